Background: an optimization exercise with open tools, aiming at small area. Do not read the settings as production practice. Where RTL was checked, it was by simulation tests only, not by an equivalence proof against the original. The runs stand in the order in which they began. Some may have run side by side, so a run need not build on the results above it, and the first need not be the original design. Some runs may be left out. An edit can pass the tests and still lose a function that they never use. For runs 1 and 4 to 9, only the layout was checked, not whether the RTL still works. The flow treats the clock pin as an ideal source, which a real chip does not have.

`flow/constraint.sdc`:
```
create_clock -name core_clock -period 7.0 [get_ports {clk}]
set_input_delay 1.4000 -clock core_clock [delete_from_list [all_inputs] [get_ports {clk}]]
set_output_delay 1.4000 -clock core_clock [all_outputs]
set_load 0.01 [all_outputs]
```
`flow/config.mk`:
```
export PLATFORM = sky130hd
export DESIGN_NAME = mas_prog_loader
export DESIGN_NICKNAME = mas_prog_loader
export VERILOG_FILES = /design/flow/design.v
export SDC_FILE = /design/flow/constraint.sdc
export NUM_CORES = 4
export LEC_CHECK = 0
export CAP_MARGIN = 20
export CORE_MARGIN = 2
export CORE_UTILIZATION = 35
export PLACE_DENSITY = 0.45
export SLEW_MARGIN = 20
export SYNTH_HIERARCHICAL = 1
```
`flow/run.sh`:
```
#!/bin/bash
# synth_recipe.tcl (not shown) runs the flow's synth.tcl, then flattens the netlist and writes it again
# the make line also repeats each setting of config.mk as NAME=value (left out here)
make -C /OpenROAD-flow-scripts/flow DESIGN_CONFIG=/design/flow/config.mk WORK_HOME=/design/flow/orfs CLKGATE_MAP_FILE= SYNTH_SCRIPT=/design/flow/synth_recipe.tcl finish
```
`flow/design.v`:
```
module mas_prog_loader #(
  parameter int unsigned       DATA_W   = 16,
  parameter int unsigned       ADDR_W   = 8,
  parameter logic [3:0]        END_OP   = 4'hF,
  parameter logic [DATA_W-1:0] NOP_WORD = '0
) (
  input  logic              clk,
  input  logic              rstz,
  input  logic              pg,
  input  logic              pg_valid,
  input  logic [DATA_W-1:0] pg_instr,
  output logic              pg_ready,
  input  logic              fetch_en,
  input  logic [ADDR_W-1:0] fetch_addr,
  output logic [DATA_W-1:0] fetch_instr,
  output logic              fetch_valid,
  output logic [ADDR_W:0]   prog_len,
  output logic              prog_done,
  output logic              prog_err
);
  localparam int unsigned DEPTH = 2 ** ADDR_W;
  logic              load_q;
  logic              done_q;
  logic              err_q;
  logic              pg_q;
  logic [ADDR_W-1:0] wr_ptr_q;
  logic [ADDR_W:0]   prog_len_q;
  logic [DATA_W-1:0] fetch_instr_q;
  logic              fetch_valid_q;
  logic [DATA_W-1:0] mem_q [DEPTH];
  logic              accept;
  logic              is_end;
  logic              last_slot;
  logic              start;
  logic              finish;
  logic [ADDR_W:0]   wr_inc;
  logic              in_prog;
  logic              row_en;
  logic [ADDR_W-1:0] addr;
  logic [DEPTH-1:0]  row;
  logic [DATA_W-1:0] rd_data;
  logic [DATA_W-1:0] wr_data;
  assign accept    = load_q && pg && pg_valid;
  assign is_end    = (pg_instr[DATA_W-1 -: 4] == END_OP);
  assign last_slot = &wr_ptr_q;
  assign start     = pg && !load_q && (!(done_q || err_q) || !pg_q);
  assign finish    = load_q && (!pg || (pg_valid && (is_end || last_slot)));
  assign wr_inc    = {1'b0, wr_ptr_q} + (ADDR_W + 1)'(1);
  assign in_prog   = ({1'b0, fetch_addr} < prog_len_q);
  assign pg_ready    = load_q && pg;
  assign fetch_instr = fetch_instr_q;
  assign fetch_valid = fetch_valid_q;
  assign prog_len    = prog_len_q;
  assign prog_done   = done_q;
  assign prog_err    = err_q;
  assign row_en = load_q ? (pg && pg_valid) : (done_q && in_prog);
  assign addr   = load_q ? wr_ptr_q : fetch_addr;
  always_comb begin
    for (int i = 0; i < DEPTH; i++) begin
      row[i] = row_en && (addr == ADDR_W'(i));
    end
  end
  for (genvar b = 0; b < DATA_W; b++) begin : g_col
    logic [DEPTH-1:0] col;
    for (genvar i = 0; i < DEPTH; i++) begin : g_bit
      assign col[i] = mem_q[i][b];
    end
    mpl_rd_col #(.N(DEPTH)) u_col (.sel(row), .d(col), .y(rd_data[b]));
  end
  assign wr_data = load_q ? pg_instr : rd_data;
  for (genvar i = 0; i < DEPTH; i++) begin : g_row
    always_ff @(posedge clk) begin
      if (row[i]) begin
        mem_q[i] <= wr_data;
      end
    end
  end
  always_ff @(posedge clk) begin
    if (!load_q) begin
      wr_ptr_q <= '0;
    end else if (accept) begin
      wr_ptr_q <= wr_inc[ADDR_W-1:0];
    end
  end
  always_ff @(posedge clk or negedge rstz) begin
    if (!rstz) begin
      load_q     <= 1'b0;
      done_q     <= 1'b0;
      err_q      <= 1'b0;
      pg_q       <= 1'b0;
      prog_len_q <= '0;
    end else begin
      pg_q <= pg;
      if (start) begin
        load_q <= 1'b1;
        done_q <= 1'b0;
        err_q  <= 1'b0;
      end else if (finish) begin
        load_q     <= 1'b0;
        done_q     <= pg && is_end;
        err_q      <= !pg || !is_end;
        prog_len_q <= pg ? wr_inc : {1'b0, wr_ptr_q};
      end
    end
  end
  always_ff @(posedge clk or negedge rstz) begin
    if (!rstz) begin
      fetch_instr_q <= NOP_WORD;
      fetch_valid_q <= 1'b0;
    end else begin
      fetch_valid_q <= done_q && !pg && fetch_en;
      fetch_instr_q <= rd_data;
    end
  end
endmodule
module mpl_rd_col #(
  parameter int unsigned N = 256
) (
  input  logic [N-1:0] sel,
  input  logic [N-1:0] d,
  output logic         y
);
  localparam int unsigned N1 = (N + 2) / 3;    
  localparam int unsigned N2 = (N1 + 3) / 4;   
  localparam int unsigned N3 = (N2 + 3) / 4;   
  logic [3*N1-1:0] sel_p, d_p;
  logic [4*N2-1:0] l1;
  logic [4*N3-1:0] l2;
  logic [N3-1:0]   l3;
  assign sel_p = (3*N1)'(sel);
  assign d_p   = (3*N1)'(d);
  for (genvar k = 0; k < 4*N2; k++) begin : g_l1
    if (k < N1) begin : g_aoi
      mpl_aoi222 u (.a0(sel_p[3*k]), .b0(d_p[3*k]), .a1(sel_p[3*k+1]),
                    .b1(d_p[3*k+1]), .a2(sel_p[3*k+2]), .b2(d_p[3*k+2]),
                    .y(l1[k]));
    end else begin : g_pad
      assign l1[k] = 1'b1;
    end
  end
  for (genvar k = 0; k < 4*N3; k++) begin : g_l2
    if (k < N2) begin : g_nand
      assign l2[k] = ~&l1[4*k +: 4];
    end else begin : g_pad
      assign l2[k] = 1'b0;
    end
  end
  for (genvar k = 0; k < N3; k++) begin : g_l3
    assign l3[k] = ~|l2[4*k +: 4];
  end
  assign y = ~&l3;
endmodule
module mpl_aoi222 (
  input  logic a0, b0, a1, b1, a2, b2,
  output logic y
);
  assign y = ~((a0 & b0) | (a1 & b1) | (a2 & b2));
endmodule
```
==> parameters.txt, run 1 <==
Parameter                              Value

Global route
  GRT Util Overall    21.1%
  Met1 track demand over resource    29.4%
  Largest net degree at the start of global routing    88
  Met3 demand-to-capacity share in global routing    2.97%
  Global routing usage on met2    34.6%
  Congestion Overflow GR    0
  Number of global-route vias before repair    83704
  First-pass GRT wire length    639000 µm
  Antenna violations before repair    28
  Global-route layer with the greatest usage    met2

STA
  Maximum clock skew at final layout    0.0945 ns
  Fin Hold WS    0.527 ns
  Max frequency    141 MHz
  Worst Max-Slew Pin Slew    1.17 ns
  Share of the clock period used by the worst path    101%
  Final slew viol count    0
  Final number of setup-violating endpoints    285
  Crit path setup slack, layout    -0.0773 ns
  Time the final worst path needs with I/O delays and setup    7.08 ns
  Unrepaired setup endpoints after global routing    true
  Worst slew margin relative to its limit    21.7%
  Hold violation count in the final report    0

Critical path
  Category of cells accounting for the largest share of critical-path delay    buffers and inverters
  Critical path data required time    7.59 ns
  Critical Path Slowest Stage Cell    sky130_fd_sc_hd__nor4_4
  Type of element launching the critical path    input pin
  Ordered cell list for the critical path    clkdlybuf4s50_1, ha_1, a211o_1, a21oi_1, o211ai_1, clkbuf_16, buf_12, bufbuf_16, buf_6, a21oi_4, buf_12, buf_4, a222oi_1, nand4_1, nor4_4, buf_4, nand4_1, buf_4, or4_1, mux2_8, buf_12
  Arrival time reported for the critical path endpoint    7.67 ns
  Path type of the worst setup path    input pin to flip-flop
  Slowest stage delay, CP    0.63 ns
  Type of destination of the critical path    flip-flop
  Buf/Inv on CP    10
  Biggest fanout along the worst timing path    67

Floorplan
  Die span in y    648 µm
  I/O Pins    58
  Initial cell density of the core    35.1%
  Core Box Area    413000 µm²
  X dimension of the die    648 µm
  Site Rows    236
  Die ar.    420000 µm²

Place
  Final weighted congestion in routability-driven placement    0.851
  DP Worst Slack    -1.69 ns
  Number of placed instances with taps included    13876
  Count of input and output buffers    57
  Detailed placer's ending HPWL    296000 µm

Detailed routing
  Total length of routed wires    454000 µm
  Detailed-router iteration count before antenna repair    9
  Detailed-route vias per instance    5.76
  Final antenna-violating net count    0
  Routed wire length per instance    30.8 µm
  Violation count after the first detailed-routing iteration    12159
  Overall via count from detail_route    84847
  Final routed DRC violation total    0

Yosys
  Flip-flop and latch count after synthesis    4134
  Cell type with the largest total area after synthesis    sky130_fd_sc_hd__edfxtp_1
  Share of synthesized area occupied by flip-flops and latches    85.3%
  Syn Area/Cell    21.5 µm²
  Number of flops mapped to enable cells by yosys    4096
  Async set or reset register ratio after synthesis    0.726%
  Dominant register cell in the synthesized netlist    sky130_fd_sc_hd__edfxtp_1
  Number of warnings reported in the yosys synthesis log    8
  Area share of the largest cell type after synthesis    84.6%
  Post-synth cell types    57
  Gate Count Post-Synth    6743
  Cell area after synthesis    145000 µm²
  Dominant cells by area after synthesis    sky130_fd_sc_hd__edfxtp_1, sky130_fd_sc_hd__a222oi_1, sky130_fd_sc_hd__nand4_1

Final layout
  Share of post-route cells with drive strength above 1    28.9%
  Area grow syn2layout    29.3%
  Nets    8918
  Final standard cell count with taps included and fillers excluded    14735
  End-of-flow core utilization    45.5%
  Commonest cells after routing, fill and taps aside    sky130_fd_sc_hd__edfxtp_1, sky130_fd_sc_hd__a222oi_1, sky130_fd_sc_hd__buf_4, sky130_fd_sc_hd__clkbuf_16, sky130_fd_sc_hd__buf_12
  Leading cell type in the layout, fill and taps excluded    sky130_fd_sc_hd__edfxtp_1

CTS
  Clock Pin Slew Worst Setup and Hold Paths    0.06 ns
  # clock sinks    4134
  Clock root buffer master    sky130_fd_sc_hd__clkbuf_16
  Buffer depth of the longest clock path    4
  CTS Buf Count    435
  Clock insertion delay at the later pin of the skew report    1.02 ns
  H-Tree Level Count    5
  TritonCTS clock tree    built

Outcome
  Layout Check Failures    setup timing
  Result of the run    finished with violations

Flow run
  Max-capacitance violation count    0

Min path
  Hold Path Class    input pin to asynchronous set/reset pin
==> registers in the layout, summed over array words and instances, names as in the netlist <==
| signal | flops |
|---|---|
| mem_q | 4096 |
| fetch_valid_q | 1 |
| err_q | 1 |
| prog_len_q | 9 |
| pg_q | 1 |
| fetch_instr_q | 16 |
| wr_ptr_q | 8 |
| done_q | 1 |
| load_q | 1 |
==> per-module statistics from Yosys (local to each module, per instance), excerpt <==
module,cells,copies in the design,area [µm²],flops+latches
mpl_aoi222,1,1376,10.0,0
mas_prog_loader,4887,1,129000,4134
==> metrics by stage <==
stage | cell area, µm² | setup TNS (ns)
3_5_place_dp | 173000 | -4103.91
3_3_place_gp | 173000 | -4909.76
5_1_grt | 188000 | -0.443
2_1_floorplan | 146000 | -131.07
4_1_cts | 188000 | 0
6_report | 188000 | -11.00
==> kinds of logic (layout without fill, tap and decap cells) <==
logic type / count (synthesis) / in the layout / share of synthesized area, %
AO/OA/AOI/OAI: 1684 / 1684 / 10.9
XOR/XNOR: 12 / 12 / 0.0723
adder cells (fa/ha/maj): 8 / 8 / 0.0689
buffers and inverters: 125 / 2579 / 0.444
flip-flops: 4134 / 4134 / 85.3
multiplexers: 25 / 28 / 0.187
other: 16 / 77 / 0.0413
AND/OR/NAND/NOR: 739 / 739 / 3.01
==> worst register-to-register path, delay by kind of cell (launching register included) <==
family | cells | cell delay, ns
muxes | 1 | 0.42
and+or+nand+nor | 4 | 1.74
adders and majority gates | 1 | 0.30
buffers and inverters | 10 | 2.00
DFF | 1 | 0.34
AOI/OAI and AO/OA | 5 | 1.34
==> layer usage <==
layer,up-vias,share of wire (%)
li1,36008,-
met1,45174,43
met2,3115,48
met3,540,6.2
met4,10,2.8
met5,-,0.014
==> cell usage after synthesis (3+ instances only) <==
master                     number
sky130_fd_sc_hd__edfxtp_1    4096
sky130_fd_sc_hd__a222oi_1    1376
sky130_fd_sc_hd__nand4_1      379
sky130_fd_sc_hd__nand2_1      174
sky130_fd_sc_hd__a21oi_1      166
sky130_fd_sc_hd__a211oi_1      82
sky130_fd_sc_hd__nor4_1        64
sky130_fd_sc_hd__clkbuf_1      52
sky130_fd_sc_hd__buf_2         33
sky130_fd_sc_hd__or4_1         32
sky130_fd_sc_hd__dfrtp_1       30
sky130_fd_sc_hd__a22oi_2       24
sky130_fd_sc_hd__nand3_1       23
sky130_fd_sc_hd__mux2_2        17
sky130_fd_sc_hd__conb_1        16
sky130_fd_sc_hd__buf_4         14
sky130_fd_sc_hd__and2_1        11
sky130_fd_sc_hd__a211oi_2       9
sky130_fd_sc_hd__inv_1          9
sky130_fd_sc_hd__buf_6          8
sky130_fd_sc_hd__dfxtp_1        8
sky130_fd_sc_hd__ha_1           8
sky130_fd_sc_hd__mux2i_1        8
sky130_fd_sc_hd__nand3b_1       8
sky130_fd_sc_hd__buf_1          7
sky130_fd_sc_hd__nand3_2        7
sky130_fd_sc_hd__xor2_1         7
sky130_fd_sc_hd__or3b_4         6
sky130_fd_sc_hd__nand3_4        5
sky130_fd_sc_hd__nor2_1         5
sky130_fd_sc_hd__o21ai_0        5
sky130_fd_sc_hd__xnor2_1        5
sky130_fd_sc_hd__a21boi_0       4
sky130_fd_sc_hd__a21oi_2        4
sky130_fd_sc_hd__or3_1          4
sky130_fd_sc_hd__a21o_1         3
sky130_fd_sc_hd__nand2b_1       3
sky130_fd_sc_hd__nand3b_2       3
sky130_fd_sc_hd__nor3_1         3
==> final timing paths <==
check                                endpoint  slack (ns)           from  depth (start not counted)
worst max-delay path            mem_q[27][11]       -0.08  fetch_addr[4]                         21
worst min-delay path            fetch_valid_q        0.53           rstz                          2
worst max register to register  mem_q[27][11]        0.31  prog_len_q[2]                         21
worst min register to register  prog_len_q[3]        0.56  prog_len_q[3]                          2
max in group asynchronous              load_q        5.68           rstz                          2
min in group core_clock         prog_len_q[3]        0.56  prog_len_q[3]                          2
==> area by class of cell <==
type	instances	area, µm²
fillers	35096	225000
flip-flops and latches	4134	124000
multi-input cells	2535	24500
repair buffers	1766	18700
clock buffers	532	11300
well taps	5474	6850
clock inverters	272	2650
inverters	9	33.8
diodes	13	32.5
==> timing repair <==
item | CTS | global route
pin swaps | 15 | 20
cloned | 10 | 4
setup buffers | 9 | 15
hold buffers | 0 | 0
resized for setup | 28 | 14
setup endpoints to repair | 1270 | 441
Power of run 1 is not shown: the default activity estimate is doubtful for this run.
==> run 2: changes to the inputs <==
--- a/flow/design.v
+++ b/flow/design.v
@@ -36,9 +36,7 @@
   logic [ADDR_W:0]   wr_inc;
   logic              in_prog;
-  logic              row_en;
-  logic [ADDR_W-1:0] addr;
-  logic [DEPTH-1:0]  row;
+  logic [DEPTH-1:0]  wrow;
+  logic [DEPTH-1:0]  rrow;
   logic [DATA_W-1:0] rd_data;
-  logic [DATA_W-1:0] wr_data;
   assign accept    = load_q && pg && pg_valid;
   assign is_end    = (pg_instr[DATA_W-1 -: 4] == END_OP);
@@ -54,10 +52,16 @@
   assign prog_done   = done_q;
   assign prog_err    = err_q;
-  assign row_en = load_q ? (pg && pg_valid) : (done_q && in_prog);
-  assign addr   = load_q ? wr_ptr_q : fetch_addr;
+  logic [15:0] wlo_n, whi_n, rlo_n, rhi_n;
   always_comb begin
-    for (int i = 0; i < DEPTH; i++) begin
-      row[i] = row_en && (addr == ADDR_W'(i));
+    for (int j = 0; j < 16; j++) begin
+      wlo_n[j] = !(wr_ptr_q[3:0] == 4'(j));
+      whi_n[j] = !(accept && (wr_ptr_q[7:4] == 4'(j)));
+      rlo_n[j] = !(fetch_addr[3:0] == 4'(j));
+      rhi_n[j] = !(in_prog && (fetch_addr[7:4] == 4'(j)));
     end
+  end
+  for (genvar i = 0; i < DEPTH; i++) begin : g_dec
+    mpl_nor2 u_wrow (.a(whi_n[i / 16]), .b(wlo_n[i % 16]), .y(wrow[i]));
+    mpl_nor2 u_rrow (.a(rhi_n[i / 16]), .b(rlo_n[i % 16]), .y(rrow[i]));
   end
   for (genvar b = 0; b < DATA_W; b++) begin : g_col
@@ -66,11 +70,10 @@
       assign col[i] = mem_q[i][b];
     end
-    mpl_rd_col #(.N(DEPTH)) u_col (.sel(row), .d(col), .y(rd_data[b]));
+    mpl_rd_col #(.N(DEPTH)) u_col (.sel(rrow), .d(col), .y(rd_data[b]));
   end
-  assign wr_data = load_q ? pg_instr : rd_data;
   for (genvar i = 0; i < DEPTH; i++) begin : g_row
     always_ff @(posedge clk) begin
-      if (row[i]) begin
-        mem_q[i] <= wr_data;
+      if (wrow[i]) begin
+        mem_q[i] <= pg_instr;
       end
     end
@@ -157,2 +160,8 @@
   assign y = ~((a0 & b0) | (a1 & b1) | (a2 & b2));
 endmodule
+module mpl_nor2 (
+  input  logic a, b,
+  output logic y
+);
+  assign y = ~(a | b);
+endmodule
--- a/flow/config.mk
+++ b/flow/config.mk
@@ -9,4 +9,7 @@
 export CORE_MARGIN = 2
 export CORE_UTILIZATION = 35
+export CTS_BUF_LIST = sky130_fd_sc_hd__clkbuf_8
+export CTS_CLUSTER_DIAMETER = 60
+export CTS_CLUSTER_SIZE = 18
 export PLACE_DENSITY = 0.45
 export SLEW_MARGIN = 20
==> run 2 against run 1 <==
  * Now clean on timing, DRC and antenna
  * Clock-buffer cell count down 179
  * Die area down 0.99%
  * Hold slack worse by 0.15 ns
  * Highest routed layer unchanged
  * Global-route usage up 1.7 points
==> parameters.txt, run 2 <==
Parameter                              Value

CTS
  Clock root buffer master    sky130_fd_sc_hd__clkbuf_8
  Number of buffers added to fix hold violations after cts    0
  Total of cells resized after clock tree synthesis    0
  Number of setup buffers added after CTS    0
  Buffer depth of the longest clock path    4
  H-Tree Level Count    5
  TritonCTS clock tree    built
  CTS Buf Count    347
  Clock Pin Slew Worst Setup and Hold Paths    0.11 ns
  # clock sinks    4134
  Clock insertion delay at the later pin of the skew report    1.17 ns

Critical path
  Type of destination of the critical path    flip-flop
  Arrival time reported for the critical path endpoint    7.48 ns
  Type of element launching the critical path    flip-flop
  Biggest fanout along the worst timing path    16
  Critical path data required time    8.05 ns
  Path type of the worst setup path    flip-flop to flip-flop

Floorplan
  Initial cell density of the core    35.1%
  X dimension of the die    645 µm
  I/O Pins    58
  Site Rows    235
  Die span in y    645 µm
  Core Box Area    410000 µm²
  Die ar.    416000 µm²

Place
  Detailed placer's ending HPWL    309000 µm
  Count of input and output buffers    57
  Final weighted congestion in routability-driven placement    0.875
  Number of placed instances with taps included    12992

Outcome
  Result of the run  no timing/DRC/antenna violations

Final layout
  Nets    7930
  End-of-flow core utilization    40.4%
  Final standard cell count with taps included and fillers excluded    13639
  Share of post-route cells with drive strength above 1    18.2%
  Register with the most flip-flops    mem_q
  Commonest cells after routing, fill and taps aside    sky130_fd_sc_hd__edfxtp_1, sky130_fd_sc_hd__a222oi_1, sky130_fd_sc_hd__buf_4, sky130_fd_sc_hd__nor2_1, sky130_fd_sc_hd__nand4_1
  Leading cell type in the layout, fill and taps excluded    sky130_fd_sc_hd__edfxtp_1
  Max FFs per register    4096
  Registers with the highest flip-flop counts    mem_q (4096), fetch_instr_q (16), prog_len_q (9)
  Area grow syn2layout    15.1%

Yosys
  Number of flops mapped to enable cells by yosys    4096
  Cell with the most instances after synthesis    sky130_fd_sc_hd__edfxtp_1
  Cell type with the largest total area after synthesis    sky130_fd_sc_hd__edfxtp_1
  Dominant register cell in the synthesized netlist    sky130_fd_sc_hd__edfxtp_1
  Number of warnings reported in the yosys synthesis log    8
  Gate Count Post-Synth    6718
  Post-synth cell types    44
  Area share of the largest cell type after synthesis    85.5%
  Share of synthesized area occupied by flip-flops and latches    86.1%
  Dominant cells by area after synthesis    sky130_fd_sc_hd__edfxtp_1, sky130_fd_sc_hd__a222oi_1, sky130_fd_sc_hd__nand4_1
  Cell area after synthesis    144000 µm²
  Async set or reset register ratio after synthesis    0.726%
  Syn Area/Cell    21.4 µm²
  Flip-flop and latch count after synthesis    4134
  Leading cell types by count after synthesis    sky130_fd_sc_hd__edfxtp_1, sky130_fd_sc_hd__a222oi_1, sky130_fd_sc_hd__nor2_1

Detailed routing
  Final routed DRC violation total    0
  Overall via count from detail_route    81647
  Detailed-route vias per instance    5.99
  Routed wire length per instance    35.9 µm
  Total length of routed wires    490000 µm
  Violation count after the first detailed-routing iteration    15640
  Detailed-router iteration count before antenna repair    10
  Final antenna-violating net count    0

STA
  Max frequency    155 MHz
  Worst slew margin relative to its limit    20.3%
  Worst Max-Slew Pin Slew    1.19 ns
  Share of the clock period used by the worst path    91.9%
  Final slew viol count    0
  Final number of setup-violating endpoints    0
  Hold violation count in the final report    0
  Time the final worst path needs with I/O delays and setup    6.43 ns
  Unrepaired setup endpoints after global routing    false
  Maximum clock skew at final layout    0.0926 ns

Global route
  First-pass GRT wire length    659000 µm
  Antenna violations before repair    54
  Number of global-route vias before repair    78268
  GRT Util Overall    22.8%
  Congestion Overflow GR    0
  Largest net degree at the start of global routing    150

Flow run
  Max-capacitance violation count    0

Min path
  Hold Path Class    input pin to asynchronous set/reset pin
## run 2: cell types whose count changed after synthesis, moves of 7 or more
cell and delta:
sky130_fd_sc_hd__buf_4 -14, sky130_fd_sc_hd__nor2_1 +519, sky130_fd_sc_hd__clkbuf_1 -42, sky130_fd_sc_hd__buf_2 -32, sky130_fd_sc_hd__nor2b_1 +8, sky130_fd_sc_hd__a21oi_1 -161, sky130_fd_sc_hd__nand4_1 -19, sky130_fd_sc_hd__nand3_2 -7
sky130_fd_sc_hd__a211oi_2 -9, sky130_fd_sc_hd__nand2_1 -97, sky130_fd_sc_hd__a211oi_1 -79, sky130_fd_sc_hd__a22oi_2 -24, sky130_fd_sc_hd__mux2_2 -17, sky130_fd_sc_hd__nand3b_1 -8
## run 2: modules after synthesis (local to each module, per instance), excerpt
module,times used,flip-flops and latches,cell area [µm²]
mpl_aoi222,1376,0,10.0
mpl_nor2,512,0,3.75
mas_prog_loader,1,4134,125000
## run 2: metal layers
metal	vias up	GRT usage (%)	wire length, µm
met4	2	7.31	17300
li1	33454	-	-
met2	4022	36.1	228000
met5	-	0	14
met1	43620	32.3	205000
met3	549	3.49	40100
## run 2: final timing paths
kind	from	end	slack (ns)	cells past startpoint
setup reg to reg	prog_len_q[6]	fetch_instr_q[3]	0.57	16
max in group asynchronous	rstz	prog_len_q[1]	6.02	2
min in group core_clock	prog_len_q[1]	prog_len_q[1]	0.57	2
hold / removal	rstz	fetch_instr_q[1]	0.38	2
hold reg to reg	prog_len_q[1]	prog_len_q[1]	0.57	2
setup / recovery	prog_len_q[6]	fetch_instr_q[3]	0.57	16
## run 2: cells by family after synthesis
logic type      after synthesis  share of synthesized area [%]
mux                           9                         0.0661
xor+xnor                     14                         0.0852
simple gates               1109                           3.81
fa+ha+maj                    11                         0.0957
buf+inv                      28                         0.0913
compound gates             1397                           9.67
flops                      4134                           86.1
other cells                  16                         0.0418
## run 2: through the flow
step	setup slack (ns)	cell area [µm²]	TNS, ns	hold WS, ns
6_report	0.565	166000	0	0.376
2_1_floorplan	2.55	144000	0	0.513
3_3_place_gp	-0.328	158000	-2.88	0.546
4_1_cts	0.581	165000	0	0.272
5_1_grt	0.542	165000	0	0.315
3_5_place_dp	-0.176	158000	-0.197	0.559
## run 2: cell type report
type	instances	area (µm²)
Timing Repair Buffer	790	6430
Inverter	13	51.3
Clock inverter	269	2780
Clock buffer	353	4860
Sequential cell	4134	124000
Multi-Input combinational cell	2604	20600
Tap cell	5451	6820
Antenna cell	25	62.6
Fill cell	36478	244000
## run 2: worst max-delay path: stages, from the launching register on
cell and delay [ns]:
sky130_fd_sc_hd__dfrtp_1 0.63, sky130_fd_sc_hd__inv_1 0.31, sky130_fd_sc_hd__ha_1 0.39, sky130_fd_sc_hd__a211oi_1 0.09, sky130_fd_sc_hd__o32ai_1 0.44, sky130_fd_sc_hd__a211oi_2 0.25
sky130_fd_sc_hd__nand2_1 0.30, sky130_fd_sc_hd__buf_4 0.28, sky130_fd_sc_hd__nor2_1 0.06, sky130_fd_sc_hd__buf_4 0.23, sky130_fd_sc_hd__a222oi_1 0.69, sky130_fd_sc_hd__nand4_1 0.48
sky130_fd_sc_hd__nor4_1 1.02, sky130_fd_sc_hd__buf_4 0.31, sky130_fd_sc_hd__nand4_1 0.11, sky130_fd_sc_hd__buf_4 0.16, sky130_fd_sc_hd__or4_1 0.50
Power of run 2 is not shown: the default activity estimate is doubtful for this run.
==> run 3: changes to the inputs <==
--- a/flow/config.mk
+++ b/flow/config.mk
@@ -9,7 +9,7 @@
 export CORE_MARGIN = 2
 export CORE_UTILIZATION = 35
-export CTS_BUF_LIST = sky130_fd_sc_hd__clkbuf_8
-export CTS_CLUSTER_DIAMETER = 60
-export CTS_CLUSTER_SIZE = 18
+export CTS_BUF_LIST = sky130_fd_sc_hd__clkbuf_16
+export CTS_CLUSTER_DIAMETER = 80
+export CTS_CLUSTER_SIZE = 30
 export PLACE_DENSITY = 0.45
 export SLEW_MARGIN = 20
==> run 3 against run 2 <==
  * Sequential share of layout area increased by 0.71 points
  * Synthesized cell count unchanged
  * Still clean
  * Worst setup slack improved by 0.13 ns
  * Core utilization decreased by 0.38 points
  * Clock-buffer cell count decreased by 163
  * Non-clock buffer count unchanged
==> parameters.txt, run 3 <==
Parameter                              Value

STA
  Fin Hold WS    0.543 ns
  Worst Max-Slew Pin Slew    1.20 ns
  Maximum clock skew at final layout    0.0866 ns
  Worst slew margin relative to its limit    19.7%
  Final number of setup-violating endpoints    0
  Final slew viol count    0
  Max frequency    159 MHz
  Share of the clock period used by the worst path    90.0%
  Time the final worst path needs with I/O delays and setup    6.30 ns
  Hold violation count in the final report    0
  Unrepaired setup endpoints after global routing    false

Critical path
  Critical path data required time    7.88 ns
  Path type of the worst setup path    flip-flop to flip-flop
  Worst R2R End    fetch_instr_q[3]
  Depth of the worst register-to-register path    16
  Type of element launching the critical path    flip-flop
  Arrival time reported for the critical path endpoint    7.18 ns
  Type of destination of the critical path    flip-flop
  Critical Path Slowest Stage Cell    sky130_fd_sc_hd__nor4_1
  Ordered cell list for the critical path    inv_1, ha_1, a211oi_1, o32ai_1, a211oi_2, nand2_1, buf_4, nor2_1, buf_4, a222oi_1, nand4_1, nor4_1, buf_4, nand4_1, buf_4, or4_1
  Category of cells accounting for the largest share of critical-path delay    simple AND/OR/NAND/NOR gates
  Buf/Inv on CP    5
  Slowest stage delay, CP    0.94 ns
  Launch point of the worst reg-to-reg path    prog_len_q[6]
  Worst reg2reg setup slack    0.70 ns
  Most frequent cell on the critical path    sky130_fd_sc_hd__buf_4
  Biggest fanout along the worst timing path    16

Detailed routing
  Overall via count from detail_route    80868
  Detailed-route vias per instance    6.06
  Total length of routed wires    486000 µm
  Detailed-router iteration count before antenna repair    10
  Final routed DRC violation total    0
  Routed wire length per instance    36.4 µm
  Final antenna-violating net count    0
  Violation count after the first detailed-routing iteration    16009

Final layout
  Nets    7769
  Registers with the highest flip-flop counts    mem_q (4096), fetch_instr_q (16), prog_len_q (9)
  End-of-flow core utilization    40.0%
  Leading cell type in the layout, fill and taps excluded    sky130_fd_sc_hd__edfxtp_1
  Commonest cells after routing, fill and taps aside    sky130_fd_sc_hd__edfxtp_1, sky130_fd_sc_hd__a222oi_1, sky130_fd_sc_hd__buf_4, sky130_fd_sc_hd__nor2_1, sky130_fd_sc_hd__nand4_1
  Area grow syn2layout    14.0%
  Fillers    36462
  Share of post-route cells with drive strength above 1    15.2%
  Register with the most flip-flops    mem_q
  Max FFs per register    4096

Yosys
  Number of flops mapped to enable cells by yosys    4096
  Cell type with the largest total area after synthesis    sky130_fd_sc_hd__edfxtp_1
  Dominant register cell in the synthesized netlist    sky130_fd_sc_hd__edfxtp_1
  Gate Count Post-Synth    6718
  Cell area after synthesis    144000 µm²
  Leading cell types by count after synthesis    sky130_fd_sc_hd__edfxtp_1, sky130_fd_sc_hd__a222oi_1, sky130_fd_sc_hd__nor2_1
  Number of warnings reported in the yosys synthesis log    8
  Area share of the largest cell type after synthesis    85.5%
  Syn Area/Cell    21.4 µm²
  Post-synth cell types    44
  Async set or reset register ratio after synthesis    0.726%
  Share of synthesized area occupied by flip-flops and latches    86.1%
  Flip-flop and latch count after synthesis    4134
  Dominant cells by area after synthesis    sky130_fd_sc_hd__edfxtp_1, sky130_fd_sc_hd__a222oi_1, sky130_fd_sc_hd__nand4_1
  Cell with the most instances after synthesis    sky130_fd_sc_hd__edfxtp_1

Flow run
  Max-capacitance violation count    0

Outcome
  Result of the run  no timing/DRC/antenna violations

CTS
  Clock insertion delay at the later pin of the skew report    0.99 ns
  Clock root buffer master    sky130_fd_sc_hd__clkbuf_16
  H-Tree Level Count    4
  Number of buffers added to fix hold violations after cts    0
  Total of cells resized after clock tree synthesis    0
  Number of setup buffers added after CTS    0
  CTS Buf Count    186
  Buffer depth of the longest clock path    4
  Clock Pin Slew Worst Setup and Hold Paths    0.12 ns
  # clock sinks    4134
  TritonCTS clock tree    built

Floorplan
  I/O Pins    58
  Die span in y    645 µm
  Die ar.    416000 µm²
  X dimension of the die    645 µm
  Site Rows    235
  Core Box Area    410000 µm²
  Initial cell density of the core    35.1%

Global route
  Antenna violations before repair    49
  GRT Util Overall    22.6%
  Number of global-route vias before repair    76581
  Congestion Overflow GR    0
  First-pass GRT wire length    652000 µm
  Largest net degree at the start of global routing    150

Min path
  Hold Path Class    input pin to asynchronous set/reset pin

Place
  Detailed placer's ending HPWL    309000 µm
  Count of input and output buffers    57
  Final weighted congestion in routability-driven placement    0.875
[run 3: cell counts after synthesis]
Identical to the previous run, type by type.
[run 3: kinds of logic (layout without fill, tap and decap cells)]
| group | Yosys count | after routing | synth area share (%) |
|---|---|---|---|
| AO/OA/AOI/OAI | 1397 | 1397 | 9.67 |
| XOR/XNOR | 14 | 14 | 0.0852 |
| adder cells (fa/ha/maj) | 11 | 11 | 0.0957 |
| buffers and inverters | 28 | 1125 | 0.0913 |
| flip-flops | 4134 | 4134 | 86.1 |
| multiplexers | 9 | 9 | 0.0661 |
| other | 16 | 86 | 0.0418 |
| AND/OR/NAND/NOR | 1109 | 1109 | 3.81 |
[run 3: area by class of cell]
cell class                 instances  area [µm²]  share of cell area (%)
sequential                      4134      124000                    75.6
tap                             5451        6820                    4.16
antenna                           22        55.1                  0.0336
multi-input combinational       2604       20600                    12.6
inverter                          13        51.3                  0.0313
clock inverter                   132        1330                   0.813
clock buffer                     190        4750                    2.90
timing repair buffer             790        6430                    3.92
[run 3: layer usage]
layer | part of all wire [%] | GRT usage [%] | wire length [µm]
met4 | 3.3 | 6.54 | 16200
met5 | 0.0064 | 0 | 31
met1 | 42 | 32.5 | 206000
met2 | 47 | 36.2 | 228000
met3 | 7.4 | 2.74 | 36100
[run 3: per-stage QoR]
| stage | area (µm²) | setup slack (ns) | instances | setup TNS, ns |
|---|---|---|---|---|
| after floorplan | 144000 | 2.55 | 6766 | 0 |
| after global placement | 158000 | -0.328 | 12986 | -2.88 |
| after detailed placement | 158000 | -0.176 | 12992 | -0.197 |
| after CTS | 164000 | 0.598 | 13314 | 0 |
| after global routing | 164000 | 0.554 | 13317 | 0 |
| final | 164000 | 0.698 | 13336 | 0 |
[run 3: worst max path at each step]
stage | slack [ns] | startpoint | endpoint | depth (start not counted)
6_report | 0.70 | prog_len_q[6] | fetch_instr_q[3] | 16
5_1_grt | 0.55 | prog_len_q[6] | fetch_instr_q[3] | 16
4_1_cts | 0.60 | prog_len_q[6] | fetch_instr_q[3] | 15
3_5_place_dp | -0.18 | fetch_addr[6] | fetch_instr_q[3] | 15
3_3_place_gp | -0.33 | fetch_addr[6] | fetch_instr_q[3] | 15
2_1_floorplan | 2.55 | fetch_addr[6] | fetch_instr_q[0] | 10
[run 3: worst register-to-register path, cell delays in order (launching register included)]
cell                       delay (ns)
sky130_fd_sc_hd__dfrtp_1         0.66
sky130_fd_sc_hd__inv_1           0.33
sky130_fd_sc_hd__ha_1            0.40
sky130_fd_sc_hd__a211oi_1        0.09
sky130_fd_sc_hd__o32ai_1         0.44
sky130_fd_sc_hd__a211oi_2        0.25
sky130_fd_sc_hd__nand2_1         0.31
sky130_fd_sc_hd__buf_4           0.28
sky130_fd_sc_hd__nor2_1          0.07
sky130_fd_sc_hd__buf_4           0.23
sky130_fd_sc_hd__a222oi_1        0.69
sky130_fd_sc_hd__nand4_1         0.48
sky130_fd_sc_hd__nor4_1          0.94
sky130_fd_sc_hd__buf_4           0.30
sky130_fd_sc_hd__nand4_1         0.12
sky130_fd_sc_hd__buf_4           0.17
sky130_fd_sc_hd__or4_1           0.50
[run 3: Yosys stat by module (local to each module, per instance), a selection]
module,cells,cell area [µm²],flops+latches,times used
mpl_aoi222,1,10.0,0,1376
mas_prog_loader,4350,125000,4134,1
mpl_nor2,1,3.75,0,512
Power of run 3 is not shown: the default activity estimate is doubtful for this run.
==> run 4: changes to the inputs <==
--- a/flow/design.v
+++ b/flow/design.v
@@ -28,5 +28,5 @@
   logic [DATA_W-1:0] fetch_instr_q;
   logic              fetch_valid_q;
-  logic [DATA_W-1:0] mem_q [DEPTH];
+  logic [DATA_W-1:0] mem_n_q [DEPTH];
   logic              accept;
   logic              is_end;
@@ -37,5 +37,5 @@
   logic              in_prog;
   logic [DEPTH-1:0]  wrow;
-  logic [DEPTH-1:0]  rrow;
+  logic [DEPTH-1:0]  rrow_n;
   logic [DATA_W-1:0] rd_data;
   assign accept    = load_q && pg && pg_valid;
@@ -52,28 +52,28 @@
   assign prog_done   = done_q;
   assign prog_err    = err_q;
-  logic [15:0] wlo_n, whi_n, rlo_n, rhi_n;
+  logic [15:0] wlo, whi, rlo, rhi;
   always_comb begin
     for (int j = 0; j < 16; j++) begin
-      wlo_n[j] = !(wr_ptr_q[3:0] == 4'(j));
-      whi_n[j] = !(accept && (wr_ptr_q[7:4] == 4'(j)));
-      rlo_n[j] = !(fetch_addr[3:0] == 4'(j));
-      rhi_n[j] = !(in_prog && (fetch_addr[7:4] == 4'(j)));
+      wlo[j] = (wr_ptr_q[3:0] == 4'(j));
+      whi[j] = accept && (wr_ptr_q[7:4] == 4'(j));
+      rlo[j] = (fetch_addr[3:0] == 4'(j));
+      rhi[j] = in_prog && (fetch_addr[7:4] == 4'(j));
     end
   end
   for (genvar i = 0; i < DEPTH; i++) begin : g_dec
-    mpl_nor2 u_wrow (.a(whi_n[i / 16]), .b(wlo_n[i % 16]), .y(wrow[i]));
-    mpl_nor2 u_rrow (.a(rhi_n[i / 16]), .b(rlo_n[i % 16]), .y(rrow[i]));
+    mpl_and2  u_wrow (.a(whi[i / 16]), .b(wlo[i % 16]), .y(wrow[i]));
+    mpl_nand2 u_rrow (.a(rhi[i / 16]), .b(rlo[i % 16]), .y(rrow_n[i]));
   end
   for (genvar b = 0; b < DATA_W; b++) begin : g_col
-    logic [DEPTH-1:0] col;
+    logic [DEPTH-1:0] col_n;
     for (genvar i = 0; i < DEPTH; i++) begin : g_bit
-      assign col[i] = mem_q[i][b];
+      assign col_n[i] = mem_n_q[i][b];
     end
-    mpl_rd_col #(.N(DEPTH)) u_col (.sel(rrow), .d(col), .y(rd_data[b]));
+    mpl_rd_col u_col (.sel_n(rrow_n), .d_n(col_n), .y(rd_data[b]));
   end
   for (genvar i = 0; i < DEPTH; i++) begin : g_row
     always_ff @(posedge clk) begin
       if (wrow[i]) begin
-        mem_q[i] <= pg_instr;
+        mem_n_q[i] <= ~pg_instr;
       end
     end
@@ -117,51 +117,44 @@
   end
 endmodule
-module mpl_rd_col #(
-  parameter int unsigned N = 256
-) (
-  input  logic [N-1:0] sel,
-  input  logic [N-1:0] d,
+module mpl_rd_col (
+  input  logic [255:0] sel_n,
+  input  logic [255:0] d_n,
   output logic         y
 );
-  localparam int unsigned N1 = (N + 2) / 3;    
-  localparam int unsigned N2 = (N1 + 3) / 4;   
-  localparam int unsigned N3 = (N2 + 3) / 4;   
-  logic [3*N1-1:0] sel_p, d_p;
-  logic [4*N2-1:0] l1;
-  logic [4*N3-1:0] l2;
-  logic [N3-1:0]   l3;
-  assign sel_p = (3*N1)'(sel);
-  assign d_p   = (3*N1)'(d);
-  for (genvar k = 0; k < 4*N2; k++) begin : g_l1
-    if (k < N1) begin : g_aoi
-      mpl_aoi222 u (.a0(sel_p[3*k]), .b0(d_p[3*k]), .a1(sel_p[3*k+1]),
-                    .b1(d_p[3*k+1]), .a2(sel_p[3*k+2]), .b2(d_p[3*k+2]),
-                    .y(l1[k]));
-    end else begin : g_pad
-      assign l1[k] = 1'b1;
-    end
+  logic [127:0] l1;   
+  logic [31:0]  l2;   
+  logic [7:0]   l3;   
+  logic [1:0]   l4;   
+  for (genvar k = 0; k < 128; k++) begin : g_l1
+    mpl_oai22 u (.a0(sel_n[2*k]), .b0(d_n[2*k]), .a1(sel_n[2*k+1]),
+                 .b1(d_n[2*k+1]), .y(l1[k]));
   end
-  for (genvar k = 0; k < 4*N3; k++) begin : g_l2
-    if (k < N2) begin : g_nand
-      assign l2[k] = ~&l1[4*k +: 4];
-    end else begin : g_pad
-      assign l2[k] = 1'b0;
-    end
+  for (genvar k = 0; k < 32; k++) begin : g_l2
+    assign l2[k] = ~|l1[4*k +: 4];
   end
-  for (genvar k = 0; k < N3; k++) begin : g_l3
-    assign l3[k] = ~|l2[4*k +: 4];
+  for (genvar k = 0; k < 8; k++) begin : g_l3
+    assign l3[k] = ~&l2[4*k +: 4];
   end
-  assign y = ~&l3;
+  for (genvar k = 0; k < 2; k++) begin : g_l4
+    assign l4[k] = ~|l3[4*k +: 4];
+  end
+  assign y = ~&l4;
 endmodule
-module mpl_aoi222 (
-  input  logic a0, b0, a1, b1, a2, b2,
+module mpl_oai22 (
+  input  logic a0, b0, a1, b1,
   output logic y
 );
-  assign y = ~((a0 & b0) | (a1 & b1) | (a2 & b2));
+  assign y = ~((a0 | b0) & (a1 | b1));
 endmodule
-module mpl_nor2 (
+module mpl_and2 (
   input  logic a, b,
   output logic y
 );
-  assign y = ~(a | b);
+  assign y = a & b;
 endmodule
+module mpl_nand2 (
+  input  logic a, b,
+  output logic y
+);
+  assign y = ~(a & b);
+endmodule
==> run 4 against run 3 <==
  * Core utilization fell by 0.73 points
  * Non-clock buffer count down 372
  * Maximum frequency up 4.1%
  * Still clean on timing, DRC and antenna
  * Wire length fell by 1.5%
==> parameters.txt, run 4 <==
Parameter                              Value

Final layout
  Area of the multi-input gates    21300 µm²
  Area grow syn2layout    11.9%
  Fillers    37321
  Final standard cell count with taps included and fillers excluded    13882
  Leading cell type in the layout, fill and taps excluded    sky130_fd_sc_hd__edfxtp_1
  Registers with the highest flip-flop counts    mem_n_q (4096), fetch_instr_q (16), prog_len_q (9)
  Max FFs per register    4096
  Share of post-route cells with drive strength above 1    9.31%
  Register Area    124000 µm²
  Commonest cells after routing, fill and taps aside    sky130_fd_sc_hd__edfxtp_1, sky130_fd_sc_hd__o22ai_1, sky130_fd_sc_hd__nor4_1, sky130_fd_sc_hd__buf_4, sky130_fd_sc_hd__nand2_1
  Nets    8236
  Register with the most flip-flops    mem_n_q

Place
  Number of placed instances with taps included    13481
  Detailed placer's ending HPWL    298000 µm
  Final weighted congestion in routability-driven placement    0.887
  Count of input and output buffers    57

Global route
  Number of global-route vias before repair    77589
  GRT Util Overall    22.3%
  Congestion Overflow GR    0
  Largest net degree at the start of global routing    159
  Antenna violations before repair    47
  First-pass GRT wire length    652000 µm

CTS
  Buffer depth of the longest clock path    4
  TritonCTS clock tree    built
  Clock root buffer master    sky130_fd_sc_hd__clkbuf_16
  Number of buffers added to fix hold violations after cts    0
  Total of cells resized after clock tree synthesis    0
  # clock sinks    4134
  Clock Pin Slew Worst Setup and Hold Paths    0.11 ns
  H-Tree Level Count    4
  CTS Buf Count    185
  Number of setup buffers added after CTS    0
  Clock insertion delay at the later pin of the skew report    0.97 ns

Detailed routing
  Violation count after the first detailed-routing iteration    10196
  Detailed-router iteration count before antenna repair    6
  Detailed-route vias per instance    5.87
  Total length of routed wires    479000 µm
  Final antenna-violating net count    0
  Final routed DRC violation total    0
  Routed wire length per instance    34.5 µm
  Overall via count from detail_route    81509

STA
  Unrepaired setup endpoints after global routing    false
  Hold violation count in the final report    0
  Maximum clock skew at final layout    0.0736 ns
  Worst slew margin relative to its limit    21.0%
  Final slew viol count    0
  Fin Hold WS    0.569 ns
  Time the final worst path needs with I/O delays and setup    6.06 ns
  Worst Max-Slew Pin Slew    1.18 ns
  Max frequency    165 MHz
  Final number of setup-violating endpoints    0
  Share of the clock period used by the worst path    86.5%
  Sum of negative setup slack    0 ns

Yosys
  Number of flops mapped to enable cells by yosys    4096
  Area share of the largest cell type after synthesis    84.8%
  Share of synthesized area occupied by flip-flops and latches    85.5%
  Dominant cells by area after synthesis    sky130_fd_sc_hd__edfxtp_1, sky130_fd_sc_hd__o22ai_1, sky130_fd_sc_hd__nor4_1
  Cell type with the largest total area after synthesis    sky130_fd_sc_hd__edfxtp_1
  Async set or reset register ratio after synthesis    0.726%
  Cell area after synthesis    145000 µm²
  Gate Count Post-Synth    7604
  Dominant register cell in the synthesized netlist    sky130_fd_sc_hd__edfxtp_1
  Number of warnings reported in the yosys synthesis log    8
  Cell with the most instances after synthesis    sky130_fd_sc_hd__edfxtp_1
  Post-synth cell types    49
  Leading cell types by count after synthesis    sky130_fd_sc_hd__edfxtp_1, sky130_fd_sc_hd__o22ai_1, sky130_fd_sc_hd__nor4_1
  Syn Area/Cell    19.1 µm²
  Flip-flop and latch count after synthesis    4134

Flow run
  Max-capacitance violation count    0

Critical path
  Arrival time reported for the critical path endpoint    6.88 ns
  Path type of the worst setup path    input pin to flip-flop
  Type of destination of the critical path    flip-flop
  Critical path data required time    7.82 ns
  Type of element launching the critical path    input pin
  Biggest fanout along the worst timing path    16

Floorplan
  Core Box Area    413000 µm²
  Die ar.    419000 µm²
  X dimension of the die    648 µm
  Site Rows    236
  I/O Pins    58
  Die span in y    648 µm
  Initial cell density of the core    35.1%

Min path
  Hold Path Class    flip-flop to flip-flop

Outcome
  Result of the run  no timing/DRC/antenna violations
run 4: changes by cell type after synthesis, moves of 227 or more:
cell,before,now
sky130_fd_sc_hd__o22ai_1,1,2048
sky130_fd_sc_hd__a222oi_1,1376,0
sky130_fd_sc_hd__nor2_1,524,43
sky130_fd_sc_hd__nor4_1,64,531
sky130_fd_sc_hd__and2_1,10,276
sky130_fd_sc_hd__nand4_1,360,133
run 4: Yosys stat by module (local to each module, per instance):
| module | cell area, µm² | flip-flops and latches |
|---|---|---|
| mas_prog_loader | 125000 | 4134 |
| mpl_and2 | 6.26 | 0 |
| mpl_nand2 | 3.75 | 0 |
| mpl_oai22 | 6.26 | 0 |
| mpl_rd_col | 273 | 0 |
run 4: worst paths after layout:
path / startpoint / to / slack [ns] / cells after the start
max: fetch_addr[6] / fetch_instr_q[14] / 0.94 / 14
min: prog_len_q[0] / prog_len_q[0] / 0.57 / 1
max reg2reg: prog_len_q[6] / fetch_instr_q[14] / 1.77 / 14
min reg2reg: prog_len_q[0] / prog_len_q[0] / 0.57 / 1
max in group asynchronous: rstz / prog_len_q[1] / 5.73 / 2
min in group asynchronous: rstz / fetch_instr_q[3] / 0.65 / 2
run 4: cell type report:
| type | count | share of cell area (%) |
|---|---|---|
| Inverter | 27 | 0.136 |
| Timing Repair Buffer | 418 | 2.19 |
| Antenna cell | 82 | 0.126 |
| Multi-Input combinational cell | 3430 | 13.2 |
| Clock buffer | 191 | 2.95 |
| Tap cell | 5474 | 4.22 |
| Sequential cell | 4134 | 76.4 |
| Clock inverter | 126 | 0.849 |
run 4: cell families after synthesis:
kind of cell,Yosys count,share of synthesized area (%)
xor+xnor,13,0.0785
buf+inv,40,0.116
mux,9,0.0630
fa+ha+maj,11,0.0949
simple gates,1330,5.24
flops,4134,85.5
compound gates,2067,8.94
run 4: metrics by stage:
stage                     util, %  setup slack, ns  area, µm²
after global routing         39.3            0.852     162000
after global placement       37.7            -2.18     156000
after floorplan                 -             2.09     145000
after CTS                    39.2            0.916     162000
after detailed placement     37.7           -0.167     156000
final                        39.3            0.944     162000
run 4: layer usage:
layer  track usage [%]  routed length [µm]  vias to the layer above
met5                 0                  23                        -
met4              7.44               16300                        4
met3              3.39               34600                      583
met2              36.4              230000                     3553
li1                  -                   -                    34121
met1              30.6              198000                    43248
run 4: critical path, cell delays in order:
cell,delay (ns)
sky130_fd_sc_hd__clkdlybuf4s50_1,0.66
sky130_fd_sc_hd__ha_1,0.44
sky130_fd_sc_hd__and4b_1,0.23
sky130_fd_sc_hd__o211ai_1,0.11
sky130_fd_sc_hd__o211ai_1,0.21
sky130_fd_sc_hd__buf_4,0.28
sky130_fd_sc_hd__nor2_1,0.08
sky130_fd_sc_hd__buf_4,0.23
sky130_fd_sc_hd__nand2_1,0.60
sky130_fd_sc_hd__o22ai_1,0.19
sky130_fd_sc_hd__nor4_1,0.91
sky130_fd_sc_hd__nand4_1,0.53
sky130_fd_sc_hd__nor4_2,0.86
sky130_fd_sc_hd__nand2_1,0.10
Power of run 4 is not shown: the default activity estimate is doubtful for this run.
==> run 5: changes to the inputs <==
--- a/flow/config.mk
+++ b/flow/config.mk
@@ -6,5 +6,5 @@
 export NUM_CORES = 4
 export LEC_CHECK = 0
-export CAP_MARGIN = 20
+export CAP_MARGIN = 5
 export CORE_MARGIN = 2
 export CORE_UTILIZATION = 35
@@ -13,4 +13,4 @@
 export CTS_CLUSTER_SIZE = 30
 export PLACE_DENSITY = 0.45
-export SLEW_MARGIN = 20
+export SLEW_MARGIN = 5
 export SYNTH_HIERARCHICAL = 1
==> run 5 against run 4 <==
  * Highest routed layer is now met4
  * Synthesized area stayed put
  * Clock-buffer cell count stayed put
  * Wire length is 0.14% higher
==> parameters.txt, run 5 <==
Parameter                              Value

Yosys
  Number of warnings reported in the yosys synthesis log    8
  Dominant cells by area after synthesis    sky130_fd_sc_hd__edfxtp_1, sky130_fd_sc_hd__o22ai_1, sky130_fd_sc_hd__nor4_1
  Cell area after synthesis    145000 µm²
  Share of synthesized area occupied by flip-flops and latches    85.5%
  Post-synth cell types    49
  Syn Area/Cell    19.1 µm²
  Async set or reset register ratio after synthesis    0.726%
  Number of flops mapped to enable cells by yosys    4096
  Cell type with the largest total area after synthesis    sky130_fd_sc_hd__edfxtp_1
  Flip-flop and latch count after synthesis    4134
  Area share of the largest cell type after synthesis    84.8%
  Leading cell types by count after synthesis    sky130_fd_sc_hd__edfxtp_1, sky130_fd_sc_hd__o22ai_1, sky130_fd_sc_hd__nor4_1
  Gate Count Post-Synth    7604
  Dominant register cell in the synthesized netlist    sky130_fd_sc_hd__edfxtp_1
  Cell with the most instances after synthesis    sky130_fd_sc_hd__edfxtp_1

Outcome
  Result of the run  no timing/DRC/antenna violations

Critical path
  Depth of the worst register-to-register path    15
  Arrival time reported for the critical path endpoint    7.24 ns
  Type of element launching the critical path    input pin
  Launch point of the worst reg-to-reg path    prog_len_q[6]
  Biggest fanout along the worst timing path    16
  Slowest stage delay, CP    1.06 ns
  Critical path data required time    7.85 ns
  Category of cells accounting for the largest share of critical-path delay    simple AND/OR/NAND/NOR gates
  Worst R2R End    fetch_instr_q[10]
  Worst reg2reg setup slack    1.45 ns
  Buf/Inv on CP    4
  Type of destination of the critical path    flip-flop
  Ordered cell list for the critical path    clkdlybuf4s50_1, ha_1, and4b_1, o211ai_1, o211ai_1, buf_4, nor2_2, buf_4, nand2_1, o22ai_1, nor4_1, nand4_1, nor4_2, buf_6, nand2_1
  Critical Path Slowest Stage Cell    sky130_fd_sc_hd__nor4_1
  Path type of the worst setup path    input pin to flip-flop

Final layout
  Nets    8234
  Register with the most flip-flops    mem_n_q
  Commonest cells after routing, fill and taps aside    sky130_fd_sc_hd__edfxtp_1, sky130_fd_sc_hd__o22ai_1, sky130_fd_sc_hd__nor4_1, sky130_fd_sc_hd__buf_4, sky130_fd_sc_hd__nand2_1
  Share of post-route cells with drive strength above 1    9.18%
  Register Area    124000 µm²
  Final Instance Area    162000 µm²
  Area grow syn2layout    11.8%
  Fillers    37323
  Registers with the highest flip-flop counts    mem_n_q (4096), fetch_instr_q (16), prog_len_q (9)
  Final standard cell count with taps included and fillers excluded    13896
  Leading cell type in the layout, fill and taps excluded    sky130_fd_sc_hd__edfxtp_1
  Max FFs per register    4096
  Area of the multi-input gates    21300 µm²

STA
  Maximum clock skew at final layout    0.0660 ns
  Worst Max-Slew Pin Slew    1.38 ns
  Final number of setup-violating endpoints    0
  Share of the clock period used by the worst path    91.3%
  Unrepaired setup endpoints after global routing    false
  Crit path setup slack, layout    0.607 ns
  Fin Hold WS    0.570 ns
  Time the final worst path needs with I/O delays and setup    6.39 ns
  Max frequency    156 MHz
  Final slew viol count    0
  Hold violation count in the final report    0
  Worst slew margin relative to its limit    8.26%

Detailed routing
  Overall via count from detail_route    81915
  Met2 Wirelength    232000 µm
  Max layer used    met4
  Final routed DRC violation total    0
  Violation count after the first detailed-routing iteration    11054
  Routed wl met3    34600 µm
  Total length of routed wires    479000 µm
  Final antenna-violating net count    0
  Routed wire length per instance    34.5 µm
  Detailed-route vias per instance    5.89
  Met1 Wirelength    198000 µm
  Detailed-router iteration count before antenna repair    5

Floorplan
  I/O Pins    58
  Site Rows    236
  X dimension of the die    648 µm
  Die ar.    419000 µm²
  Die span in y    648 µm
  Initial cell density of the core    35.1%
  Core Box Area    413000 µm²

Min path
  Hold Path Class    flip-flop to flip-flop
  Number of instances on the worst hold path    1
  Hold Crit Start    prog_len_q[0]
  End point of the most critical hold path    prog_len_q[0]

Place
  Final weighted congestion in routability-driven placement    0.887
  Detailed placer's ending HPWL    298000 µm
  Count of input and output buffers    57
  Number of placed instances with taps included    13477
  DP Area    156000 µm²
  DP Worst Slack    -0.441 ns

CTS
  Clock Pin Slew Worst Setup and Hold Paths    0.11 ns
  Number of setup buffers added after CTS    0
  CTS Buf Count    189
  # clock sinks    4134
  H-Tree Level Count    4
  TritonCTS clock tree    built
  Buffer depth of the longest clock path    4
  Clock root buffer master    sky130_fd_sc_hd__clkbuf_16
  Number of buffers added to fix hold violations after cts    0
  Total of cells resized after clock tree synthesis    0
  Clock insertion delay at the later pin of the skew report    0.97 ns

Global route
  Largest net degree at the start of global routing    159
  Number of global-route vias before repair    77823
  Congestion Overflow GR    0
  Antenna violations before repair    38
  GRT Util Overall    22.3%
  First-pass GRT wire length    653000 µm

Flow run
  Max-capacitance violation count    0
run 5: how the worst max path moves through the flow:
stage / slack (ns) / start / cells past startpoint / to
4_1_cts: 0.60 / fetch_addr[6] / 15 / fetch_instr_q[10]
5_1_grt: 0.60 / fetch_addr[6] / 15 / fetch_instr_q[10]
3_5_place_dp: -0.44 / fetch_addr[6] / 15 / fetch_instr_q[10]
2_1_floorplan: 2.09 / pg_instr[0] / 1 / mem_n_q[0][0]
3_3_place_gp: -2.18 / fetch_addr[6] / 14 / fetch_instr_q[10]
6_report: 0.61 / fetch_addr[6] / 15 / fetch_instr_q[10]
run 5: kinds of logic after synthesis:
kind of cell / synth area share (%)
XOR/XNOR: 0.0785
multiplexers: 0.0630
AND/OR/NAND/NOR: 5.24
adder cells (fa/ha/maj): 0.0949
AO/OA/AOI/OAI: 8.94
buffers and inverters: 0.116
flip-flops: 85.5
run 5: cell type report:
type,count,area share [%]
Antenna cell,97,0.150
Clock buffer,191,2.95
Clock inverter,131,0.844
Inverter,27,0.137
Multi-Input combinational cell,3430,13.1
Sequential cell,4134,76.4
Tap cell,5474,4.22
Timing Repair Buffer,412,2.13
run 5: Yosys stat by module (local to each module, per instance):
module	cell area, µm²	times used	flip-flops and latches	cells
mpl_oai22	6.26	2048	0	1
mpl_rd_col	273	16	0	43
mpl_and2	6.26	256	0	1
mpl_nand2	3.75	256	0	1
mas_prog_loader	125000	1	4134	4356
run 5: worst reg2reg max path, delay by kind of cell (launching register included):
| kind | cells | cell delay, ns |
|---|---|---|
| AOI/OAI and AO/OA | 3 | 0.50 |
| adders and majority gates | 1 | 0.29 |
| buffers and inverters | 4 | 0.88 |
| DFF | 1 | 0.37 |
| and+or+nand+nor | 7 | 3.41 |
run 5: metal layers:
layer  up-vias  global-route usage, %
met5         -                      0
met4         0                   6.57
met3       616                   2.77
met2      3766                   36.8
met1     43414                   31.0
li1      34119                      -
run 5: stage by stage:
stage / TNS (ns) / util [%]
final: 0 / 39.3
after global routing: 0 / 39.2
after CTS: 0 / 39.2
after detailed placement: -0.748 / 37.7
after global placement: -14.70 / 37.7
after floorplan: 0 / -
Power of run 5 is not shown: the default activity estimate is doubtful for this run.
==> run 6: changes to the inputs <==
--- a/flow/config.mk
+++ b/flow/config.mk
@@ -6,11 +6,11 @@
 export NUM_CORES = 4
 export LEC_CHECK = 0
-export CAP_MARGIN = 5
+export CAP_MARGIN = 20
 export CORE_MARGIN = 2
-export CORE_UTILIZATION = 35
+export CORE_UTILIZATION = 55
 export CTS_BUF_LIST = sky130_fd_sc_hd__clkbuf_16
 export CTS_CLUSTER_DIAMETER = 80
 export CTS_CLUSTER_SIZE = 30
-export PLACE_DENSITY = 0.45
-export SLEW_MARGIN = 5
+export PLACE_DENSITY = 0.65
+export SLEW_MARGIN = 20
 export SYNTH_HIERARCHICAL = 1
==> run 6 against run 5 <==
  * Worst setup slack better by 0.039 ns
  * Largest cell class unchanged
  * Clock-buffer cell count decreased by 12
  * Register-to-register slack worse by 0.51 ns
  * Sequential cell count unchanged
  * Clock skew decreased by 0.0087 ns
  * Synthesized area did not move
  * Global-route usage increased by 9.0 points
  * Die area down 36%
  * Highest routed layer is now met5
  * Sequential share of layout area increased by 1.7 points
  * Critical path type unchanged
  * Still clean on timing, DRC and antenna
  * Via count up 1.4%
  * Hold slack got worse by 0.043 ns
  * Final cell count down 15%
==> parameters.txt, run 6 <==
Parameter                              Value

Yosys
  Cell area after synthesis    145000 µm²
  Cell type with the largest total area after synthesis    sky130_fd_sc_hd__edfxtp_1
  Syn Area/Cell    19.1 µm²
  Dominant cells by area after synthesis    sky130_fd_sc_hd__edfxtp_1, sky130_fd_sc_hd__o22ai_1, sky130_fd_sc_hd__nor4_1
  Area share of the largest cell type after synthesis    84.8%
  Leading cell types by count after synthesis    sky130_fd_sc_hd__edfxtp_1, sky130_fd_sc_hd__o22ai_1, sky130_fd_sc_hd__nor4_1
  Number of warnings reported in the yosys synthesis log    8
  Post-synth cell types    49
  Share of synthesized area occupied by flip-flops and latches    85.5%
  Gate Count Post-Synth    7604
  Number of flops mapped to enable cells by yosys    4096
  Flip-flop and latch count after synthesis    4134
  Cell with the most instances after synthesis    sky130_fd_sc_hd__edfxtp_1
  Async set or reset register ratio after synthesis    0.726%
  Dominant register cell in the synthesized netlist    sky130_fd_sc_hd__edfxtp_1

Global route
  Antenna violations before repair    41
  Number of global-route vias before repair    76573
  Met1 track demand over resource    44.6%
  First-pass GRT wire length    589000 µm
  Met3 demand-to-capacity share in global routing    6.33%
  Global-route layer with the greatest usage    met2
  Global routing usage on met2    47.5%
  Largest net degree at the start of global routing    168
  GRT Util Overall    31.3%
  Congestion Overflow GR    0

Floorplan
  I/O Pins    58
  Die span in y    517 µm
  Site Rows    188
  X dimension of the die    517 µm
  Initial cell density of the core    55.3%
  Die ar.    268000 µm²
  Core Box Area    262000 µm²

Final layout
  Fillers    18741
  Leading cell type in the layout, fill and taps excluded    sky130_fd_sc_hd__edfxtp_1
  Register Area    124000 µm²
  Area of the multi-input gates    21200 µm²
  Register with the most flip-flops    mem_n_q
  Registers with the highest flip-flop counts    mem_n_q (4096), fetch_instr_q (16), prog_len_q (9)
  Nets    8217
  Final standard cell count with taps included and fillers excluded    11851
  Share of post-route cells with drive strength above 1    8.21%
  Commonest cells after routing, fill and taps aside    sky130_fd_sc_hd__edfxtp_1, sky130_fd_sc_hd__o22ai_1, sky130_fd_sc_hd__nor4_1, sky130_fd_sc_hd__buf_4, sky130_fd_sc_hd__nand2_1
  Max FFs per register    4096
  Area grow syn2layout    9.32%

STA
  Time the final worst path needs with I/O delays and setup    6.35 ns
  Worst Max-Slew Pin Slew    1.36 ns
  Share of the clock period used by the worst path    90.8%
  Unrepaired setup endpoints after global routing    false
  Max frequency    157 MHz
  Final number of setup-violating endpoints    0
  Hold violation count in the final report    0
  Worst slew margin relative to its limit    8.68%
  Final slew viol count    0
  Maximum clock skew at final layout    0.0573 ns

Detailed routing
  Final routed DRC violation total    0
  Violation count after the first detailed-routing iteration    14334
  Detailed-route vias per instance    7.01
  Detailed-router iteration count before antenna repair    8
  Overall via count from detail_route    83093
  Final antenna-violating net count    0
  Routed wire length per instance    35.9 µm
  Total length of routed wires    426000 µm

Critical path
  Biggest fanout along the worst timing path    16
  Critical Path Slowest Stage Cell    sky130_fd_sc_hd__nor4_1
  Type of element launching the critical path    input pin
  Path type of the worst setup path    input pin to flip-flop
  Buf/Inv on CP    3
  Category of cells accounting for the largest share of critical-path delay    simple AND/OR/NAND/NOR gates
  Type of destination of the critical path    flip-flop
  Ordered cell list for the critical path    clkdlybuf4s50_1, ha_1, and4b_1, o211ai_1, o211ai_1, buf_4, nor2_1, buf_4, nand2_1, o22ai_1, nor4_1, nand4_1, nor4_1, nand2_1
  Slowest stage delay, CP    1.14 ns
  Critical path data required time    7.74 ns
  Arrival time reported for the critical path endpoint    7.10 ns

CTS
  TritonCTS clock tree    built
  Number of setup buffers added after CTS    0
  Clock Pin Slew Worst Setup and Hold Paths    0.11 ns
  # clock sinks    4134
  Clock root buffer master    sky130_fd_sc_hd__clkbuf_16
  Buffer depth of the longest clock path    4
  Number of buffers added to fix hold violations after cts    0
  H-Tree Level Count    4
  CTS Buf Count    173
  Total of cells resized after clock tree synthesis    0
  Clock insertion delay at the later pin of the skew report    0.91 ns

Place
  Detailed placer's ending HPWL    263000 µm
  Final weighted congestion in routability-driven placement    0.935
  Count of input and output buffers    57
  Number of placed instances with taps included    11516

Flow run
  Max-capacitance violation count    0

Outcome
  Result of the run  no timing/DRC/antenna violations

Min path
  Hold Path Class    input pin to asynchronous set/reset pin
==> run 6: area by class of cell <==
cell class	count	area share, %
Tap cell	3515	2.77
Clock buffer	179	2.83
Clock inverter	74	0.431
Antenna cell	81	0.128
Timing Repair Buffer	411	2.13
Sequential cell	4134	78.2
Multi-Input combinational cell	3430	13.4
Inverter	27	0.140
==> run 6: final timing paths <==
| path | cells past startpoint | startpoint | to | slack [ns] |
|---|---|---|---|---|
| max | 14 | fetch_addr[6] | fetch_instr_q[8] | 0.65 |
| min | 1 | rstz | fetch_instr_q[11] | 0.53 |
| max reg2reg | 14 | prog_len_q[7] | fetch_instr_q[8] | 0.94 |
| min reg2reg | 2 | wr_ptr_q[1] | wr_ptr_q[1] | 0.59 |
| max in group asynchronous | 1 | rstz | fetch_instr_q[8] | 5.98 |
| min in group core_clock | 2 | wr_ptr_q[1] | wr_ptr_q[1] | 0.59 |
==> run 6: worst register-to-register path, delay by kind of cell, from the launching register on <==
family | cells | cell delay (ns)
adder cells (fa/ha/maj) | 1 | 0.36
AND/OR/NAND/NOR | 7 | 3.63
AO/OA/AOI/OAI | 3 | 0.55
flip-flops | 1 | 0.58
buffers and inverters | 3 | 0.80
==> run 6: cell families after synthesis <==
kind of cell / share of synthesized area [%]
adder cells (fa/ha/maj): 0.0949
XOR/XNOR: 0.0785
flip-flops: 85.5
AO/OA/AOI/OAI: 8.94
buffers and inverters: 0.116
multiplexers: 0.0630
AND/OR/NAND/NOR: 5.24
==> run 6: Yosys stat by module (local to each module, per instance) <==
module	times used	flops+latches
mas_prog_loader	1	4134
mpl_oai22	2048	0
mpl_rd_col	16	0
mpl_and2	256	0
mpl_nand2	256	0
==> run 6: per-stage QoR <==
stage                     utilization (%)  setup TNS, ns  hold WS (ns)  worst slack (ns)  area [µm²]
after floorplan                         -              0         0.520              2.09      145000
after global placement               58.3         -17.06         0.556             -1.90      153000
after detailed placement             58.4        -0.0337         0.570           -0.0337      153000
after CTS                            60.3              0         0.482             0.917      158000
after global routing                 60.4              0         0.514             0.841      158000
final                                60.4              0         0.527             0.646      159000
==> run 6: metal layers <==
metal / vias to the layer above / wire length (µm)
met2: 5504 / 197000
li1: 33973 / -
met4: 12 / 20600
met3: 734 / 49700
met5: - / 88
met1: 42870 / 159000
Power of run 6 is not shown: the default activity estimate is doubtful for this run.
==> run 7: changes to the inputs <==
--- a/flow/config.mk
+++ b/flow/config.mk
@@ -8,9 +8,10 @@
 export CAP_MARGIN = 20
 export CORE_MARGIN = 2
-export CORE_UTILIZATION = 55
+export CORE_UTILIZATION = 35
 export CTS_BUF_LIST = sky130_fd_sc_hd__clkbuf_16
 export CTS_CLUSTER_DIAMETER = 80
 export CTS_CLUSTER_SIZE = 30
-export PLACE_DENSITY = 0.65
+export GPL_TIMING_DRIVEN = 0
+export PLACE_DENSITY = 0.45
 export SLEW_MARGIN = 20
 export SYNTH_HIERARCHICAL = 1
==> run 7 against run 6 <==
  * Sequential share of layout area decreased by 1.6 points
  * Via count decreased by 5.5%
  * First-iteration DRC count decreased by 35%
  * Hold slack got worse by 0.27 ns
  * Maximum frequency decreased by 0.34%
  * Non-clock buffer count decreased by 184
  * Core utilization decreased by 21 points
  * Worst setup slack got worse by 0.022 ns
  * Clock skew decreased by 0.013 ns
  * Cell area increased by 2.1%
  * Critical endpoint is now fetch_instr_q[7]
==> parameters.txt, run 7 <==
Parameter                              Value

Detailed routing
  Routed wl met3    30200 µm
  Detailed-route vias per instance    5.74
  Max layer used    met5
  Met1 Wirelength    186000 µm
  Total length of routed wires    453000 µm
  Final antenna-violating net count    0
  Final routed DRC violation total    0
  Detailed-router iteration count before antenna repair    6
  Met2 Wirelength    221000 µm
  Overall via count from detail_route    78493
  Violation count after the first detailed-routing iteration    9344
  Routed wire length per instance    33.1 µm

STA
  Final number of setup-violating endpoints    0
  Fin Hold WS    0.253 ns
  Final slew viol count    0
  Max frequency    157 MHz
  Sum of negative setup slack    0 ns
  Worst Max-Slew Pin Slew    1.19 ns
  Share of the clock period used by the worst path    91.1%
  Maximum clock skew at final layout    0.0444 ns
  Time the final worst path needs with I/O delays and setup    6.38 ns
  Hold violation count in the final report    0
  Unrepaired setup endpoints after global routing    false
  Worst slew margin relative to its limit    19.8%

Yosys
  Post-synth cell types    49
  Area share of the largest cell type after synthesis    84.8%
  Number of flops mapped to enable cells by yosys    4096
  Cell with the most instances after synthesis    sky130_fd_sc_hd__edfxtp_1
  Number of warnings reported in the yosys synthesis log    8
  Flip-flop and latch count after synthesis    4134
  Async set or reset register ratio after synthesis    0.726%
  Dominant register cell in the synthesized netlist    sky130_fd_sc_hd__edfxtp_1
  Leading cell types by count after synthesis    sky130_fd_sc_hd__edfxtp_1, sky130_fd_sc_hd__o22ai_1, sky130_fd_sc_hd__nor4_1
  Gate Count Post-Synth    7604
  Cell type with the largest total area after synthesis    sky130_fd_sc_hd__edfxtp_1
  Share of synthesized area occupied by flip-flops and latches    85.5%
  Syn Area/Cell    19.1 µm²
  Cell area after synthesis    145000 µm²
  Dominant cells by area after synthesis    sky130_fd_sc_hd__edfxtp_1, sky130_fd_sc_hd__o22ai_1, sky130_fd_sc_hd__nor4_1

Critical path
  Arrival time reported for the critical path endpoint    7.15 ns
  Biggest fanout along the worst timing path    16
  Worst reg2reg setup slack    1.32 ns
  Ordered cell list for the critical path    clkdlybuf4s50_1, ha_1, a21o_1, a31oi_1, o211ai_1, buf_4, buf_4, nor2_2, nand2_1, o22ai_1, nor4_1, nand4_1, nor4_1, nand2_1
  Path type of the worst setup path    input pin to flip-flop
  Type of destination of the critical path    flip-flop
  Slowest stage delay, CP    0.97 ns
  Critical path data required time    7.78 ns
  Type of element launching the critical path    input pin
  Critical Path Slowest Stage Cell    sky130_fd_sc_hd__nor4_1

CTS
  TritonCTS clock tree    built
  Clock insertion delay at the later pin of the skew report    0.94 ns
  # clock sinks    4134
  H-Tree Level Count    4
  Number of buffers added to fix hold violations after cts    0
  Total of cells resized after clock tree synthesis    0
  Buffer depth of the longest clock path    4
  Number of setup buffers added after CTS    0
  Clock root buffer master    sky130_fd_sc_hd__clkbuf_16
  Clock Pin Slew Worst Setup and Hold Paths    0.11 ns
  CTS Buf Count    182

Final layout
  Share of post-route cells with drive strength above 1    7.03%
  Leading cell type in the layout, fill and taps excluded    sky130_fd_sc_hd__edfxtp_1
  Area grow syn2layout    11.6%
  Final Instance Area    162000 µm²
  Nets    8042
  Registers with the highest flip-flop counts    mem_n_q (4096), fetch_instr_q (16), prog_len_q (9)
  Commonest cells after routing, fill and taps aside    sky130_fd_sc_hd__edfxtp_1, sky130_fd_sc_hd__o22ai_1, sky130_fd_sc_hd__nor4_1, sky130_fd_sc_hd__nand2_1, sky130_fd_sc_hd__and2_1
  Register with the most flip-flops    mem_n_q
  Max FFs per register    4096

Floorplan
  Die ar.    419000 µm²
  Initial cell density of the core    35.1%
  I/O Pins    58
  Die span in y    648 µm
  Site Rows    236
  Core Box Area    413000 µm²
  X dimension of the die    648 µm

Min path
  Hold Path Class    input pin to asynchronous set/reset pin

Place
  DP Area    156000 µm²
  Final weighted congestion in routability-driven placement    0.816
  Detailed placer's ending HPWL    294000 µm
  Count of input and output buffers    57

Global route
  Congestion Overflow GR    0
  GRT Util Overall    21.0%
  First-pass GRT wire length    615000 µm
  Number of global-route vias before repair    75400
  Largest net degree at the start of global routing    105
  Antenna violations before repair    48

Outcome
  Result of the run  no timing/DRC/antenna violations

Flow run
  Max-capacitance violation count    0
## run 7: cell types whose count changed in the layout (fill, tap and decap cells not counted), sizes merged, moves of 6 or more
| cell | delta |
|---|---|
| clkinvlp | +9 |
| inv | +20 |
| diode | -6 |
| buf | -191 |
| clkinv | +10 |
| clkbuf | +13 |
## run 7: stage by stage
step | std cells | setup WS, ns | utilization (%)
after floorplan | 7604 | 2.09 | -
after global placement | 13135 | -10.67 | 36.9
after detailed placement | 13292 | -0.376 | 37.7
after CTS | 13592 | 0.639 | 39.1
after global routing | 13620 | 0.430 | 39.2
final | 13667 | 0.624 | 39.2
## run 7: per-module statistics from Yosys, one instance, submodules excluded
module / area [µm²] / flops+latches / copies in the design / cells inside
mpl_and2: 6.26 / 0 / 256 / 1
mpl_rd_col: 273 / 0 / 16 / 43
mas_prog_loader: 125000 / 4134 / 1 / 4356
mpl_oai22: 6.26 / 0 / 2048 / 1
mpl_nand2: 3.75 / 0 / 256 / 1
## run 7: cells by family after synthesis
logic type | Yosys count | synth area share (%)
flops | 4134 | 85.5
compound gates | 2067 | 8.94
simple gates | 1330 | 5.24
buf+inv | 40 | 0.116
xor+xnor | 13 | 0.0785
fa+ha+maj | 11 | 0.0949
mux | 9 | 0.0630
## run 7: worst max-delay path, delay by kind of cell
| family | cells | cell delay, ns |
|---|---|---|
| AOI/OAI and AO/OA | 4 | 0.93 |
| adders and majority gates | 1 | 0.43 |
| buffers and inverters | 3 | 1.14 |
| and+or+nand+nor | 6 | 3.22 |
## run 7: path summary, 6_finish.rpt
check                              endpoint  depth (start not counted)     startpoint
max                        fetch_instr_q[7]                         14  fetch_addr[2]
min                        fetch_instr_q[4]                          1           rstz
max reg2reg                fetch_instr_q[7]                         14  prog_len_q[6]
min reg2reg                   fetch_valid_q                          2         done_q
max in group asynchronous     prog_len_q[3]                          2           rstz
min in group core_clock       fetch_valid_q                          2         done_q
## run 7: area by class of cell
class                   instances  area, µm²
clock buffers                 185       4630
multi-input cells            3430      21400
well taps                    5474       6850
repair buffers                214       3240
inverters                      27        224
clock inverters               115       1230
plain buffers                  13       67.6
fillers                     37341     251000
diodes                         75        188
flip-flops and latches       4134     124000
## run 7: metal layers
metal	track usage (%)	vias to the layer above
met2	35.1	2761
met5	0	-
met3	2.87	491
li1	-	33679
met1	28.4	41560
met4	6.70	2
Power of run 7 is not shown: the default activity estimate is doubtful for this run.
==> run 8: changes to the inputs <==
--- a/flow/config.mk
+++ b/flow/config.mk
@@ -8,10 +8,10 @@
 export CAP_MARGIN = 20
 export CORE_MARGIN = 2
-export CORE_UTILIZATION = 35
+export CORE_UTILIZATION = 70
 export CTS_BUF_LIST = sky130_fd_sc_hd__clkbuf_16
 export CTS_CLUSTER_DIAMETER = 80
 export CTS_CLUSTER_SIZE = 30
 export GPL_TIMING_DRIVEN = 0
-export PLACE_DENSITY = 0.45
+export PLACE_DENSITY = 0.8
 export SLEW_MARGIN = 20
 export SYNTH_HIERARCHICAL = 1
==> run 8 against run 7 <==
  * Now fails the layout checks on setup timing
  * Clock skew increased by 0.0081 ns
  * Synthesized area is the same
  * Wire length decreased by 16%
  * Register-to-register slack lost 0.74 ns
  * Non-clock buffer count decreased by 34
  * Cell area decreased by 3.5%
  * Critical endpoint is now fetch_instr_q[6]
  * Clock-buffer cell count fell by 20
  * Synthesized cell count stayed put
  * Final cell count down 21%
  * Via count increased by 4.9%
==> parameters.txt, run 8 <==
Parameter                              Value

Final layout
  Leading cell type in the layout, fill and taps excluded    sky130_fd_sc_hd__edfxtp_1
  Final standard cell count with taps included and fillers excluded    10793
  Registers with the highest flip-flop counts    mem_n_q (4096), fetch_instr_q (16), prog_len_q (9)
  Max FFs per register    4096
  Area grow syn2layout    7.68%
  Register with the most flip-flops    mem_n_q
  Fillers    10784
  Nets    7984
  Commonest cells after routing, fill and taps aside    sky130_fd_sc_hd__edfxtp_1, sky130_fd_sc_hd__o22ai_1, sky130_fd_sc_hd__nor4_1, sky130_fd_sc_hd__nand2_1, sky130_fd_sc_hd__and2_1
  Share of post-route cells with drive strength above 1    5.36%

CTS
  Clock root buffer master    sky130_fd_sc_hd__clkbuf_16
  Clock Pin Slew Worst Setup and Hold Paths    0.11 ns
  Number of buffers added to fix hold violations after cts    0
  Buffer depth of the longest clock path    3
  TritonCTS clock tree    built
  CTS Buf Count    158
  Number of setup buffers added after CTS    0
  # clock sinks    4134
  Clock insertion delay at the later pin of the skew report    0.89 ns
  H-Tree Level Count    4

Critical path
  Worst reg2reg setup slack    0.58 ns
  Path type of the worst setup path    input pin to flip-flop
  Arrival time reported for the critical path endpoint    7.82 ns
  Critical path data required time    7.62 ns
  Biggest fanout along the worst timing path    16
  Worst R2R End    fetch_instr_q[6]
  Launch point of the worst reg-to-reg path    prog_len_q[6]
  Depth of the worst register-to-register path    16
  Type of destination of the critical path    flip-flop
  Type of element launching the critical path    input pin

Detailed routing
  Routed wire length per instance    35.4 µm
  Violation count after the first detailed-routing iteration    14641
  Overall via count from detail_route    82367
  Final routed DRC violation total    0
  Detailed-route vias per instance    7.63
  Final antenna-violating net count    0
  Total length of routed wires    382000 µm
  Detailed-router iteration count before antenna repair    6

Yosys
  Number of flops mapped to enable cells by yosys    4096
  Leading cell types by count after synthesis    sky130_fd_sc_hd__edfxtp_1, sky130_fd_sc_hd__o22ai_1, sky130_fd_sc_hd__nor4_1
  Cell with the most instances after synthesis    sky130_fd_sc_hd__edfxtp_1
  Syn Area/Cell    19.1 µm²
  Post-synth cell types    49
  Share of synthesized area occupied by flip-flops and latches    85.5%
  Flip-flop and latch count after synthesis    4134
  Async set or reset register ratio after synthesis    0.726%
  Gate Count Post-Synth    7604
  Dominant register cell in the synthesized netlist    sky130_fd_sc_hd__edfxtp_1
  Number of warnings reported in the yosys synthesis log    8
  Cell area after synthesis    145000 µm²
  Area share of the largest cell type after synthesis    84.8%
  Cell type with the largest total area after synthesis    sky130_fd_sc_hd__edfxtp_1
  Dominant cells by area after synthesis    sky130_fd_sc_hd__edfxtp_1, sky130_fd_sc_hd__o22ai_1, sky130_fd_sc_hd__nor4_1

Floorplan
  Die span in y    459 µm
  X dimension of the die    459 µm
  Die ar.    211000 µm²
  Core Box Area    206000 µm²
  I/O Pins    58
  Site Rows    167
  Initial cell density of the core    70.2%

Place
  Final weighted congestion in routability-driven placement    0.935
  Detailed placer's ending HPWL    242000 µm
  Number of placed instances with taps included    10487
  Count of input and output buffers    57

Min path
  Hold Path Class    input pin to asynchronous set/reset pin

STA
  Worst Max-Slew Pin Slew    1.27 ns
  Time the final worst path needs with I/O delays and setup    7.19 ns
  Crit path setup slack, layout    -0.194 ns
  Maximum clock skew at final layout    0.0525 ns
  Unrepaired setup endpoints after global routing    false
  Final slew viol count    0
  Final number of setup-violating endpoints    4
  Max frequency    139 MHz
  Worst slew margin relative to its limit    14.8%
  Hold violation count in the final report    0
  Share of the clock period used by the worst path    103%

Global route
  Number of global-route vias before repair    76554
  Largest net degree at the start of global routing    125
  GRT Util Overall    35.9%
  Congestion Overflow GR    0
  First-pass GRT wire length    534000 µm
  Antenna violations before repair    26

Outcome
  Layout Check Failures    setup timing
  Result of the run    finished with violations

Flow run
  Max-capacitance violation count    0
run 8: cell counts after synthesis:
Identical to the previous run, type by type.
run 8: worst max-delay path by stage:
stage                  startpoint          endpoint  slack, ns
floorplan             pg_instr[0]     mem_n_q[0][0]       2.09
global placement    fetch_addr[1]  fetch_instr_q[4]      -6.68
detailed placement  fetch_addr[6]  fetch_instr_q[3]      -0.82
CTS                 fetch_addr[6]  fetch_instr_q[3]       0.01
global route        fetch_addr[6]  fetch_instr_q[6]       0.04
finish              fetch_addr[6]  fetch_instr_q[6]      -0.19
run 8: through the flow:
stage | util (%) | setup WS, ns | setup TNS (ns) | area, µm² | hold WS, ns
floorplan | - | 2.09 | 0 | 145000 | 0.520
global placement | 72.1 | -6.68 | -9915.53 | 149000 | 0.543
detailed placement | 73.3 | -0.818 | -10.67 | 151000 | 0.543
CTS | 75.5 | 0.0101 | 0 | 156000 | 0.403
global route | 75.5 | 0.0448 | 0 | 156000 | 0.425
finish | 75.6 | -0.194 | -0.295 | 156000 | 0.425
run 8: modules after synthesis (local to each module, per instance):
module | copies in the design | cells inside | flops+latches
mas_prog_loader | 1 | 4356 | 4134
mpl_and2 | 256 | 1 | 0
mpl_nand2 | 256 | 1 | 0
mpl_oai22 | 2048 | 1 | 0
mpl_rd_col | 16 | 43 | 0
run 8: cell type report:
cell class                 instances  area [µm²]  area share, %
tap                             2704        3380           2.17
timing repair buffer             180        2590           1.66
antenna                           92         230          0.147
clock inverter                    48         300          0.192
sequential                      4134      124000           79.4
buffer                            13        67.6         0.0433
inverter                          27         221          0.142
multi-input combinational       3430       21300           13.6
clock buffer                     165        4130           2.64
run 8: what timing repair did:
item,in CTS,in global routing
gates resized for setup,0,9
endpoints found under the hold margin,0,0
setup endpoints to repair,0,9
run 8: cells by family after synthesis:
| kind of cell | share of synthesized area (%) |
|---|---|
| compound gates | 8.94 |
| fa+ha+maj | 0.0949 |
| simple gates | 5.24 |
| flops | 85.5 |
| buf+inv | 0.116 |
| xor+xnor | 0.0785 |
| mux | 0.0630 |
run 8: critical path: stages:
cell,delay [ns]
sky130_fd_sc_hd__clkdlybuf4s50_1,0.58
sky130_fd_sc_hd__ha_1,0.40
sky130_fd_sc_hd__and4b_1,0.28
sky130_fd_sc_hd__o211ai_1,0.20
sky130_fd_sc_hd__o211ai_1,0.29
sky130_fd_sc_hd__buf_4,0.25
sky130_fd_sc_hd__buf_4,0.22
sky130_fd_sc_hd__nor4_2,0.11
sky130_fd_sc_hd__buf_4,0.25
sky130_fd_sc_hd__buf_2,0.21
sky130_fd_sc_hd__nand2_1,0.56
sky130_fd_sc_hd__o22ai_1,0.15
sky130_fd_sc_hd__nor4_1,0.72
sky130_fd_sc_hd__nand4_1,0.55
sky130_fd_sc_hd__nor4_1,1.13
sky130_fd_sc_hd__nand2_1,0.48
run 8: per-layer routing:
metal	global-route usage, %	part of all wire (%)
met3	8.26	14
met1	47.3	32
met4	22.0	7.5
met5	0	0.034
met2	55.7	47
Power of run 8 is not shown: the default activity estimate is doubtful for this run.
==> run 9: changes to the inputs <==
==> flow/flow/run.sh (new file) <==
#!/bin/bash
# Standard layout, with clock tree synthesis told not to add dummy loads.
set -e
export CTS_ARGS="-sink_clustering_enable -repair_clock_nets -dont_use_dummy_load -buf_list sky130_fd_sc_hd__clkbuf_16 -sink_clustering_size 30 -sink_clustering_max_diameter 80"
bash standard.sh > standard.log 2>&1
==> flow/standard.sh (new file) <==
#!/bin/bash
# synth_recipe.tcl (not shown) runs the flow's synth.tcl, then flattens the netlist and writes it again
# the make line also repeats each setting of config.mk as NAME=value (left out here)
make -C /OpenROAD-flow-scripts/flow DESIGN_CONFIG=/design/flow/config.mk WORK_HOME=/design/flow/orfs CLKGATE_MAP_FILE= SYNTH_SCRIPT=/design/flow/synth_recipe.tcl "${@:-finish}"
--- a/flow/config.mk
+++ b/flow/config.mk
@@ -8,10 +8,9 @@
 export CAP_MARGIN = 20
 export CORE_MARGIN = 2
-export CORE_UTILIZATION = 70
+export CORE_UTILIZATION = 55
 export CTS_BUF_LIST = sky130_fd_sc_hd__clkbuf_16
 export CTS_CLUSTER_DIAMETER = 80
 export CTS_CLUSTER_SIZE = 30
-export GPL_TIMING_DRIVEN = 0
-export PLACE_DENSITY = 0.8
+export PLACE_DENSITY = 0.65
 export SLEW_MARGIN = 20
 export SYNTH_HIERARCHICAL = 1
removed: flow/run.sh
==> run 9 against run 8 <==
  * Hold slack gained 0.098 ns
  * Clock-buffer cell count grew 8
  * Highest routed layer unchanged
  * The run now finishes clean
  * Worst setup slack gained 0.86 ns
  * Synthesized area is the same
  * First-iteration DRC count shrank 4.1%
  * Synthesized cell count is the same
==> parameters.txt, run 9 <==
Parameter                              Value

Yosys
  Dominant cells by area after synthesis    sky130_fd_sc_hd__edfxtp_1, sky130_fd_sc_hd__o22ai_1, sky130_fd_sc_hd__nor4_1
  Post-synth cell types    49
  Cell with the most instances after synthesis    sky130_fd_sc_hd__edfxtp_1
  Async set or reset register ratio after synthesis    0.726%
  Number of flops mapped to enable cells by yosys    4096
  Number of warnings reported in the yosys synthesis log    8
  Share of synthesized area occupied by flip-flops and latches    85.5%
  Dominant register cell in the synthesized netlist    sky130_fd_sc_hd__edfxtp_1
  Area share of the largest cell type after synthesis    84.8%
  Syn Area/Cell    19.1 µm²
  Leading cell types by count after synthesis    sky130_fd_sc_hd__edfxtp_1, sky130_fd_sc_hd__o22ai_1, sky130_fd_sc_hd__nor4_1
  Cell area after synthesis    145000 µm²
  Cell type with the largest total area after synthesis    sky130_fd_sc_hd__edfxtp_1
  Gate Count Post-Synth    7604
  Flip-flop and latch count after synthesis    4134

Critical path
  Ordered cell list for the critical path    clkdlybuf4s50_1, ha_1, and4b_1, o211ai_1, o211ai_1, buf_4, nor2_1, buf_4, nand2_1, o22ai_1, nor4_1, nand4_1, nor4_1, nand2_1
  Type of destination of the critical path    flip-flop
  Biggest fanout along the worst timing path    16
  Category of cells accounting for the largest share of critical-path delay    simple AND/OR/NAND/NOR gates
  Depth of the worst register-to-register path    14
  CP Depth    14
  Type of element launching the critical path    input pin
  Critical Path Slowest Stage Cell    sky130_fd_sc_hd__nor4_1
  Path type of the worst setup path    input pin to flip-flop
  Buf/Inv on CP    3
  Arrival time reported for the critical path endpoint    7.07 ns
  Slowest stage delay, CP    1.11 ns
  Critical path data required time    7.74 ns

STA
  Time the final worst path needs with I/O delays and setup    6.33 ns
  Maximum clock skew at final layout    0.0832 ns
  Unrepaired setup endpoints after global routing    false
  Share of the clock period used by the worst path    90.4%
  Final slew viol count    0
  Hold violation count in the final report    0
  Final number of setup-violating endpoints    0
  Max frequency    158 MHz
  Worst slew margin relative to its limit    10.8%
  Worst Max-Slew Pin Slew    1.33 ns

Final layout
  Leading cell type in the layout, fill and taps excluded    sky130_fd_sc_hd__edfxtp_1
  Commonest cells after routing, fill and taps aside    sky130_fd_sc_hd__edfxtp_1, sky130_fd_sc_hd__o22ai_1, sky130_fd_sc_hd__nor4_1, sky130_fd_sc_hd__buf_4, sky130_fd_sc_hd__nand2_1
  Register with the most flip-flops    mem_n_q
  Registers with the highest flip-flop counts    mem_n_q (4096), fetch_instr_q (16), prog_len_q (9)
  Fillers    18819
  Nets    8217
  Final Instance Area    158000 µm²
  Max FFs per register    4096
  Area grow syn2layout    8.78%
  Share of post-route cells with drive strength above 1    7.76%

CTS
  Clock insertion delay at the later pin of the skew report    0.91 ns
  Number of setup buffers added after CTS    0
  CTS Buf Count    173
  Total of cells resized after clock tree synthesis    0
  Clock root buffer master    sky130_fd_sc_hd__clkbuf_16
  Number of buffers added to fix hold violations after cts    0
  TritonCTS clock tree    built
  H-Tree Level Count    4
  Clock Pin Slew Worst Setup and Hold Paths    0.11 ns
  # clock sinks    4134
  Buffer depth of the longest clock path    4

Flow run
  Max-capacitance violation count    0

Place
  Count of input and output buffers    57
  DP Area    153000 µm²
  Detailed placer's ending HPWL    263000 µm
  Final weighted congestion in routability-driven placement    0.935

Detailed routing
  Total length of routed wires    426000 µm
  Detailed-route vias per instance    7.03
  Overall via count from detail_route    82912
  Final routed DRC violation total    0
  Detailed-router iteration count before antenna repair    7
  Violation count after the first detailed-routing iteration    14037
  Routed wire length per instance    36.1 µm
  Final antenna-violating net count    0

Floorplan
  I/O Pins    58
  X dimension of the die    517 µm
  Die span in y    517 µm
  Core Box Area    262000 µm²
  Initial cell density of the core    55.3%
  Site Rows    188
  Die ar.    268000 µm²

Global route
  Largest net degree at the start of global routing    168
  Antenna violations before repair    37
  GRT Util Overall    31.3%
  Congestion Overflow GR    0
  First-pass GRT wire length    588000 µm
  Number of global-route vias before repair    76334

Min path
  Hold Path Class    input pin to asynchronous set/reset pin

Outcome
  Result of the run  no timing/DRC/antenna violations
## run 9: cell types whose count changed in the layout (fill, tap and decap cells not counted), sizes merged
cell	change
buf	+226
inv	-41
diode	+9
clkinv	-7
## run 9: Yosys stat by module, one instance, submodules excluded
module	cell area [µm²]	cells inside	copies in the design
mas_prog_loader	125000	4356	1
mpl_and2	6.26	1	256
mpl_nand2	3.75	1	256
mpl_oai22	6.26	1	2048
mpl_rd_col	273	43	16
## run 9: final cells by class
cell class	instances	area (µm²)	area share, %
diodes	101	253	0.160
clock buffers	173	4330	2.74
inverters	27	221	0.140
multi-input cells	3430	21200	13.5
flip-flops and latches	4134	124000	78.6
well taps	3515	4400	2.79
repair buffers	411	3370	2.14
## run 9: worst paths after layout
kind	start	slack, ns	end
setup reg to reg	prog_len_q[7]	1.02	fetch_instr_q[8]
min in group core_clock	wr_ptr_q[1]	0.59	wr_ptr_q[1]
max in group asynchronous	rstz	5.96	load_q
setup / recovery	fetch_addr[6]	0.67	fetch_instr_q[8]
hold / removal	rstz	0.52	fetch_instr_q[11]
hold reg to reg	wr_ptr_q[1]	0.59	wr_ptr_q[1]
## run 9: per-layer routing
metal  vias to the layer above  global-route usage [%]  part of all wire [%]
met4                        12                    13.6                   4.9
met3                       778                    6.39                    11
met2                      5461                    47.7                    46
met5                         -                       0                 0.019
met1                     42733                    44.4                    38
li1                      33928                       -                     -
## run 9: cell families (layout without fill, tap and decap cells)
kind of cell    Yosys count  count (layout)  synth area share, %
compound gates         2067            2067                 8.94
xor+xnor                 13              13               0.0785
fa+ha+maj                11              11               0.0949
buf+inv                  40             611                0.116
flops                  4134            4134                 85.5
mux                       9               9               0.0630
other cells               0             101                    0
simple gates           1330            1330                 5.24
## run 9: per-stage QoR
stage	util [%]	setup slack (ns)	cells	hold WS, ns	TNS, ns
2_1_floorplan	-	2.09	7604	0.520	0
3_3_place_gp	58.3	-1.90	11504	0.556	-17.06
3_5_place_dp	58.4	-0.0337	11516	0.570	-0.0337
4_1_cts	60.0	0.904	11689	0.485	0
5_1_grt	60.0	0.846	11697	0.518	0
6_report	60.1	0.670	11791	0.524	0
Power of run 9 is not shown: the default activity estimate is doubtful for this run.
==> run 10: changes to the inputs <==
--- a/flow/design.v
+++ b/flow/design.v
@@ -58,5 +58,5 @@
       whi[j] = accept && (wr_ptr_q[7:4] == 4'(j));
       rlo[j] = (fetch_addr[3:0] == 4'(j));
-      rhi[j] = in_prog && (fetch_addr[7:4] == 4'(j));
+      rhi[j] = (fetch_addr[7:4] == 4'(j));
     end
   end
@@ -70,5 +70,5 @@
       assign col_n[i] = mem_n_q[i][b];
     end
-    mpl_rd_col u_col (.sel_n(rrow_n), .d_n(col_n), .y(rd_data[b]));
+    mpl_rd_col u_col (.en(in_prog), .sel_n(rrow_n), .d_n(col_n), .y(rd_data[b]));
   end
   for (genvar i = 0; i < DEPTH; i++) begin : g_row
@@ -118,4 +118,5 @@
 endmodule
 module mpl_rd_col (
+  input  logic         en,
   input  logic [255:0] sel_n,
   input  logic [255:0] d_n,
@@ -139,5 +140,5 @@
     assign l4[k] = ~|l3[4*k +: 4];
   end
-  assign y = ~&l4;
+  assign y = en & ~&l4;
 endmodule
 module mpl_oai22 (
==> flow/run.sh (new file) <==
#!/bin/bash
# synth_recipe.tcl (not shown) runs the flow's synth.tcl, then flattens the netlist and writes it again
# the make line also repeats each setting of config.mk as NAME=value (left out here)
make -C /OpenROAD-flow-scripts/flow DESIGN_CONFIG=/design/flow/config.mk WORK_HOME=/design/flow/orfs CLKGATE_MAP_FILE= SYNTH_SCRIPT=/design/flow/synth_recipe.tcl finish
--- a/flow/config.mk
+++ b/flow/config.mk
@@ -8,9 +8,10 @@
 export CAP_MARGIN = 20
 export CORE_MARGIN = 2
-export CORE_UTILIZATION = 55
+export CORE_UTILIZATION = 70
 export CTS_BUF_LIST = sky130_fd_sc_hd__clkbuf_16
 export CTS_CLUSTER_DIAMETER = 80
 export CTS_CLUSTER_SIZE = 30
-export PLACE_DENSITY = 0.65
+export GPL_TIMING_DRIVEN = 0
+export PLACE_DENSITY = 0.8
 export SLEW_MARGIN = 20
 export SYNTH_HIERARCHICAL = 1
removed: flow/flow/run.sh
removed: flow/standard.sh
==> run 10 against run 9 <==
  * Still clean on timing, DRC and antenna
  * Synthesized area hardly changed
  * Via count hardly changed
  * Non-clock buffer count is 214 lower
==> parameters.txt, run 10 <==
Parameter                              Value

Final layout
  Share of post-route cells with drive strength above 1    5.66%
  Register with the most flip-flops    mem_n_q
  Commonest cells after routing, fill and taps aside    sky130_fd_sc_hd__edfxtp_1, sky130_fd_sc_hd__o22ai_1, sky130_fd_sc_hd__nor4_1, sky130_fd_sc_hd__nand2_1, sky130_fd_sc_hd__and2_1
  Max FFs per register    4096
  Nets    7987
  Area grow syn2layout    7.97%
  Leading cell type in the layout, fill and taps excluded    sky130_fd_sc_hd__edfxtp_1
  Registers with the highest flip-flop counts    mem_n_q (4096), fetch_instr_q (16), prog_len_q (9)

Critical path
  Arrival time reported for the critical path endpoint    7.06 ns
  Critical path data required time    7.66 ns
  Type of destination of the critical path    flip-flop
  Type of element launching the critical path    input pin
  Path type of the worst setup path    input pin to flip-flop
  Critical Path Start    fetch_addr[4]
  Biggest fanout along the worst timing path    16
  Launch point of the worst reg-to-reg path    mem_n_q[184][3]

Global route
  GRT Util Overall    36.7%
  First-pass GRT wire length    545000 µm
  Largest net degree at the start of global routing    130
  Congestion Overflow GR    0
  Antenna violations before repair    42
  Number of global-route vias before repair    77249

Yosys
  Gate Count Post-Synth    7598
  Dominant cells by area after synthesis    sky130_fd_sc_hd__edfxtp_1, sky130_fd_sc_hd__o22ai_1, sky130_fd_sc_hd__nor4_1
  Flip-flop and latch count after synthesis    4134
  Cell type with the largest total area after synthesis    sky130_fd_sc_hd__edfxtp_1
  Syn Area/Cell    19.1 µm²
  Leading cell types by count after synthesis    sky130_fd_sc_hd__edfxtp_1, sky130_fd_sc_hd__o22ai_1, sky130_fd_sc_hd__nor4_1
  Dominant register cell in the synthesized netlist    sky130_fd_sc_hd__edfxtp_1
  Cell with the most instances after synthesis    sky130_fd_sc_hd__edfxtp_1
  Number of flops mapped to enable cells by yosys    4096
  Number of warnings reported in the yosys synthesis log    8
  Post-synth cell types    42
  Share of synthesized area occupied by flip-flops and latches    85.5%
  Area share of the largest cell type after synthesis    84.8%
  Cell area after synthesis    145000 µm²
  Async set or reset register ratio after synthesis    0.726%

Floorplan
  Site Rows    167
  X dimension of the die    459 µm
  Die span in y    459 µm
  Initial cell density of the core    70.2%
  Core Box Area    206000 µm²
  Die ar.    211000 µm²
  I/O Pins    58

Outcome
  Result of the run  no timing/DRC/antenna violations

CTS
  Number of setup buffers added after CTS    0
  # clock sinks    4134
  TritonCTS clock tree    built
  Clock Pin Slew Worst Setup and Hold Paths    0.10 ns
  Clock insertion delay at the later pin of the skew report    0.90 ns
  Buffer depth of the longest clock path    3
  Total of cells resized after clock tree synthesis    0
  H-Tree Level Count    4
  Clock root buffer master    sky130_fd_sc_hd__clkbuf_16
  Number of buffers added to fix hold violations after cts    0
  CTS Buf Count    160

Detailed routing
  Detailed-route vias per instance    7.66
  Max layer used    met5
  Final routed DRC violation total    0
  Routed wl met3    57300 µm
  Met2 Wirelength    179000 µm
  Detailed-router iteration count before antenna repair    10
  Total length of routed wires    389000 µm
  Final antenna-violating net count    0
  Routed wire length per instance    35.9 µm
  Violation count after the first detailed-routing iteration    15968
  Met1 Wirelength    126000 µm
  Overall via count from detail_route    82883

STA
  Share of the clock period used by the worst path    91.5%
  Final number of setup-violating endpoints    0
  Worst Max-Slew Pin Slew    1.42 ns
  Worst slew margin relative to its limit    4.80%
  Hold violation count in the final report    0
  Sum of negative setup slack    0 ns
  Time the final worst path needs with I/O delays and setup    6.41 ns
  Maximum clock skew at final layout    0.0542 ns
  Unrepaired setup endpoints after global routing    false
  Final slew viol count    0
  Max frequency    156 MHz

Place
  Count of input and output buffers    57
  Detailed placer's ending HPWL    248000 µm
  Final weighted congestion in routability-driven placement    0.978

Min path
  Hold Path Class    input pin to asynchronous set/reset pin

Flow run
  Max-capacitance violation count    0
run 10: changes by cell type after synthesis, sizes merged, moves of 2 or more:
cell / change
nor2: -3
a21o: -2
o211ai: -3
clkbuf: -3
or3b: -2
nand3b: -3
nand2b: +4
nand2: -14
nor3: +6
a21boi: +16
run 10: worst paths after layout:
| path | endpoint | slack [ns] | cells past startpoint |
|---|---|---|---|
| worst max-delay path | fetch_instr_q[3] | 0.59 | 9 |
| worst min-delay path | fetch_instr_q[5] | 0.40 | 1 |
| worst max register to register | fetch_instr_q[3] | 3.29 | 5 |
| worst min register to register | prog_len_q[4] | 0.57 | 2 |
| max in group asynchronous | err_q | 6.12 | 2 |
| min in group core_clock | prog_len_q[4] | 0.57 | 2 |
run 10: area by class of cell:
cell class / instances / area (µm²)
plain buffers: 10 / 56.3
clock inverters: 61 / 536
flip-flops and latches: 4134 / 124000
repair buffers: 187 / 2750
diodes: 114 / 285
clock buffers: 163 / 4080
multi-input cells: 3428 / 21300
fillers: 10714 / 49900
well taps: 2704 / 3380
inverters: 26 / 218
run 10: cell families after synthesis:
group / after synthesis / share of synthesized area (%)
mux: 9 / 0.0630
buf+inv: 36 / 0.106
simple gates: 1317 / 5.20
compound gates: 2078 / 9.00
flops: 4134 / 85.5
fa+ha+maj: 11 / 0.0949
xor+xnor: 13 / 0.0785
run 10: Yosys stat by module (local to each module, per instance):
module	cell area (µm²)	flops+latches	cells inside
mpl_nand2	3.75	0	1
mpl_and2	6.26	0	1
mpl_oai22	6.26	0	1
mas_prog_loader	125000	4134	4350
mpl_rd_col	277	0	43
run 10: worst max-delay path, cell delays in order:
cell and delay (ns):
sky130_fd_sc_hd__clkdlybuf4s50_1 0.71, sky130_fd_sc_hd__nand2_1 0.64, sky130_fd_sc_hd__nor2_2 0.37, sky130_fd_sc_hd__nand2_1 0.63, sky130_fd_sc_hd__o22ai_1 0.24, sky130_fd_sc_hd__nor4_1 0.79, sky130_fd_sc_hd__nand4_1 0.54, sky130_fd_sc_hd__nor4_2 1.29
sky130_fd_sc_hd__a21boi_1 0.41
run 10: per-layer routing:
layer  vias to the layer above  track usage [%]
met2                      7018             55.2
li1                      33571                -
met1                     41054             49.0
met4                        12             21.0
met5                         -                0
met3                      1228             10.5
run 10: metrics by stage:
| step | cell area (µm²) | utilization, % | cells | hold WS [ns] | setup WS [ns] |
|---|---|---|---|---|---|
| 3_3_place_gp | 149000 | 72.2 | 10359 | 0.536 | -7.59 |
| 3_5_place_dp | 152000 | 73.4 | 10489 | 0.545 | 0.404 |
| 4_1_cts | 156000 | 75.7 | 10713 | 0.359 | 1.30 |
| 5_1_grt | 156000 | 75.7 | 10736 | 0.404 | 0.900 |
| 6_report | 157000 | 75.8 | 10827 | 0.402 | 0.594 |
| 2_1_floorplan | 145000 | - | 7598 | 0.520 | 2.09 |
Power of run 10 is not shown: the default activity estimate is doubtful for this run.
==> run 11: changes to the inputs <==
==> flow/flow/run.sh (new file) <==
#!/bin/bash
# Standard layout, with clock tree synthesis told not to add dummy loads.
set -e
export CTS_ARGS="-sink_clustering_enable -repair_clock_nets -dont_use_dummy_load -buf_list sky130_fd_sc_hd__clkbuf_16 -sink_clustering_size 30 -sink_clustering_max_diameter 80"
bash standard.sh > standard.log 2>&1
==> flow/standard.sh (new file) <==
#!/bin/bash
# synth_recipe.tcl (not shown) runs the flow's synth.tcl, then flattens the netlist and writes it again
# the make line also repeats each setting of config.mk as NAME=value (left out here)
make -C /OpenROAD-flow-scripts/flow DESIGN_CONFIG=/design/flow/config.mk WORK_HOME=/design/flow/orfs CLKGATE_MAP_FILE= SYNTH_SCRIPT=/design/flow/synth_recipe.tcl "${@:-finish}"
removed: flow/run.sh
==> run 11 against run 10 <==
  * Synthesized area did not move
  * Largest cell class unchanged
  * Non-clock buffer count unchanged
  * Die area unchanged
  * Critical path type unchanged
  * Core utilization decreased by 0.31 points
==> parameters.txt, run 11 <==
Parameter                              Value

STA
  Sum of negative setup slack    0 ns
  Worst slew margin relative to its limit    15.4%
  Time the final worst path needs with I/O delays and setup    6.17 ns
  Max frequency    162 MHz
  Final number of setup-violating endpoints    0
  Final slew viol count    0
  Maximum clock skew at final layout    0.100 ns
  Worst Max-Slew Pin Slew    1.26 ns
  Share of the clock period used by the worst path    88.2%
  Hold violation count in the final report    0
  Unrepaired setup endpoints after global routing    false

CTS
  Number of buffers added to fix hold violations after cts    0
  # clock sinks    4134
  CTS Buf Count    160
  Clock root buffer master    sky130_fd_sc_hd__clkbuf_16
  Number of setup buffers added after CTS    0
  TritonCTS clock tree    built
  Total of cells resized after clock tree synthesis    0
  Buffer depth of the longest clock path    3
  Clock insertion delay at the later pin of the skew report    0.90 ns
  H-Tree Level Count    4
  Clock Pin Slew Worst Setup and Hold Paths    0.10 ns

Detailed routing
  Total length of routed wires    388000 µm
  Final antenna-violating net count    0
  Detailed-route vias per instance    7.70
  Detailed-router iteration count before antenna repair    6
  Violation count after the first detailed-routing iteration    15586
  Overall via count from detail_route    82769
  Routed wire length per instance    36.1 µm
  Final routed DRC violation total    0

Critical path
  Critical path data required time    7.65 ns
  Path type of the worst setup path    input pin to flip-flop
  Type of destination of the critical path    flip-flop
  Type of element launching the critical path    input pin
  Launch point of the worst reg-to-reg path    mem_n_q[178][11]
  Biggest fanout along the worst timing path    16
  Critical Path Start    fetch_addr[4]
  Arrival time reported for the critical path endpoint    6.82 ns

Floorplan
  Core Box Area    206000 µm²
  Die span in y    459 µm
  Die ar.    211000 µm²
  X dimension of the die    459 µm
  Site Rows    167
  I/O Pins    58
  Initial cell density of the core    70.2%

Final layout
  Registers with the highest flip-flop counts    mem_n_q (4096), fetch_instr_q (16), prog_len_q (9)
  Leading cell type in the layout, fill and taps excluded    sky130_fd_sc_hd__edfxtp_1
  Share of post-route cells with drive strength above 1    5.31%
  Max FFs per register    4096
  Register Area    124000 µm²
  Register with the most flip-flops    mem_n_q
  Area grow syn2layout    7.52%
  Area of the multi-input gates    21300 µm²
  End-of-flow core utilization    75.5%
  Commonest cells after routing, fill and taps aside    sky130_fd_sc_hd__edfxtp_1, sky130_fd_sc_hd__o22ai_1, sky130_fd_sc_hd__nor4_1, sky130_fd_sc_hd__nand2_1, sky130_fd_sc_hd__and2_1
  Nets    7987
  Fillers    10801

Global route
  Number of global-route vias before repair    77171
  Congestion Overflow GR    0
  Antenna violations before repair    45
  Largest net degree at the start of global routing    130
  First-pass GRT wire length    544000 µm
  GRT Util Overall    36.7%

Yosys
  Cell type with the largest total area after synthesis    sky130_fd_sc_hd__edfxtp_1
  Complex-gate fraction of the synthesized area    9.00%
  Share of synthesized area occupied by flip-flops and latches    85.5%
  Dominant cells by area after synthesis    sky130_fd_sc_hd__edfxtp_1, sky130_fd_sc_hd__o22ai_1, sky130_fd_sc_hd__nor4_1
  Syn Area/Cell    19.1 µm²
  Area share of the largest cell type after synthesis    84.8%
  Main combinational cell family by area after synthesis    compound AO/OA/AOI/OAI gates
  Cell with the most instances after synthesis    sky130_fd_sc_hd__edfxtp_1
  Cell area after synthesis    145000 µm²
  Number of flops mapped to enable cells by yosys    4096
  Number of warnings reported in the yosys synthesis log    8
  Post-synthesis mux area share    0.0630%
  Post-synthesis adder-cell area fraction    0.0949%
  Flip-flop and latch count after synthesis    4134
  Fraction of synthesized cell area in xor and xnor cells    0.0785%
  Gate Count Post-Synth    7598
  Async set or reset register ratio after synthesis    0.726%
  Simple logic cell fraction of the synthesized area    5.20%
  Post-synth cell types    42
  Leading cell types by count after synthesis    sky130_fd_sc_hd__edfxtp_1, sky130_fd_sc_hd__o22ai_1, sky130_fd_sc_hd__nor4_1
  Dominant register cell in the synthesized netlist    sky130_fd_sc_hd__edfxtp_1

Place
  Final weighted congestion in routability-driven placement    0.978
  Detailed placer's ending HPWL    248000 µm
  Count of input and output buffers    57

Min path
  Hold Path Class    input pin to asynchronous set/reset pin

Outcome
  Result of the run  no timing/DRC/antenna violations

Flow run
  Max-capacitance violation count    0
==> run 11: cell families after synthesis <==
family / after synthesis
and+or+nand+nor: 1317
xor gates and xnor gates: 13
adders and majority gates: 11
AOI/OAI and AO/OA: 2078
muxes: 9
DFF: 4134
buffers and inverters: 36
==> run 11: worst max-delay path: stages <==
cell and delay (ns):
sky130_fd_sc_hd__clkdlybuf4s50_1 0.70, sky130_fd_sc_hd__nand2_1 0.63, sky130_fd_sc_hd__nor2_2 0.36, sky130_fd_sc_hd__nand2_1 0.64, sky130_fd_sc_hd__o22ai_1 0.19, sky130_fd_sc_hd__nor4_1 0.74
sky130_fd_sc_hd__nand4_1 0.58, sky130_fd_sc_hd__nor4_2 1.14, sky130_fd_sc_hd__a21boi_1 0.40
==> run 11: through the flow <==
stage                     hold WS, ns  worst slack [ns]  instances  instance area, µm²
after floorplan                 0.520              2.09       7598              145000
after global placement          0.536             -7.59      10359              149000
after detailed placement        0.545             0.404      10489              152000
after CTS                       0.362              1.31      10649              156000
after global routing            0.412              1.01      10666              156000
final                           0.407             0.827      10743              156000
==> run 11: Yosys stat by module, one instance, submodules excluded <==
module,times used,cells
mpl_rd_col,16,43
mpl_nand2,256,1
mpl_and2,256,1
mpl_oai22,2048,1
mas_prog_loader,1,4350
==> run 11: path summary, 6_finish.rpt <==
check                                    end  slack [ns]  depth (start not counted)
min in group core_clock        prog_len_q[7]        0.58                          2
setup / recovery           fetch_instr_q[11]        0.83                          9
hold reg to reg                prog_len_q[7]        0.58                          2
setup reg to reg           fetch_instr_q[11]        3.48                          5
hold / removal              fetch_instr_q[5]        0.41                          1
max in group asynchronous      prog_len_q[1]        6.04                          2
==> run 11: layout make-up <==
class,instances,area share (%)
sequential,4134,79.5
multi-input combinational,3428,13.7
clock buffer,160,2.57
tap,2704,2.17
timing repair buffer,187,1.77
antenna,94,0.151
inverter,26,0.140
buffer,10,0.0361
==> run 11: layer usage <==
layer	vias up	part of all wire, %	track usage [%]	routed length, µm
met5	-	0.021	0	82
met4	14	7.0	21.1	27000
met3	1197	15	9.98	56400
met2	6974	46	55.3	179000
met1	41099	32	49.2	126000
li1	33485	-	-	-
Power of run 11 is not shown: the default activity estimate is doubtful for this run.
==> run 12: changes to the inputs <==
--- a/flow/config.mk
+++ b/flow/config.mk
@@ -6,5 +6,5 @@
 export NUM_CORES = 4
 export LEC_CHECK = 0
-export CAP_MARGIN = 20
+export CAP_MARGIN = 5
 export CORE_MARGIN = 2
 export CORE_UTILIZATION = 70
@@ -14,4 +14,4 @@
 export GPL_TIMING_DRIVEN = 0
 export PLACE_DENSITY = 0.8
-export SLEW_MARGIN = 20
+export SLEW_MARGIN = 5
 export SYNTH_HIERARCHICAL = 1
==> run 12 against run 11 <==
  * Now fails the layout checks on capacitance limit, slew limit
  * Global-route usage down 0.34 points
  * Sequential share of layout area up 0.26 points
  * Cell area down 0.32%
  * Synthesized cell count unchanged
  * Maximum frequency down 4.7%
  * Hold slack better by 0.16 ns
  * Worst setup slack worse by 0.31 ns
  * Via count down 0.36%
  * Clock skew down 0.013 ns
  * Core utilization down 0.24 points
  * Clock-buffer cell count down 1
  * Critical path type unchanged
  * Critical endpoint is now fetch_instr_q[4]
==> parameters.txt, run 12 <==
Parameter                              Value

Outcome
  Result of the run    finished with violations
  Layout Check Failures    capacitance limit, slew limit

Detailed routing
  Detailed-route vias per instance    7.70
  Total length of routed wires    386000 µm
  Routed wire length per instance    36.0 µm
  Final routed DRC violation total    0
  Detailed-router iteration count before antenna repair    8
  Violation count after the first detailed-routing iteration    15665
  Final antenna-violating net count    0
  Overall via count from detail_route    82469

Global route
  Congestion Overflow GR    0
  Number of global-route vias before repair    76541
  First-pass GRT wire length    539000 µm
  Antenna violations before repair    49
  GRT Util Overall    36.3%
  Largest net degree at the start of global routing    142

Yosys
  Number of warnings reported in the yosys synthesis log    8
  Fraction of synthesized cell area in xor and xnor cells    0.0785%
  Gate Count Post-Synth    7598
  Number of flops mapped to enable cells by yosys    4096
  Dominant cells by area after synthesis    sky130_fd_sc_hd__edfxtp_1, sky130_fd_sc_hd__o22ai_1, sky130_fd_sc_hd__nor4_1
  Leading cell types by count after synthesis    sky130_fd_sc_hd__edfxtp_1, sky130_fd_sc_hd__o22ai_1, sky130_fd_sc_hd__nor4_1
  Post-synthesis mux area share    0.0630%
  Cell with the most instances after synthesis    sky130_fd_sc_hd__edfxtp_1
  Main combinational cell family by area after synthesis    compound AO/OA/AOI/OAI gates
  Simple logic cell fraction of the synthesized area    5.20%
  Dominant register cell in the synthesized netlist    sky130_fd_sc_hd__edfxtp_1
  Post-synthesis adder-cell area fraction    0.0949%
  Syn Area/Cell    19.1 µm²
  Complex-gate fraction of the synthesized area    9.00%
  Share of synthesized area occupied by flip-flops and latches    85.5%
  Post-synth cell types    42
  Cell area after synthesis    145000 µm²
  Async set or reset register ratio after synthesis    0.726%
  Area share of the largest cell type after synthesis    84.8%
  Flip-flop and latch count after synthesis    4134
  Cell type with the largest total area after synthesis    sky130_fd_sc_hd__edfxtp_1

STA
  Worst Max-Slew Pin Slew    1.77 ns
  Share of the clock period used by the worst path    92.6%
  Maximum clock skew at final layout    0.0869 ns
  Max frequency    154 MHz
  Sum of negative setup slack    0 ns
  Worst slew margin relative to its limit    -19.2%
  Unrepaired setup endpoints after global routing    false
  Final slew viol count    8
  Fin Hold WS    0.567 ns
  Hold violation count in the final report    0
  Final number of setup-violating endpoints    0
  Time the final worst path needs with I/O delays and setup    6.48 ns

Critical path
  Biggest fanout along the worst timing path    16
  Worst reg2reg setup slack    3.03 ns
  Type of element launching the critical path    input pin
  Worst R2R End    fetch_instr_q[4]
  Critical path data required time    7.64 ns
  Critical Path Start    fetch_addr[4]
  Path type of the worst setup path    input pin to flip-flop
  Launch point of the worst reg-to-reg path    mem_n_q[177][4]
  End point of the critical path    fetch_instr_q[4]
  Arrival time reported for the critical path endpoint    7.12 ns
  Type of destination of the critical path    flip-flop
  Depth of the worst register-to-register path    5

CTS
  Number of buffers added to fix hold violations after cts    0
  Buffer depth of the longest clock path    3
  Clock Pin Slew Worst Setup and Hold Paths    0.11 ns
  TritonCTS clock tree    built
  Clock root buffer master    sky130_fd_sc_hd__clkbuf_16
  Number of setup buffers added after CTS    0
  Clock insertion delay at the later pin of the skew report    0.88 ns
  CTS Buf Count    159
  H-Tree Level Count    4
  # clock sinks    4134
  Total of cells resized after clock tree synthesis    0

Final layout
  Share of post-route cells with drive strength above 1    4.90%
  Max FFs per register    4096
  Register with the most flip-flops    mem_n_q
  Leading cell type in the layout, fill and taps excluded    sky130_fd_sc_hd__edfxtp_1
  Final Instance Area    155000 µm²
  Nets    7966
  End-of-flow core utilization    75.3%
  Commonest cells after routing, fill and taps aside    sky130_fd_sc_hd__edfxtp_1, sky130_fd_sc_hd__o22ai_1, sky130_fd_sc_hd__nor4_1, sky130_fd_sc_hd__nand2_1, sky130_fd_sc_hd__and2_1
  Registers with the highest flip-flop counts    mem_n_q (4096), fetch_instr_q (16), prog_len_q (9)
  Area grow syn2layout    7.18%

Floorplan
  Die span in y    459 µm
  Initial cell density of the core    70.2%
  Die ar.    211000 µm²
  Site Rows    167
  Core Box Area    206000 µm²
  I/O Pins    58
  X dimension of the die    459 µm

Place
  DP Area    151000 µm²
  Count of input and output buffers    57
  Final weighted congestion in routability-driven placement    0.978
  Detailed placer's ending HPWL    243000 µm

Flow run
  Max-capacitance violation count    4

Min path
  Number of instances on the worst hold path    2
  Hold Path Class    flip-flop to flip-flop
-- run 12: cell counts after synthesis --
Identical to the previous run, type by type.
-- run 12: modules after synthesis, one instance, submodules excluded --
module	flops+latches	times used	cells inside
mas_prog_loader	4134	1	4350
mpl_and2	0	256	1
mpl_rd_col	0	16	43
mpl_oai22	0	2048	1
mpl_nand2	0	256	1
-- run 12: worst min-delay path by stage --
stage	startpoint	endpoint
floorplan	wr_ptr_q[1]	wr_ptr_q[1]
global route	err_q	err_q
finish	prog_len_q[4]	prog_len_q[4]
detailed placement	prog_len_q[0]	prog_len_q[0]
global placement	err_q	err_q
CTS	err_q	err_q
-- run 12: per-stage QoR --
step                instances  setup slack, ns
floorplan                7598             2.09
global placement        10359            -7.59
detailed placement      10466          -0.0992
CTS                     10625            0.802
global route            10650            0.820
finish                  10707            0.521
-- run 12: final cells by class --
| type | count | area, µm² |
|---|---|---|
| diodes | 79 | 198 |
| well taps | 2704 | 3380 |
| multi-input cells | 3428 | 21300 |
| clock buffers | 159 | 3980 |
| repair buffers | 167 | 2410 |
| plain buffers | 10 | 56.3 |
| fillers | 10975 | 51000 |
| inverters | 26 | 218 |
| flip-flops and latches | 4134 | 124000 |
-- run 12: kinds of logic after synthesis --
logic type,Yosys count
AO/OA/AOI/OAI,2078
multiplexers,9
adder cells (fa/ha/maj),11
AND/OR/NAND/NOR,1317
flip-flops,4134
XOR/XNOR,13
buffers and inverters,36
-- run 12: routing by layer --
metal	vias up	global-route usage, %	routed length, µm
li1	33426	-	-
met2	6913	54.6	177000
met1	40914	48.4	126000
met4	28	20.9	26200
met5	-	0	184
met3	1188	10.6	56600
-- run 12: critical path, stage by stage --
cell and delay [ns]:
sky130_fd_sc_hd__clkdlybuf4s50_1 0.80, sky130_fd_sc_hd__nand2b_1 0.58, sky130_fd_sc_hd__nor2_2 0.11, sky130_fd_sc_hd__buf_8 0.19
sky130_fd_sc_hd__nand2_1 0.53, sky130_fd_sc_hd__o22ai_1 0.20, sky130_fd_sc_hd__nor4_1 1.07, sky130_fd_sc_hd__nand4_1 0.49
sky130_fd_sc_hd__nor4_1 1.28, sky130_fd_sc_hd__a21boi_1 0.44
Power of run 12 is not shown: the default activity estimate is doubtful for this run.
==> run 13: changes to the inputs <==
==> flow/flow/run.sh (replaced) <==
#!/bin/bash
# Standard layout, with clock tree synthesis told not to add dummy loads.
set -e
export CTS_ARGS="-sink_clustering_enable -repair_clock_nets -dont_use_dummy_load -buf_list sky130_fd_sc_hd__clkbuf_16 -sink_clustering_size 24 -sink_clustering_max_diameter 60"
bash standard.sh > standard.log 2>&1
--- a/flow/config.mk
+++ b/flow/config.mk
@@ -6,12 +6,12 @@
 export NUM_CORES = 4
 export LEC_CHECK = 0
-export CAP_MARGIN = 5
+export CAP_MARGIN = 20
 export CORE_MARGIN = 2
 export CORE_UTILIZATION = 70
 export CTS_BUF_LIST = sky130_fd_sc_hd__clkbuf_16
-export CTS_CLUSTER_DIAMETER = 80
-export CTS_CLUSTER_SIZE = 30
+export CTS_CLUSTER_DIAMETER = 60
+export CTS_CLUSTER_SIZE = 24
 export GPL_TIMING_DRIVEN = 0
 export PLACE_DENSITY = 0.8
-export SLEW_MARGIN = 5
+export SLEW_MARGIN = 20
 export SYNTH_HIERARCHICAL = 1
==> run 13 against run 12 <==
  * Now clean on timing, DRC and antenna
  * Die area unchanged
  * Sequential cell count unchanged
  * Sequential share of layout area is 0.82 points lower
  * Clock skew is 0.0015 ns higher
  * Clock-buffer cell count is 45 higher
  * Critical path depth unchanged
  * Final cell count grew 0.76%
  * Largest cell class unchanged
==> parameters.txt, run 13 <==
Parameter                              Value

Outcome
  Result of the run  no timing/DRC/antenna violations

Floorplan
  Initial cell density of the core    70.2%
  Die span in y    459 µm
  I/O Pins    58
  Site Rows    167
  Core Box Area    206000 µm²
  X dimension of the die    459 µm
  Die ar.    211000 µm²

STA
  Maximum clock skew at final layout    0.0884 ns
  Share of the clock period used by the worst path    90.8%
  Final number of setup-violating endpoints    0
  Hold violation count in the final report    0
  Final slew viol count    0
  Unrepaired setup endpoints after global routing    false
  Fin Hold WS    0.419 ns
  Sum of negative setup slack    0 ns
  Worst slew margin relative to its limit    7.37%
  Worst Max-Slew Pin Slew    1.38 ns
  Time the final worst path needs with I/O delays and setup    6.36 ns
  Max frequency    157 MHz

Critical path
  Critical path data required time    7.66 ns
  Arrival time reported for the critical path endpoint    7.02 ns
  Type of destination of the critical path    flip-flop
  Category of cells accounting for the largest share of critical-path delay    simple AND/OR/NAND/NOR gates
  Type of element launching the critical path    input pin
  Biggest fanout along the worst timing path    16
  Critical Path Slowest Stage Cell    sky130_fd_sc_hd__nor4_2
  Slowest stage delay, CP    1.07 ns
  Buf/Inv on CP    2
  Path type of the worst setup path    input pin to flip-flop
  Ordered cell list for the critical path    clkdlybuf4s50_1, nand2b_1, nor2_2, buf_8, nand2_1, o22ai_1, nor4_1, nand4_1, nor4_2, a21boi_1

CTS
  Clock insertion delay at the later pin of the skew report    0.90 ns
  H-Tree Level Count    4
  # clock sinks    4134
  Clock Pin Slew Worst Setup and Hold Paths    0.09 ns
  Number of setup buffers added after CTS    0
  Clock root buffer master    sky130_fd_sc_hd__clkbuf_16
  Total of cells resized after clock tree synthesis    0
  TritonCTS clock tree    built
  Buffer depth of the longest clock path    3
  Number of buffers added to fix hold violations after cts    0
  CTS Buf Count    204

Final layout
  Area grow syn2layout    8.29%
  Leading cell type in the layout, fill and taps excluded    sky130_fd_sc_hd__edfxtp_1
  Nets    8031
  Share of post-route cells with drive strength above 1    5.85%
  Max FFs per register    4096
  Registers with the highest flip-flop counts    mem_n_q (4096), fetch_instr_q (16), prog_len_q (9)
  Register with the most flip-flops    mem_n_q
  Commonest cells after routing, fill and taps aside    sky130_fd_sc_hd__edfxtp_1, sky130_fd_sc_hd__o22ai_1, sky130_fd_sc_hd__nor4_1, sky130_fd_sc_hd__nand2_1, sky130_fd_sc_hd__and2_1

Yosys
  Number of warnings reported in the yosys synthesis log    8
  Syn Area/Cell    19.1 µm²
  Leading cell types by count after synthesis    sky130_fd_sc_hd__edfxtp_1, sky130_fd_sc_hd__o22ai_1, sky130_fd_sc_hd__nor4_1
  Number of flops mapped to enable cells by yosys    4096
  Gate Count Post-Synth    7598
  Cell area after synthesis    145000 µm²
  Flip-flop and latch count after synthesis    4134
  Cell type with the largest total area after synthesis    sky130_fd_sc_hd__edfxtp_1
  Cell with the most instances after synthesis    sky130_fd_sc_hd__edfxtp_1
  Share of synthesized area occupied by flip-flops and latches    85.5%
  Area share of the largest cell type after synthesis    84.8%
  Dominant cells by area after synthesis    sky130_fd_sc_hd__edfxtp_1, sky130_fd_sc_hd__o22ai_1, sky130_fd_sc_hd__nor4_1
  Post-synth cell types    42
  Async set or reset register ratio after synthesis    0.726%
  Dominant register cell in the synthesized netlist    sky130_fd_sc_hd__edfxtp_1

Global route
  GRT Util Overall    37.2%
  Antenna violations before repair    40
  Congestion Overflow GR    0
  First-pass GRT wire length    551000 µm
  Largest net degree at the start of global routing    130
  Number of global-route vias before repair    78328

Place
  Detailed placer's ending HPWL    248000 µm
  Count of input and output buffers    57
  Final weighted congestion in routability-driven placement    0.978

Detailed routing
  Overall via count from detail_route    83650
  Final routed DRC violation total    0
  Routed wire length per instance    36.7 µm
  Final antenna-violating net count    0
  Total length of routed wires    396000 µm
  Detailed-route vias per instance    7.75
  Detailed-router iteration count before antenna repair    6
  Violation count after the first detailed-routing iteration    15853

Min path
  Hold Path Class    input pin to asynchronous set/reset pin

Flow run
  Max-capacitance violation count    0
-- run 13: cells by family after synthesis --
family                     count (synthesis)  synth area share (%)
AOI/OAI and AO/OA                       2078                  9.00
xor gates and xnor gates                  13                0.0785
adders and majority gates                 11                0.0949
buffers and inverters                     36                 0.106
DFF                                     4134                  85.5
muxes                                      9                0.0630
and+or+nand+nor                         1317                  5.20
-- run 13: metal layers --
metal	global-route usage (%)	part of all wire (%)	up-vias
li1	-	-	33588
met1	48.7	32	41450
met2	56.0	46	7236
met3	11.3	15	1362
met4	22.2	7.3	14
met5	0	0.023	-
-- run 13: worst reg2reg max path, delay by kind of cell (launching register included) --
family / cells / cell delay (ns)
AND/OR/NAND/NOR: 3 / 2.63
AO/OA/AOI/OAI: 2 / 0.49
flip-flops: 1 / 0.35
-- run 13: final cells by class --
cell class	instances	area (µm²)
multi-input combinational	3428	21400
inverter	26	218
antenna	95	238
clock buffer	204	5100
sequential	4134	124000
timing repair buffer	187	2750
tap	2704	3380
fill	10577	49400
buffer	10	56.3
-- run 13: path summary, 6_finish.rpt --
path	start	to	slack, ns	cells after the start
setup / recovery	fetch_addr[4]	fetch_instr_q[1]	0.64	10
min in group core_clock	prog_len_q[4]	prog_len_q[4]	0.57	2
max in group asynchronous	rstz	prog_len_q[1]	6.08	2
hold reg to reg	prog_len_q[4]	prog_len_q[4]	0.57	2
hold / removal	rstz	fetch_instr_q[5]	0.42	1
setup reg to reg	mem_n_q[245][1]	fetch_instr_q[1]	3.32	5
-- run 13: Yosys stat by module, one instance, submodules excluded --
| module | cells inside | flops+latches | times used | area [µm²] |
|---|---|---|---|---|
| mpl_and2 | 1 | 0 | 256 | 6.26 |
| mpl_oai22 | 1 | 0 | 2048 | 6.26 |
| mas_prog_loader | 4350 | 4134 | 1 | 125000 |
| mpl_rd_col | 43 | 0 | 16 | 277 |
| mpl_nand2 | 1 | 0 | 256 | 3.75 |
-- run 13: metrics by stage --
| step | worst slack, ns | cell area, µm² | cells | util, % |
|---|---|---|---|---|
| final | 0.641 | 157000 | 10788 | 76.1 |
| after global routing | 0.800 | 157000 | 10713 | 76.0 |
| after floorplan | 2.09 | 145000 | 7598 | - |
| after detailed placement | 0.404 | 152000 | 10489 | 73.4 |
| after CTS | 1.33 | 157000 | 10693 | 75.9 |
| after global placement | -7.59 | 149000 | 10359 | 72.2 |
Power of run 13 is not shown: the default activity estimate is doubtful for this run.
==> run 14: changes to the inputs <==
==> flow/flow/run.sh (replaced) <==
#!/bin/bash
# Standard layout, with clock tree synthesis told not to add dummy loads.
set -e
export CTS_ARGS="-sink_clustering_enable -repair_clock_nets -dont_use_dummy_load -buf_list sky130_fd_sc_hd__clkbuf_16 -sink_clustering_size 30 -sink_clustering_max_diameter 80"
bash standard.sh > standard.log 2>&1
--- a/flow/config.mk
+++ b/flow/config.mk
@@ -6,12 +6,12 @@
 export NUM_CORES = 4
 export LEC_CHECK = 0
-export CAP_MARGIN = 20
+export CAP_MARGIN = 18
 export CORE_MARGIN = 2
 export CORE_UTILIZATION = 70
 export CTS_BUF_LIST = sky130_fd_sc_hd__clkbuf_16
-export CTS_CLUSTER_DIAMETER = 60
-export CTS_CLUSTER_SIZE = 24
+export CTS_CLUSTER_DIAMETER = 80
+export CTS_CLUSTER_SIZE = 30
 export GPL_TIMING_DRIVEN = 0
 export PLACE_DENSITY = 0.8
-export SLEW_MARGIN = 20
+export SLEW_MARGIN = 12
 export SYNTH_HIERARCHICAL = 1
==> run 14 against run 13 <==
  * Wire length fell by 1.7%
  * Via count fell by 0.72%
  * Synthesized cell count unchanged
  * Maximum frequency shrank 1.3%
  * Core utilization down 0.63 points
  * First-iteration DRC count is 2.5% lower
  * Cell area down 0.83%
  * Critical endpoint is now fetch_instr_q[10]
==> parameters.txt, run 14 <==
Parameter                              Value

Outcome
  Result of the run  no timing/DRC/antenna violations

Detailed routing
  Routed wire length per instance    36.2 µm
  Violation count after the first detailed-routing iteration    15460
  Final antenna-violating net count    0
  Total length of routed wires    389000 µm
  Detailed-route vias per instance    7.73
  Final routed DRC violation total    0
  Overall via count from detail_route    83048
  Detailed-router iteration count before antenna repair    6

Global route
  Largest net degree at the start of global routing    142
  First-pass GRT wire length    542000 µm
  Antenna violations before repair    39
  Congestion Overflow GR    0
  Number of global-route vias before repair    77090
  GRT Util Overall    36.6%

STA
  Final slew viol count    0
  Sum of negative setup slack    0 ns
  Share of the clock period used by the worst path    92.0%
  Worst Max-Slew Pin Slew    1.33 ns
  Unrepaired setup endpoints after global routing    false
  Maximum clock skew at final layout    0.0843 ns
  Hold violation count in the final report    0
  Time the final worst path needs with I/O delays and setup    6.44 ns
  Final number of setup-violating endpoints    0
  Crit path setup slack, layout    0.560 ns
  Worst slew margin relative to its limit    10.8%
  Max frequency    155 MHz

Place
  Count of input and output buffers    57
  Detailed placer's ending HPWL    245000 µm
  Final weighted congestion in routability-driven placement    0.978
  DP Worst Slack    0.470 ns

Critical path
  Critical Path Slowest Stage Cell    sky130_fd_sc_hd__nor4_2
  Arrival time reported for the critical path endpoint    7.11 ns
  Ordered cell list for the critical path    clkdlybuf4s50_1, nand2b_1, nor2_2, buf_8, nand2_1, o22ai_1, nor4_1, nand4_1, nor4_2, a21boi_1
  Slowest stage delay, CP    1.10 ns
  Type of destination of the critical path    flip-flop
  Biggest fanout along the worst timing path    16
  Critical path data required time    7.67 ns
  Path type of the worst setup path    input pin to flip-flop
  Type of element launching the critical path    input pin
  Worst reg2reg setup slack    3.23 ns

Yosys
  Share of synthesized area occupied by flip-flops and latches    85.5%
  Cell area after synthesis    145000 µm²
  Leading cell types by count after synthesis    sky130_fd_sc_hd__edfxtp_1, sky130_fd_sc_hd__o22ai_1, sky130_fd_sc_hd__nor4_1
  Number of warnings reported in the yosys synthesis log    8
  Cell with the most instances after synthesis    sky130_fd_sc_hd__edfxtp_1
  Post-synth cell types    42
  Number of flops mapped to enable cells by yosys    4096
  Dominant register cell in the synthesized netlist    sky130_fd_sc_hd__edfxtp_1
  Gate Count Post-Synth    7598
  Area share of the largest cell type after synthesis    84.8%
  Cell type with the largest total area after synthesis    sky130_fd_sc_hd__edfxtp_1
  Dominant cells by area after synthesis    sky130_fd_sc_hd__edfxtp_1, sky130_fd_sc_hd__o22ai_1, sky130_fd_sc_hd__nor4_1
  Async set or reset register ratio after synthesis    0.726%
  Syn Area/Cell    19.1 µm²
  Flip-flop and latch count after synthesis    4134

Final layout
  Area grow syn2layout    7.39%
  Share of post-route cells with drive strength above 1    5.19%
  Registers with the highest flip-flop counts    mem_n_q (4096), fetch_instr_q (16), prog_len_q (9)
  Register with the most flip-flops    mem_n_q
  Fillers    10876
  Commonest cells after routing, fill and taps aside    sky130_fd_sc_hd__edfxtp_1, sky130_fd_sc_hd__o22ai_1, sky130_fd_sc_hd__nor4_1, sky130_fd_sc_hd__nand2_1, sky130_fd_sc_hd__and2_1
  Nets    7983
  Area of the multi-input gates    21300 µm²
  Register Area    124000 µm²
  Max FFs per register    4096
  Leading cell type in the layout, fill and taps excluded    sky130_fd_sc_hd__edfxtp_1

Floorplan
  Initial cell density of the core    70.2%
  X dimension of the die    459 µm
  Site Rows    167
  Core Box Area    206000 µm²
  Die span in y    459 µm
  Die ar.    211000 µm²
  I/O Pins    58

CTS
  TritonCTS clock tree    built
  H-Tree Level Count    4
  Number of setup buffers added after CTS    0
  CTS Buf Count    159
  Clock Pin Slew Worst Setup and Hold Paths    0.10 ns
  Clock insertion delay at the later pin of the skew report    0.90 ns
  Number of buffers added to fix hold violations after cts    0
  # clock sinks    4134
  Total of cells resized after clock tree synthesis    0
  Clock root buffer master    sky130_fd_sc_hd__clkbuf_16
  Buffer depth of the longest clock path    3

Flow run
  Max-capacitance violation count    0

Min path
  Hold Path Class    input pin to asynchronous set/reset pin
==> run 14: per-stage QoR <==
step / util (%) / cell area, µm² / instances / hold WS [ns]
after CTS: 75.3 / 155000 / 10641 / 0.266
after global placement: 72.2 / 149000 / 10359 / 0.536
after global routing: 75.3 / 156000 / 10672 / 0.276
after floorplan: - / 145000 / 7598 / 0.520
final: 75.4 / 156000 / 10747 / 0.291
after detailed placement: 73.3 / 151000 / 10482 / 0.550
==> run 14: cell type report <==
class                      count  share of cell area [%]
sequential                  4134                    79.6
multi-input combinational   3428                    13.7
clock buffer                 159                    2.56
tap                         2704                    2.17
timing repair buffer         184                    1.68
antenna                      102                   0.164
inverter                      26                   0.140
buffer                        10                  0.0362
==> run 14: logic make-up after synthesis <==
kind of cell,count (synthesis),share of synthesized area (%)
compound gates,2078,9.00
xor+xnor,13,0.0785
fa+ha+maj,11,0.0949
buf+inv,36,0.106
flops,4134,85.5
mux,9,0.0630
simple gates,1317,5.20
==> run 14: worst max-delay path: cells and delay by family <==
kind / cells / cell delay (ns)
compound gates: 2 / 0.59
buf+inv: 2 / 1.04
simple gates: 6 / 4.02
==> run 14: routing by layer <==
| metal | up-vias | wire length, µm | part of all wire [%] | GRT usage, % |
|---|---|---|---|---|
| met2 | 7053 | 178000 | 46 | 54.9 |
| met5 | - | 50 | 0.013 | 0 |
| met3 | 1273 | 57400 | 15 | 10.4 |
| met4 | 8 | 27300 | 7.0 | 21.4 |
| li1 | 33482 | - | - | - |
| met1 | 41232 | 126000 | 32 | 48.8 |
==> run 14: modules after synthesis, one instance, submodules excluded <==
module | flops+latches | times used
mpl_nand2 | 0 | 256
mpl_oai22 | 0 | 2048
mas_prog_loader | 4134 | 1
mpl_and2 | 0 | 256
mpl_rd_col | 0 | 16
==> run 14: worst paths after layout <==
| kind | start | endpoint | cells past startpoint |
|---|---|---|---|
| max | fetch_addr[4] | fetch_instr_q[10] | 10 |
| min | rstz | fetch_instr_q[10] | 1 |
| max reg2reg | mem_n_q[238][10] | fetch_instr_q[10] | 5 |
| min reg2reg | prog_len_q[8] | prog_len_q[8] | 1 |
| max in group asynchronous | rstz | prog_len_q[1] | 2 |
| min in group core_clock | prog_len_q[8] | prog_len_q[8] | 1 |
Power of run 14 is not shown: the default activity estimate is doubtful for this run.

port drivers added, routing unchanged:
In the flow no input, the clock included, has a driving cell. The finished layouts below were timed again as built, in two steps.
Step 1 sets driving cells, clkbuf_16 on the clock port and buf_2 on the other inputs (assumed; they add their load-dependent delay and slew).
Step 2 moves the port delays by t, midway between the first and last clock arrival at a register: inputs arrive t later, outputs are due t later. That takes back most of the time a late clock gives input paths.
Three values: no drivers, after step 1, after step 2; two values: the first two.
run | t (ns) | setup WS [ns] | worst register clock-pin slew, ns | pins driven straight from the clock port
run 1 | 1.083 | -0.077 / 0.003 / -1.080 | 0.07 / 0.07 | 1
run 2 | 1.229 | 0.565 / 0.565 / -0.229 | 0.12 / 0.12 | 1
run 3 | 1.063 | 0.698 / 0.698 / -0.094 | 0.12 / 0.12 | 1
run 4 | 1.044 | 0.944 / 1.026 / -0.018 | 0.12 / 0.12 | 1
run 5 | 1.043 | 0.607 / 0.686 / -0.357 | 0.12 / 0.12 | 1
run 6 | 0.988 | 0.646 / 0.716 / -0.272 | 0.12 / 0.12 | 1
run 7 | 1.032 | 0.624 / 0.708 / -0.324 | 0.12 / 0.12 | 1
run 8 | 0.954 | -0.194 / -0.129 / -1.082 | 0.12 / 0.12 | 1
run 9 | 0.973 | 0.670 / 0.738 / -0.234 | 0.12 / 0.12 | 1
run 10 | 0.971 | 0.594 / 0.544 / -0.427 | 0.12 / 0.12 | 1
run 11 | 0.937 | 0.827 / 0.770 / -0.167 | 0.12 / 0.12 | 1
run 12 | 0.939 | 0.521 / 0.450 / -0.488 | 0.11 / 0.11 | 1
run 13 | 0.948 | 0.641 / 0.548 / -0.400 | 0.10 / 0.10 | 1
run 14 | 0.937 | 0.560 / 0.451 / -0.486 | 0.11 / 0.11 | 1
For run 14, which loses most, drivers alone change the setup slack by -0.109 ns; drivers and shift together by -1.046 ns.
